From an optimization exercise on the open Yosys and OpenROAD flow, aimed at small area and a short achievable clock period; shortcuts taken in it are not production practice.
The RTL was checked by simulation tests, not by an equivalence proof against the original design.
Order is by start time. A run may have started before the one above it ended, and the first run may already hold edits.
Some runs may be left out. An edit can pass the tests and still lose a function that they never use.
The clock port is modelled as an ideal driver; clocking choices that lean on that would not hold on a real chip.
Power is estimated from default activity; no workload was simulated.

[flow/run.sh]
#!/bin/bash
# synth_recipe.tcl (not shown) runs the flow's synth.tcl, then flattens the netlist and writes it again
# the make line also repeats each setting of config.mk as NAME=value (left out here)
make -C /OpenROAD-flow-scripts/flow DESIGN_CONFIG=/design/flow/config.mk WORK_HOME=/design/flow/orfs CLKGATE_MAP_FILE= SYNTH_SCRIPT=/design/flow/synth_recipe.tcl finish
[flow/config.mk]
export PLATFORM = sky130hd
export DESIGN_NAME = gm_packet_hub
export DESIGN_NICKNAME = gm_packet_hub
export VERILOG_FILES = /design/flow/design.v
export SDC_FILE = /design/flow/constraint.sdc
export NUM_CORES = 4
export LEC_CHECK = 0
export CAP_MARGIN = 20
export CORE_MARGIN = 2
export CORE_UTILIZATION = 35
export PLACE_DENSITY = 0.42
export SLEW_MARGIN = 20
export SYNTH_MEMORY_MAX_BITS = 16384
[flow/constraint.sdc]
create_clock -name core_clock -period 11.0 [get_ports {system_clk}]
set_input_delay 2.2000 -clock core_clock [delete_from_list [all_inputs] [get_ports {system_clk}]]
set_output_delay 2.2000 -clock core_clock [all_outputs]
set_load 0.01 [all_outputs]
[flow/design.v]
`timescale 1ns/1ps
package gm_pkg;
	localparam int PB_AW = 9;  
	localparam int PB_DW = 16;  
	localparam int PB_HALF = 256;  
	localparam int PLAYER_BLOCK = 64;  
	localparam int NUM_PLAYERS = 2;
	localparam int PLAYER_W = 2;  
	localparam int ROUND_WAIT = 200;  
	localparam int TIMER_W = 8;  
	localparam int DEST_W = 48;  
	localparam int OWN_W = 3;
	localparam logic [OWN_W-1:0] OWN_IDLE = 3'd0;
	localparam logic [OWN_W-1:0] OWN_TX = 3'd1;
	localparam logic [OWN_W-1:0] OWN_RX = 3'd2;
	localparam logic [OWN_W-1:0] OWN_PROC_READ = 3'd3;
	localparam logic [OWN_W-1:0] OWN_PROC_WRITE = 3'd4;
	localparam int ST_W = 4;
	localparam logic [ST_W-1:0] ST_RESET_TIMER = 4'd0;
	localparam logic [ST_W-1:0] ST_COUNTDOWN = 4'd1;
	localparam logic [ST_W-1:0] ST_INTERRUPT = 4'd2;
	localparam logic [ST_W-1:0] ST_INIT_SEND = 4'd3;
	localparam logic [ST_W-1:0] ST_READ_PB = 4'd4;
	localparam logic [ST_W-1:0] ST_SEND = 4'd5;
	localparam logic [ST_W-1:0] ST_WAIT_ACK = 4'd6;
	localparam logic [ST_W-1:0] ST_INIT_RECEIVE = 4'd7;
	localparam logic [ST_W-1:0] ST_RECEIVE_PACKETS = 4'd8;
	localparam logic [ST_W-1:0] ST_WAIT_UNTIL_LOW = 4'd9;
	localparam logic [ST_W-1:0] ST_RECEIVE_WRITE = 4'd10;
	localparam logic [ST_W-1:0] ST_NEXT_ADDRESS = 4'd11;
	localparam logic [ST_W-1:0] ST_TRANSMIT_PLAYERS = 4'd12;
	localparam logic [ST_W-1:0] ST_REQUEST_TX = 4'd13;
	localparam logic [ST_W-1:0] ST_TX_COMPLETE = 4'd14;
	localparam logic [ST_W-1:0] ST_TX_NEXT = 4'd15;
	localparam int RX_ST_W = 2;
	localparam logic [RX_ST_W-1:0] RX_NEXT = 2'd0;
	localparam logic [RX_ST_W-1:0] RX_WAIT = 2'd1;
	localparam logic [RX_ST_W-1:0] RX_START = 2'd2;
	localparam logic [RX_ST_W-1:0] RX_DO = 2'd3;
endpackage
`timescale 1ns/1ps
import gm_pkg::*;
module packet_buffer
	(
	input logic system_clk,
	input logic [PB_AW-1:0] address,  
	input logic [PB_DW-1:0] wdata,  
	input logic wren,  
	output logic [PB_DW-1:0] q  
	);
	logic [PB_DW-1:0] mem [0:(1 << PB_AW)-1];  
	logic [PB_AW-1:0] addr_q;  
	always_ff @(posedge system_clk)
	begin
		if (wren)
		begin
			mem[address] <= wdata;  
		end
		addr_q <= address;  
	end
	assign q = mem[addr_q];
endmodule
`timescale 1ns/1ps
import gm_pkg::*;
module buffer_arbiter
	(
	input logic system_clk,
	input logic rst_n,
	input logic transmitting,
	input logic rx_claim,
	input logic sending,
	input logic receiving,
	input logic [PB_AW-1:0] rx_address,  
	input logic [PB_DW-1:0] rx_wdata,
	input logic rx_wren,
	input logic [PB_AW-1:0] tx_address,  
	input logic [PB_AW-1:0] rd_address,  
	input logic [PB_AW-1:0] wr_address,  
	input logic [PB_DW-1:0] wr_wdata,
	input logic wr_wren,
	output logic [PB_AW-1:0] mem_address,  
	output logic [PB_DW-1:0] mem_wdata,
	output logic mem_wren
	);
	logic [OWN_W-1:0] owner;  
	always_ff @(posedge system_clk or negedge rst_n)
	begin
		if (!rst_n)
		begin
			owner <= OWN_IDLE;
		end
		else if (transmitting)
		begin
			owner <= OWN_TX;
		end
		else if (rx_claim)
		begin
			owner <= OWN_RX;  
		end
		else if (sending)
		begin
			owner <= OWN_PROC_READ;
		end
		else if (receiving)
		begin
			owner <= OWN_PROC_WRITE;
		end
	end
	always_comb
	begin
		mem_address = '0;  
		mem_wdata = '0;
		mem_wren = 1'b0;
		case (owner)
			OWN_TX:
			begin
				mem_address = tx_address;
			end
			OWN_RX:
			begin
				mem_address = rx_address;
				mem_wdata = rx_wdata;
				mem_wren = rx_wren;
			end
			OWN_PROC_READ:
			begin
				mem_address = rd_address;
			end
			OWN_PROC_WRITE:
			begin
				mem_address = wr_address;
				mem_wdata = wr_wdata;
				mem_wren = wr_wren;
			end
			default:
			begin
				mem_wren = 1'b0;  
			end
		endcase
	end
endmodule
`timescale 1ns/1ps
import gm_pkg::*;
module rx_admit
	(
	input logic system_clk,
	input logic rst_n,
	input logic rx_empty,
	input logic bus_free,
	input logic rx_waiting,
	output logic rx_claim,
	output logic move_packet
	);
	logic [RX_ST_W-1:0] state;
	assign rx_claim = !rx_empty && bus_free;
	always_ff @(posedge system_clk or negedge rst_n)
	begin
		if (!rst_n)
		begin
			state <= RX_START;
			move_packet <= 1'b0;
		end
		else
		begin
			case (state)
				RX_START:
				begin
					if (rx_claim)
					begin
						state <= RX_WAIT;
						move_packet <= 1'b1;  
					end
				end
				RX_WAIT:
				begin
					if (rx_waiting)
					begin
						state <= RX_DO;
						move_packet <= 1'b0;  
					end
				end
				RX_DO:
				begin
					state <= rx_waiting ? RX_DO : RX_NEXT;  
				end
				RX_NEXT:
				begin
					state <= rx_waiting ? RX_START : RX_NEXT;  
				end
			endcase
		end
	end
endmodule
`timescale 1ns/1ps
import gm_pkg::*;
module proc_exchange
	(
	input logic system_clk,
	input logic rst_n,
	input logic round_start,
	input logic rx_empty,
	input logic proc_ready,
	input logic proc_ack,
	input logic proc_data_ready,
	input logic proc_done,
	input logic tx_ready,
	input logic [PB_DW-1:0] proc_wdata,
	output logic bus_free,
	output logic sending,
	output logic receiving,
	output logic transmitting,
	output logic proc_request,
	output logic proc_valid,
	output logic proc_irq,
	output logic send_ship,
	output logic [PB_DW-1:0] proc_data,
	output logic [DEST_W-1:0] dest_address,
	output logic [PB_AW-1:0] player_base,
	output logic [PB_AW-1:0] rd_address,  
	input logic [PB_DW-1:0] rd_q,  
	output logic [PB_AW-1:0] wr_address,  
	output logic [PB_DW-1:0] wr_wdata,
	output logic wr_wren
	);
	logic [ST_W-1:0] state;
	logic [TIMER_W-1:0] timer;  
	logic [PB_AW-1:0] count;  
	logic [PB_AW-1:0] wr_addr;  
	logic wr_en;
	logic [PB_DW-1:0] wr_data;  
	logic [PLAYER_W-1:0] player;  
	assign rd_address = count;  
	assign wr_address = wr_addr;
	assign wr_wdata = wr_data;
	assign wr_wren = wr_en;
	always_ff @(posedge system_clk or negedge rst_n)
	begin
		if (!rst_n)
		begin
			state <= ST_RESET_TIMER;
			timer <= '0;
			count <= '0;
			wr_addr <= '0;
			wr_en <= 1'b0;
			player <= '0;
			bus_free <= 1'b1;
			sending <= 1'b0;
			receiving <= 1'b0;
			transmitting <= 1'b0;
			proc_request <= 1'b0;
			proc_valid <= 1'b0;
			proc_irq <= 1'b0;
			send_ship <= 1'b0;
		end
		else
		begin
			proc_irq <= 1'b0;  
			send_ship <= 1'b0;
			case (state)
				ST_RESET_TIMER:
				begin
					timer <= '0;
					bus_free <= 1'b1;  
					transmitting <= 1'b0;
					state <= round_start ? ST_COUNTDOWN : ST_RESET_TIMER;
				end
				ST_COUNTDOWN:
				begin
					if (timer != TIMER_W'(ROUND_WAIT))
					begin
						timer <= timer + 1'b1;  
					end
					count <= PB_AW'(PB_HALF);
					if (timer == TIMER_W'(ROUND_WAIT) && rx_empty)
					begin
						state <= ST_INTERRUPT;  
					end
				end
				ST_INTERRUPT:
				begin
					proc_irq <= 1'b1;
					proc_request <= 1'b1;
					bus_free <= 1'b0;  
					sending <= 1'b1;
					state <= ST_INIT_SEND;
				end
				ST_INIT_SEND:
				begin
					if (proc_ready)
					begin
						proc_request <= 1'b0;
						state <= ST_READ_PB;
					end
				end
				ST_READ_PB:
				begin
					state <= proc_ack ? ST_READ_PB : ST_SEND;  
				end
				ST_SEND:
				begin
					proc_valid <= 1'b1;  
					count <= count + 1'b1;
					state <= ST_WAIT_ACK;
				end
				ST_WAIT_ACK:
				begin
					if (proc_ack)
					begin
						proc_valid <= 1'b0;
						state <= (count == '0) ? ST_INIT_RECEIVE : ST_READ_PB;  
					end
				end
				ST_INIT_RECEIVE:
				begin
					sending <= 1'b0;
					receiving <= 1'b1;
					wr_addr <= '0;
					wr_en <= 1'b0;
					player <= '0;
					state <= ST_RECEIVE_PACKETS;
				end
				ST_RECEIVE_PACKETS:
				begin
					if (proc_done)
					begin
						state <= ST_TRANSMIT_PLAYERS;
					end
					else if (proc_data_ready)
					begin
						state <= ST_WAIT_UNTIL_LOW;
					end
				end
				ST_WAIT_UNTIL_LOW:
				begin
					state <= proc_data_ready ? ST_WAIT_UNTIL_LOW : ST_RECEIVE_WRITE;
				end
				ST_RECEIVE_WRITE:
				begin
					wr_en <= 1'b1;  
					state <= ST_NEXT_ADDRESS;
				end
				ST_NEXT_ADDRESS:
				begin
					wr_en <= 1'b0;
					wr_addr <= wr_addr + 1'b1;
					state <= ST_RECEIVE_PACKETS;
				end
				ST_TRANSMIT_PLAYERS:
				begin
					receiving <= 1'b0;
					transmitting <= 1'b1;
					if (tx_ready && transmitting)
					begin
						send_ship <= 1'b1;
						state <= ST_REQUEST_TX;
					end
				end
				ST_REQUEST_TX:
				begin
					state <= tx_ready ? ST_REQUEST_TX : ST_TX_COMPLETE;  
				end
				ST_TX_COMPLETE:
				begin
					state <= tx_ready ? ST_TX_NEXT : ST_TX_COMPLETE;  
				end
				ST_TX_NEXT:
				begin
					player <= player + 1'b1;
					if (player == PLAYER_W'(NUM_PLAYERS - 1))
					begin
						state <= ST_RESET_TIMER;
					end
					else
					begin
						state <= ST_TRANSMIT_PLAYERS;
					end
				end
			endcase
		end
	end
	always_ff @(posedge system_clk)
	begin
		if (state == ST_SEND)
		begin
			proc_data <= rd_q;  
		end
		if ((state == ST_RECEIVE_PACKETS || state == ST_WAIT_UNTIL_LOW) && proc_data_ready)
		begin
			wr_data <= proc_wdata;  
		end
		if (state == ST_TRANSMIT_PLAYERS)
		begin
			dest_address <= DEST_W'(player) + DEST_W'(1);  
			player_base <= PB_AW'(player) * PB_AW'(PLAYER_BLOCK);
		end
	end
endmodule
`timescale 1ns/1ps
import gm_pkg::*;
module gm_packet_hub
	(
	input logic system_clk,
	input logic rst_n,
	input logic round_start,
	input logic rx_empty,  
	input logic rx_waiting,
	input logic rx_wren,
	input logic proc_ready,
	input logic proc_ack,
	input logic proc_data_ready,
	input logic proc_done,
	input logic tx_ready,
	input logic [PB_AW-1:0] rx_address,
	input logic [PB_AW-1:0] tx_address,
	input logic [PB_DW-1:0] rx_data,
	input logic [PB_DW-1:0] proc_wdata,
	output logic move_packet,
	output logic send_ship,
	output logic proc_request,
	output logic proc_valid,
	output logic proc_irq,
	output logic [PB_DW-1:0] pb_q,
	output logic [PB_DW-1:0] proc_data,
	output logic [DEST_W-1:0] dest_address,
	output logic [PB_AW-1:0] player_base
	);
	logic bus_free;  
	logic sending;
	logic receiving;
	logic transmitting;
	logic rx_claim;
	logic [PB_AW-1:0] rd_address;  
	logic [PB_AW-1:0] wr_address;  
	logic [PB_DW-1:0] wr_wdata;
	logic wr_wren;
	logic [PB_AW-1:0] mem_address;  
	logic [PB_DW-1:0] mem_wdata;
	logic mem_wren;
	logic [PB_DW-1:0] mem_q;
	assign pb_q = mem_q;  
	packet_buffer u_packet_buffer (
		.system_clk (system_clk),
		.address (mem_address),
		.wdata (mem_wdata),
		.wren (mem_wren),
		.q (mem_q)
	);
	buffer_arbiter u_buffer_arbiter (
		.system_clk (system_clk),
		.rst_n (rst_n),
		.transmitting (transmitting),
		.rx_claim (rx_claim),
		.sending (sending),
		.receiving (receiving),
		.rx_address (rx_address),
		.rx_wdata (rx_data),
		.rx_wren (rx_wren),
		.tx_address (tx_address),
		.rd_address (rd_address),
		.wr_address (wr_address),
		.wr_wdata (wr_wdata),
		.wr_wren (wr_wren),
		.mem_address (mem_address),
		.mem_wdata (mem_wdata),
		.mem_wren (mem_wren)
	);
	rx_admit u_rx_admit (
		.system_clk (system_clk),
		.rst_n (rst_n),
		.rx_empty (rx_empty),
		.bus_free (bus_free),
		.rx_waiting (rx_waiting),
		.rx_claim (rx_claim),
		.move_packet (move_packet)
	);
	proc_exchange u_proc_exchange (
		.system_clk (system_clk),
		.rst_n (rst_n),
		.round_start (round_start),
		.rx_empty (rx_empty),
		.proc_ready (proc_ready),
		.proc_ack (proc_ack),
		.proc_data_ready (proc_data_ready),
		.proc_done (proc_done),
		.tx_ready (tx_ready),
		.proc_wdata (proc_wdata),
		.bus_free (bus_free),
		.sending (sending),
		.receiving (receiving),
		.transmitting (transmitting),
		.proc_request (proc_request),
		.proc_valid (proc_valid),
		.proc_irq (proc_irq),
		.send_ship (send_ship),
		.proc_data (proc_data),
		.dest_address (dest_address),
		.player_base (player_base),
		.rd_address (rd_address),
		.rd_q (mem_q),
		.wr_address (wr_address),
		.wr_wdata (wr_wdata),
		.wr_wren (wr_wren)
	);
endmodule
==> flow_metrics.tcl, run 1 <==
set metrics [dict create \
    arrival_ns 7.86 \
    max_cap_violations 0 \
    htree_levels 6 \
    vias 167700 \
    cts_buffers 932 \
    clk_latency_ns 1.18 \
    cts-resized-gates 0 \
    min_path_type "flop to flop" \
    dr.pass1.iters 5 \
    grt_pass1_vias 166600 \
    ys.flop_type "edfxtp_1" \
    antenna_found_initial 76 \
    path_class "flop to primary output" \
    slowest_stage "dfxtp_4" \
    power_density_nw_per_um2 188.9 \
    synthTopCellsByArea "edfxtp_1, mux4_2, mux2i_1, o221ai_1, mux4_1" \
    synth.largest_area_cell "edfxtp_1" \
    root_buffer "clkbuf_16" \
    rsz0062_at_grt "no" \
    slew_viol_final 0 \
    cts_setup_buffers 0 \
    synth_warnings 4 \
    synth_edf_count 8229 \
    cts_buffer_depth 5 \
    drtAntennaViolNets 0 \
    regToRegSetupSlack_ns 4.51 \
    synth.avg_cell_area_um2 20.37 \
    grt_overflow 0 \
    fmax_mhz 99.40 \
    ys_types 99 \
    fin_tns_setup_ns 0 \
    netlist_area_um2 324300 \
    postSynthRegisterBits 8285 \
    peakVddDrop_mv 0.1494 \
    num_rows 353 \
    path_max_fanout 76 \
    hold_viol_final 0 \
    design.core.area_um2 923500 \
    fp.dieH_um 966.6 \
    dp_slack_ns 2.296 \
    status "no timing/DRC/antenna violations" \
    cts_tree "done" \
    drc_errors 0 \
    dp_hpwl_um 684400 \
    end_kind "primary output" \
    wl_per_cell_um 37.08 \
    crit_path_frequent_cell "buf_12" \
    globalplace.congestion 0.8119 \
    die_w_um 966.6 \
    drt_iter0_markers 18330 \
    fin_crit_sh_pct 91.46 \
    leakagePower_nw 120.6 \
    fin_skew_ns 0.05934 \
    timing.final.ws_setup_ns 0.9393 \
    drive_above_1_share_pct 21.03 \
    worstPathRequired_ns 8.80 \
    cpPeakStageDelay_ns 0.95 \
    final.min_clock_period_ns 10.06 \
    ios 155 \
    grtUsageTotal_pct 23.18 \
    syn2layout_area_growth_pct 14.45 \
    postCtsHoldBufs 0 \
    grt_max_degree 162 \
    async_flop_share_pct 0.5673 \
    die_area_um2 934300 \
    clkTransAtPathRegs_ns 0.06 \
    start_util_pct 35.12 \
    tightest_slew_ns 1.338 \
    fin_nets 17040 \
    ys_seq_area_share_pct 76.61 \
    vias_per_cell 5.598 \
    netlist.area_leader.share_pct 76.20 \
    cts_num_sinks 8285 \
    synthCells 15920 \
    timing.slew.headroom_pct 8.520 \
    io_buffer_count 102 \
    crit_chain "buf_12 > buf_4 > buf_12 > mux4_1 > o22ai_1 > a22oi_1 > nand3_1 > nand4_1 > and4b_1 > clkdlybuf4s50_1" \
    routed_wirelength_um 1111000 \
    start_kind "flop" \
    finalSetupViolCount 0 \
    grt_pass1_wl_um 1502000 \
]
==> final timing paths <==
| kind | start | end | cells past startpoint |
|---|---|---|---|
| worst min register to register | u_proc_exchange.sending | u_buffer_arbiter.owner[2] | 1 |
| worst max-delay path | flop | pb_q[12] | 10 |
| worst min-delay path | u_proc_exchange.sending | u_buffer_arbiter.owner[2] | 1 |
| worst max register to register | flop | u_proc_exchange.proc_data[12] | 9 |
| max in group asynchronous | rst_n | u_proc_exchange.timer[2] | 2 |
| min in group asynchronous | rst_n | u_rx_admit.state[0] | 2 |
==> final cells by class <==
| class | instances | area, um2 |
|---|---|---|
| fill | 82240 | 552400 |
| sequential | 8285 | 248500 |
| multi-input combinational | 6617 | 69670 |
| clock buffer | 1198 | 24480 |
| tap | 12250 | 15320 |
| timing repair buffer | 1096 | 9916 |
| clock inverter | 441 | 3032 |
| inverter | 32 | 141.4 |
| antenna | 44 | 110.1 |
==> report_power, final <==
part,total (W),internal [W],leakage [nW],switching (W)
registers,0.0344,0.0343,77.1,0.000112
logic,0.00681,0.00232,30.1,0.00449
clock network,0.0289,0.0164,13.5,0.0126
total,0.0701,0.0530,121,0.0172
==> Yosys cell counts (45+ instances only) <==
| master | n |
|---|---|
| a211oi_1 | 64 |
| a21oi_1 | 391 |
| a22oi_1 | 132 |
| a31oi_1 | 81 |
| and2_1 | 51 |
| buf_1 | 56 |
| buf_2 | 161 |
| buf_4 | 105 |
| buf_6 | 183 |
| buf_8 | 69 |
| clkbuf_1 | 368 |
| dfrtp_1 | 45 |
| edfxtp_1 | 8229 |
| mux2i_1 | 1534 |
| mux4_1 | 177 |
| mux4_2 | 1130 |
| nand2_1 | 294 |
| nand3_1 | 117 |
| nand4_1 | 62 |
| nor2_1 | 714 |
| nor3_1 | 180 |
| o21ai_0 | 196 |
| o221ai_1 | 575 |
| o22ai_1 | 403 |
==> layer usage <==
metal  up-vias  track usage (%)  part of all wire, %
met4         8            5.866                  2.6
met3      1240            2.863                  5.0
li1      68950                -                    -
met5         -                0               0.0055
met1     92060            32.84                   44
met2      5442            38.21                   48
==> logic make-up (layout without fill, tap and decap cells) <==
family                     count (synthesis)  count (layout)  share of synthesized area [%]
AOI/OAI and AO/OA                       2096            2096                          4.541
other                                      1              96                       0.001156
muxes                                   2880            2880                          14.15
DFF                                     8285            8285                          76.61
and+or+nand+nor                         1568            1568                          2.184
buffers and inverters                   1068            2767                          2.437
xor gates and xnor gates                   9               9                        0.02431
adders and majority gates                 12              12                        0.04630
==> through the flow <==
step	hold WS (ns)	cells	utilization [%]	power (W)	instance area [um2]
3_5_place_dp	0.4889	28270	37.19	0.04191	343400
4_1_cts	0.4983	29910	40.17	0.07084	371000
6_report	0.4980	29960	40.19	0.07013	371200
2_1_floorplan	0.4555	15970	-	0.03904	324500
5_1_grt	0.5234	29920	40.18	0.07215	371100
3_3_place_gp	0.4657	28260	37.15	0.04190	343100
==> critical path: cells and delay by family (launching register included) <==
family	cells	cell delay (ns)
muxes	1	0.80
DFF	1	0.95
buffers and inverters	4	1.62
and+or+nand+nor	3	1.80
AOI/OAI and AO/OA	2	1.16
==> state kept, by name (all words and copies together), names as in the netlist, named ones only <==
name                          flops
u_proc_exchange.proc_request      1
u_proc_exchange.receiving         1
u_proc_exchange.proc_irq          1
u_proc_exchange.wr_data          16
u_proc_exchange.timer             8
u_proc_exchange.sending           1
u_proc_exchange.bus_free          1
u_proc_exchange.player_base       2
u_proc_exchange.proc_data        16
u_rx_admit.move_packet            1
u_proc_exchange.wr_addr           9
u_proc_exchange.state             4
u_buffer_arbiter.owner            3
u_proc_exchange.dest_address      3
u_proc_exchange.wr_en             1
u_rx_admit.state                  2
u_proc_exchange.player            2
u_packet_buffer.mem            8192
u_proc_exchange.transmitting      1
u_proc_exchange.proc_valid        1
u_proc_exchange.count             9
u_proc_exchange.send_ship         1
==> cell usage in the layout (no fill, tap or decap), drive strengths merged, types with 52 or more instances in the layout <==
cell type	Yosys	layout
edfxtp	8229	8229
mux2i	1534	1534
mux4	1307	1307
clkbuf	419	1198
buf	616	996
nor2	714	714
o221ai	585	585
o22ai	403	403
a21oi	391	391
clkinv	2	390
nand2	295	295
o21ai	200	200
nor3	183	183
a22oi	132	132
nand3	117	117
clkdlybuf4s50	0	100
a31oi	81	81
a211oi	66	66
nand4	62	62
conb	1	52
and2	52	52
==> run 2: changes to the inputs <==
--- a/flow/design.v
+++ b/flow/design.v
@@ -42,2 +42,45 @@
 import gm_pkg::*;
+module pb_word
+	(
+	input logic system_clk,
+	input logic we,
+	input logic [PB_DW-1:0] d,
+	output logic [PB_DW-1:0] q
+	);
+	always_ff @(posedge system_clk)
+	begin
+		if (we)
+		begin
+			q <= d;
+		end
+	end
+endmodule
+module pb_rd2
+	(
+	input logic s0_n,
+	input logic s1_n,
+	input logic m0,
+	input logic m1,
+	output logic y
+	);
+	assign y = ~((m0 | s0_n) & (m1 | s1_n));
+endmodule
+module pb_nand4
+	(
+	input logic a,
+	input logic b,
+	input logic c,
+	input logic d,
+	output logic y
+	);
+	assign y = ~(a & b & c & d);
+endmodule
+module pb_nor2
+	(
+	input logic a,
+	input logic b,
+	output logic y
+	);
+	assign y = ~(a | b);
+endmodule
 module packet_buffer
@@ -50,13 +93,106 @@
 	);
-	logic [PB_DW-1:0] mem [0:(1 << PB_AW)-1];  
-	logic [PB_AW-1:0] addr_q;  
-	always_ff @(posedge system_clk)
+	localparam int NW = 1 << PB_AW;
+	logic [PB_AW-1:0] pa;
+	logic [PB_DW-1:0] pd;
+	logic pe;
+	logic [PB_DW-1:0] q_r;
+	logic [7:0] r_lo, r_mid, r_hi;  
+	logic [7:0] w_lo, w_mid, w_hi;  
+	always_comb
 	begin
-		if (wren)
+		for (int k = 0; k < 8; k++)
 		begin
-			mem[address] <= wdata;  
+			r_lo[k] = (address[2:0] == 3'(k));
+			r_mid[k] = (address[5:3] == 3'(k));
+			r_hi[k] = (address[8:6] == 3'(k));
+			w_lo[k] = pe && (pa[2:0] == 3'(k));
+			w_mid[k] = (pa[5:3] == 3'(k));
+			w_hi[k] = (pa[8:6] == 3'(k));
 		end
-		addr_q <= address;  
 	end
-	assign q = mem[addr_q];
+	logic [NW-1:0] we;  
+	logic [NW-1:0] rs_n;  
+	logic [PB_DW-1:0] m [0:NW-1];  
+	logic [PB_DW-1:0] l1 [0:NW/2-1];  
+	logic [PB_DW-1:0] l2 [0:NW/4-1];  
+	logic [PB_DW-1:0] l3 [0:NW/16-1];  
+	logic [PB_DW-1:0] l4 [0:NW/32-1];  
+	logic [PB_DW-1:0] l5 [0:NW/128-1];  
+	genvar i, b;
+	generate
+		for (i = 0; i < NW; i++)
+		begin : g_w
+			assign we[i] = w_lo[i % 8] && w_mid[(i / 8) % 8] && w_hi[i / 64];
+			assign rs_n[i] = !(r_lo[i % 8] && r_mid[(i / 8) % 8] && r_hi[i / 64]);
+			pb_word u_word (
+				.system_clk (system_clk),
+				.we (we[i]),
+				.d (pd),
+				.q (m[i])
+			);
+		end
+		for (b = 0; b < PB_DW; b++)
+		begin : g_bit
+			for (i = 0; i < NW / 2; i++)
+			begin : g_l1
+				pb_rd2 u_rd (
+					.s0_n (rs_n[2 * i]),
+					.s1_n (rs_n[2 * i + 1]),
+					.m0 (m[2 * i][b]),
+					.m1 (m[2 * i + 1][b]),
+					.y (l1[i][b])
+				);
+			end
+			for (i = 0; i < NW / 4; i++)
+			begin : g_l2
+				pb_nor2 u_nor (
+					.a (l1[2 * i][b]),
+					.b (l1[2 * i + 1][b]),
+					.y (l2[i][b])
+				);
+			end
+			for (i = 0; i < NW / 16; i++)
+			begin : g_l3
+				pb_nand4 u_nand (
+					.a (l2[4 * i][b]),
+					.b (l2[4 * i + 1][b]),
+					.c (l2[4 * i + 2][b]),
+					.d (l2[4 * i + 3][b]),
+					.y (l3[i][b])
+				);
+			end
+			for (i = 0; i < NW / 32; i++)
+			begin : g_l4
+				pb_nor2 u_nor (
+					.a (l3[2 * i][b]),
+					.b (l3[2 * i + 1][b]),
+					.y (l4[i][b])
+				);
+			end
+			for (i = 0; i < NW / 128; i++)
+			begin : g_l5
+				pb_nand4 u_nand (
+					.a (l4[4 * i][b]),
+					.b (l4[4 * i + 1][b]),
+					.c (l4[4 * i + 2][b]),
+					.d (l4[4 * i + 3][b]),
+					.y (l5[i][b])
+				);
+			end
+		end
+	endgenerate
+	logic [PB_DW-1:0] rd;  
+	assign rd = ~(l5[0] | l5[1] | l5[2] | l5[3]);
+	logic hit;
+	logic [PB_DW-1:0] fd;
+	assign hit = wren || (pe && (pa == address));
+	assign fd = wren ? wdata : pd;
+	always_ff @(posedge system_clk)
+	begin
+		pa <= address;
+		pd <= wdata;
+		pe <= wren;
+		q_r <= hit ? fd : rd;
+	end
+	assign q = q_r;
 endmodule
@@ -84,3 +220,3 @@
 	);
-	logic [OWN_W-1:0] owner;  
+	logic own_tx, own_rx, own_rd, own_wr;  
 	always_ff @(posedge system_clk or negedge rst_n)
@@ -89,53 +225,19 @@
 		begin
-			owner <= OWN_IDLE;
-		end
-		else if (transmitting)
-		begin
-			owner <= OWN_TX;
-		end
-		else if (rx_claim)
-		begin
-			owner <= OWN_RX;  
-		end
-		else if (sending)
-		begin
-			owner <= OWN_PROC_READ;
-		end
-		else if (receiving)
-		begin
-			owner <= OWN_PROC_WRITE;
+			own_tx <= 1'b0;
+			own_rx <= 1'b0;
+			own_rd <= 1'b0;
+			own_wr <= 1'b0;
+		end
+		else if (transmitting || rx_claim || sending || receiving)
+		begin
+			own_tx <= transmitting;
+			own_rx <= !transmitting && rx_claim;
+			own_rd <= !transmitting && !rx_claim && sending;
+			own_wr <= !transmitting && !rx_claim && !sending;
 		end
 	end
-	always_comb
-	begin
-		mem_address = '0;  
-		mem_wdata = '0;
-		mem_wren = 1'b0;
-		case (owner)
-			OWN_TX:
-			begin
-				mem_address = tx_address;
-			end
-			OWN_RX:
-			begin
-				mem_address = rx_address;
-				mem_wdata = rx_wdata;
-				mem_wren = rx_wren;
-			end
-			OWN_PROC_READ:
-			begin
-				mem_address = rd_address;
-			end
-			OWN_PROC_WRITE:
-			begin
-				mem_address = wr_address;
-				mem_wdata = wr_wdata;
-				mem_wren = wr_wren;
-			end
-			default:
-			begin
-				mem_wren = 1'b0;  
-			end
-		endcase
-	end
+	assign mem_address = ({PB_AW{own_tx}} & tx_address) | ({PB_AW{own_rx}} & rx_address)
+		| ({PB_AW{own_rd}} & rd_address) | ({PB_AW{own_wr}} & wr_address);
+	assign mem_wdata = ({PB_DW{own_rx}} & rx_wdata) | ({PB_DW{own_wr}} & wr_wdata);
+	assign mem_wren = (own_rx && rx_wren) || (own_wr && wr_wren);
 endmodule
==> flow/flow/run.sh (new file) <==
#!/bin/bash
# Standard synthesis, then the standard ORFS layout steps with a larger
# setup repair margin, so that timing repair keeps working past the 11 ns
# clock. Each step's full output goes to its own log in the work folder.
set -euo pipefail
bash standard.sh synth > synth.log 2>&1
bash standard.sh SETUP_SLACK_MARGIN=7.5 finish > layout.log 2>&1
==> flow/standard.sh (new file) <==
#!/bin/bash
# synth_recipe.tcl (not shown) runs the flow's synth.tcl, then flattens the netlist and writes it again
# the make line also repeats each setting of config.mk as NAME=value (left out here)
make -C /OpenROAD-flow-scripts/flow DESIGN_CONFIG=/design/flow/config.mk WORK_HOME=/design/flow/orfs CLKGATE_MAP_FILE= SYNTH_SCRIPT=/design/flow/synth_recipe.tcl "${@:-finish}"
--- a/flow/config.mk
+++ b/flow/config.mk
@@ -9,5 +9,8 @@
 export CORE_MARGIN = 2
-export CORE_UTILIZATION = 35
-export PLACE_DENSITY = 0.42
+export CORE_UTILIZATION = 55
+export PLACE_DENSITY = 0.62
+export SETUP_SLACK_MARGIN = 5
 export SLEW_MARGIN = 20
+export SYNTH_HIERARCHICAL = 1
 export SYNTH_MEMORY_MAX_BITS = 16384
+export TNS_END_PERCENT = 100
removed: flow/run.sh
==> run 2 against run 1 <==
Effect of this change: first-iteration DRC count up 71%; still clean; combinational power down 53%; clock-buffer cell count down 170; wire length down 9.5%; utilization up 25 points; critical path depth up 6; hold slack worse by 0.065 ns; largest power group unchanged; cell count down 8.7%; die area down 42%; clock skew up 0.027 ns; critical path type is now input port to flop.
==> flow_metrics.tcl, run 2 <==
set metrics [dict create \
    status "no timing/DRC/antenna violations" \
    fin_skew_ns 0.08634 \
    root_buffer "clkbuf_16" \
    clkTransAtPathRegs_ns 0.06 \
    clk_latency_ns 1.18 \
    rsz0062_at_grt "yes" \
    hold_depth 0 \
    power_frac_seq_pct 54.5 \
    finalSetupViolCount 0 \
    fin_util_pct 65.59 \
    dpl_cell_area_um2 311200 \
    regToRegSetupSlack_ns 5.66 \
    fin_crit_sh_pct 51.15 \
    syn2layout_area_growth_pct 19.03 \
    design_power_total_w 0.06473 \
    synth_edf_count 8229 \
    whs_endpoint "u_proc_exchange.proc_data[5]" \
    htree_levels 6 \
    end_kind "flop" \
    cts_buffer_depth 4 \
    fmax_mhz 177.7 \
    leakagePower_nw 115.0 \
    mostFrequentLayoutCells "edfxtp_1, o22ai_1, nor2_1, buf_4, clkbuf_16" \
    drtAntennaViolNets 0 \
    largest-register "u_packet_buffer.g_w.u_word.q" \
    grt_max_degree 177 \
    drive_above_1_share_pct 18.96 \
    dp_hpwl_um 605500 \
    grt_pass1_vias 170400 \
    synthCells 17090 \
    intPower_w 0.05031 \
    routed_wirelength_um 1005000 \
    worstPathRequired_ns 12.06 \
    cts_buffers 802 \
    final_common_cell "edfxtp_1" \
    netlist.area_leader.share_pct 83.70 \
    ios 155 \
    start_kind "input port" \
    switching_share_pct 22.29 \
    fp.dieH_um 736.7 \
    dr.pass1.iters 7 \
    ys_seq_area_share_pct 84.39 \
    synth_most_common_cell "edfxtp_1" \
    path_max_fanout 16 \
    drc_errors 0 \
    largest_register_ffs 8192 \
    design.core.area_um2 535800 \
    vias 185900 \
    finalInstanceArea_um2 351400 \
    synth.avg_cell_area_um2 17.27 \
    synth_warnings 17 \
    cts_tree "done" \
    globalplace.congestion 0.9624 \
    r2r_end "u_packet_buffer.q_r[9]" \
    final.min_clock_period_ns 5.627 \
    antenna_found_initial 77 \
    max_cap_violations 0 \
    slew_viol_final 0 \
    netlist_area_um2 295200 \
    hold_path.startpoint "u_packet_buffer.q_r[5]" \
    num_rows 269 \
    crit_path_start "tx_address[3]" \
    hold_viol_final 0 \
    peakVddDrop_mv 0.1854 \
    io_buffer_count 102 \
    fin_nets 19500 \
    die_area_um2 542700 \
    vias_per_cell 6.793 \
    grt_pass1_wl_um 1357000 \
    ys_types 75 \
    p_switching_w 0.01443 \
    arrival_ns 6.69 \
    synth.largest_area_cell "edfxtp_1" \
    synthTopCellsByArea "edfxtp_1, o22ai_1, nor2_1, nand4_1, nand2_1" \
    cts_num_sinks 8319 \
    drt_iter0_markers 31430 \
    wl_per_cell_um 36.74 \
    ys.flop_type "edfxtp_1" \
    synth_commonest_cells "edfxtp_1, o22ai_1, nor2_1" \
    rr_worst_depth 19 \
    clock_power_share_pct 40.6 \
    fin_tns_setup_ns 0 \
    power_frac_comb_pct 5.0 \
    postSynthRegisterBits 8319 \
    power_density_nw_per_um2 184.2 \
    start_util_pct 55.10 \
    tightest_slew_ns 1.319 \
    r2r_start "u_buffer_arbiter.own_rx" \
    async_flop_share_pct 0.5770 \
    die_w_um 736.7 \
    grtUsageTotal_pct 36.10 \
    timing.slew.headroom_pct 11.79 \
    grt_overflow 0 \
    path_class "input port to flop" \
    min_path_type "flop to flop" \
]
==> run 2: cell types whose count changed in the layout (fill, tap and decap cells not counted), moves of 541 or more <==
| cell | before | now |
|---|---|---|
| mux2i_1 | 1534 | 4 |
| mux4_2 | 1130 | 0 |
| nand4_1 | 62 | 603 |
| o221ai_1 | 575 | 1 |
| o22ai_1 | 401 | 4026 |
| nor2_1 | 470 | 2478 |
==> run 2: logic make-up after synthesis <==
group                      Yosys count  share of synthesized area (%)
AOI/OAI and AO/OA                 4219                          8.988
other                                1                       0.001270
adders and majority gates           12                        0.05001
xor gates and xnor gates            14                        0.04153
muxes                                4                        0.01356
and+or+nand+nor                   4291                          6.136
buffers and inverters              231                         0.3814
DFF                               8319                          84.39
==> run 2: per-module statistics from Yosys (local to each module, per instance), excerpt <==
module          cells  area, um2
packet_buffer    1504       6870
pb_nor2             1      3.754
proc_exchange     329       3761
rx_admit           24      224.0
pb_word            16      480.5
pb_rd2              1      6.256
buffer_arbiter     66      516.7
pb_nand4            1      6.256
==> run 2: critical path, stage by stage <==
cell	delay, ns
buf_6	0.09
a22oi_2	0.29
nand2_4	0.19
or3b_4	0.46
nor2_4	0.21
buf_4	0.20
buf_12	0.14
nand2_4	0.22
o22ai_1	0.14
nor2_1	0.34
nand4_1	0.25
nor2_1	0.24
nand4_1	0.85
nor4_2	0.52
nand2b_1	0.11
o211ai_1	0.17
==> run 2: power by group through the flow <==
stage	Combinational (W)	Clock (W)	Sequential [W]
after floorplan	0.000752	0	0.0360
after detailed placement	0.00247	0	0.0359
after global placement	0.00238	0	0.0359
after global routing	0.00320	0.0276	0.0352
final	0.00322	0.0263	0.0353
after CTS	0.00298	0.0263	0.0353
==> run 2: layout make-up <==
class | instances | area [um2]
Tap cell | 7181 | 8985
Sequential cell | 8319 | 249300
Clock inverter | 446 | 3613
Fill cell | 36610 | 184400
Clock buffer | 1028 | 21150
Timing Repair Buffer | 1678 | 16220
Antenna cell | 86 | 215.2
Inverter | 21 | 78.83
Multi-Input combinational cell | 8601 | 51920
==> run 2: worst max path at each step <==
stage,depth (start not counted),to
4_1_cts,15,u_packet_buffer.q_r[2]
2_1_floorplan,15,u_packet_buffer.q_r[13]
3_3_place_gp,15,u_packet_buffer.q_r[5]
6_report,16,u_packet_buffer.q_r[6]
3_5_place_dp,14,u_packet_buffer.q_r[5]
5_1_grt,19,u_packet_buffer.q_r[13]
==> run 2: timing repair <==
item / 4_1_cts / 5_1_grt
setup buffers: 706 / 146
hold buffers: 0 / 0
gates cloned: 24 / 6
setup endpoints to repair: 861 / 776
pin swaps: 386 / 215
resized for setup: 1606 / 309
==> run 2: through the flow <==
step	instances	hold WS [ns]	setup WS, ns
floorplan	17140	0.4549	6.384
global placement	24900	0.4471	1.652
detailed placement	24920	0.4402	2.095
CTS	27120	0.4296	5.688
global route	27290	0.4307	5.571
finish	27360	0.4325	5.373
==> run 2: metal layers <==
| metal | track usage, % | share of wire, % | up-vias |
|---|---|---|---|
| met5 | 0 | 0.069 | - |
| met4 | 22.58 | 7.4 | 46 |
| met3 | 10.66 | 14 | 2415 |
| met2 | 52.21 | 44 | 13300 |
| met1 | 48.51 | 35 | 94900 |
| li1 | - | - | 75190 |
==> run 3: changes to the inputs <==
==> flow/run.sh (new file) <==
#!/bin/bash
# synth_recipe.tcl (not shown) runs the flow's synth.tcl, then flattens the netlist and writes it again
# the make line also repeats each setting of config.mk as NAME=value (left out here)
make -C /OpenROAD-flow-scripts/flow DESIGN_CONFIG=/design/flow/config.mk WORK_HOME=/design/flow/orfs CLKGATE_MAP_FILE= SYNTH_SCRIPT=/design/flow/synth_recipe.tcl finish
--- a/flow/config.mk
+++ b/flow/config.mk
@@ -9,4 +9,4 @@
 export CORE_MARGIN = 2
-export CORE_UTILIZATION = 55
-export PLACE_DENSITY = 0.62
+export CORE_UTILIZATION = 35
+export PLACE_DENSITY = 0.42
 export SETUP_SLACK_MARGIN = 5
removed: flow/flow/run.sh
removed: flow/standard.sh
==> run 3 against run 2 <==
Effect of this change: still clean on timing, DRC and antenna; clock-buffer cell count grew 89; first-iteration DRC count shrank 36%; sequential share of layout area shrank 0.051 points; combinational power shrank 5%; clock skew up 0.036 ns; via count is 4.8% lower; critical endpoint is now u_packet_buffer.q_r[11]; largest cell class unchanged; largest power group unchanged.
==> flow_metrics.tcl, run 3 <==
set metrics [dict create \
    r2r_start "u_buffer_arbiter.own_wr" \
    power_density_nw_per_um2 190.2 \
    ios 155 \
    antenna_found_initial 81 \
    slew_viol_final 0 \
    start_util_pct 35.10 \
    critical_path_buf_inv_count 3 \
    die_area_um2 850900 \
    cpPeakStageDelay_ns 0.90 \
    final_common_cell "edfxtp_1" \
    dp_slack_ns 1.531 \
    num_rows 337 \
    rsz0062_at_grt "yes" \
    critPathCapture "u_packet_buffer.q_r[11]" \
    fin_crit_sh_pct 58.87 \
    leakagePower_nw 113.2 \
    vias 177000 \
    root_buffer "clkbuf_16" \
    synthMuxAreaShare_pct 0.01356 \
    regToRegSetupSlack_ns 4.99 \
    synth_warnings 17 \
    cts_buffer_depth 4 \
    end_kind "flop" \
    ys_types 75 \
    mostFrequentLayoutCells "edfxtp_1, o22ai_1, nor2_1, buf_4, clkbuf_16" \
    synthCells 17090 \
    synth.largest_area_cell "edfxtp_1" \
    min_path_type "flop to flop" \
    synthAdderAreaFrac_pct 0.05001 \
    finalSetupViolCount 0 \
    dp.cells 29180 \
    arrival_ns 7.58 \
    crit_chain "clkdlybuf4s50_1 > a22oi_2 > nand2_4 > and3_4 > buf_12 > nand2_2 > buf_4 > o22ai_1 > nor2_1 > nand4_1 > nor2_1 > nand4_1 > nor4_4 > nand2b_1 > o211ai_2" \
    path_delay_family "simple AND/OR/NAND/NOR gates" \
    globalplace.congestion 0.8519 \
    synth.avg_cell_area_um2 17.27 \
    crit_cells 15 \
    grt_pass1_wl_um 1477000 \
    status "no timing/DRC/antenna violations" \
    rr_worst_depth 16 \
    synth-simple-area-share_pct 6.136 \
    grt_max_degree 153 \
    async_flop_share_pct 0.5770 \
    crit_path_start "tx_address[6]" \
    grt_overflow 0 \
    clkTransAtPathRegs_ns 0.06 \
    ys_seq_area_share_pct 84.39 \
    drive_above_1_share_pct 15.87 \
    drtAntennaViolNets 0 \
    synth_edf_count 8229 \
    design.core.area_um2 841200 \
    path_max_fanout 48 \
    dp_hpwl_um 711500 \
    slowest_stage "nand4_1" \
    vias_per_cell 5.693 \
    netlist.area_leader.share_pct 83.70 \
    cts_tree "done" \
    finalNonFillerCells 31090 \
    wl_per_cell_um 35.54 \
    grt_pass1_vias 170200 \
    netlist_area_um2 295200 \
    clk_latency_ns 1.24 \
    start_kind "input port" \
    fin_nets 19170 \
    syn2layout_area_growth_pct 19.10 \
    synth_commonest_cells "edfxtp_1, o22ai_1, nor2_1" \
    final.min_clock_period_ns 6.476 \
    cts_num_sinks 8319 \
    fin_skew_ns 0.1226 \
    cts_buffers 875 \
    largest-register "u_packet_buffer.g_w.u_word.q" \
    fmax_mhz 154.4 \
    htree_levels 6 \
    fp.dieH_um 922.5 \
    postSynthRegisterBits 8319 \
    path_class "input port to flop" \
    timing.final.ws_setup_ns 4.524 \
    hold_path.startpoint "u_proc_exchange.proc_request" \
    ys.flop_type "edfxtp_1" \
    timing.slew.headroom_pct 12.51 \
    synthTopCellsByArea "edfxtp_1, o22ai_1, nor2_1, nand4_1, nand2_1" \
    synth_compound_area_share_pct 8.988 \
    grtUsageTotal_pct 25.03 \
    worstPathRequired_ns 12.11 \
    routed_wirelength_um 1105000 \
    largest_register_ffs 8192 \
    drt_iter0_markers 20160 \
    die_w_um 922.5 \
    peakVddDrop_mv 0.1736 \
    drc_errors 0 \
    r2r_end "u_packet_buffer.q_r[11]" \
    tightest_slew_ns 1.312 \
    max_cap_violations 0 \
    synth_comb_area_leader "compound AO/OA/AOI/OAI gates" \
    postCtsHoldBufs 0 \
    synth_xor_area_share_pct 0.04153 \
    synth_most_common_cell "edfxtp_1" \
    io_buffer_count 102 \
    fin_tns_setup_ns 0 \
    hold_viol_final 0 \
    dr.pass1.iters 8 \
]
[run 3: logic make-up (layout without fill, tap and decap cells)]
| kind of cell | Yosys count | count (layout) |
|---|---|---|
| and+or+nand+nor | 4291 | 4295 |
| DFF | 8319 | 8319 |
| buffers and inverters | 231 | 2936 |
| muxes | 4 | 4 |
| xor gates and xnor gates | 14 | 14 |
| other | 1 | 101 |
| AOI/OAI and AO/OA | 4219 | 4219 |
| adders and majority gates | 12 | 12 |
[run 3: worst min path at each step]
stage | to | slack (ns) | cells past startpoint
final | u_proc_exchange.proc_request | 0.49 | 1
after global routing | u_proc_exchange.proc_request | 0.49 | 1
after CTS | u_proc_exchange.proc_request | 0.49 | 1
after detailed placement | u_proc_exchange.proc_request | 0.47 | 1
after global placement | u_proc_exchange.proc_request | 0.46 | 1
after floorplan | u_proc_exchange.wr_addr[8] | 0.45 | 1
[run 3: per-layer routing]
layer  track usage, %  vias to the layer above  routed length [um]
met2            39.76                     6839              512700
met5          0.08979                        -                 228
met1            34.35                    94000              464100
met4            9.653                       32               48510
met3            4.601                     1522               79140
li1                 -                    74580                   -
[run 3: area by class of cell]
class | instances | area (um2)
Clock buffer | 1117 | 22980
Inverter | 21 | 78.83
Multi-Input combinational cell | 8596 | 49050
Sequential cell | 8319 | 249200
Tap cell | 11190 | 14000
Clock inverter | 511 | 4274
Antenna cell | 49 | 122.6
Fill cell | 75730 | 489600
Timing Repair Buffer | 1287 | 11910
[run 3: repair_timing]
action / in CTS / in global routing
setup buffers: 114 / 102
hold endpoints to repair: 0 / 0
gates resized for setup: 643 / 265
pin swaps: 126 / 129
gates cloned: 4 / 4
setup endpoints to repair: 16 / 15
[run 3: per-module statistics from Yosys, one instance, submodules excluded, excerpt]
module          cells inside  flip-flops and latches
pb_nand4                   1                       0
rx_admit                  24                       3
pb_nor2                    1                       0
packet_buffer           1504                      42
proc_exchange            329                      78
buffer_arbiter            66                       4
pb_word                   16                      16
[run 3: power breakdown]
group          internal (W)  switching, W  leakage [nW]  total, W
clock network        0.0160        0.0125          13.3    0.0285
registers            0.0350      0.000325          77.2    0.0353
logic              0.000672       0.00239          22.7   0.00307
total                0.0517        0.0152           113    0.0669
[run 3: stage by stage]
| stage | hold slack (ns) | util (%) | power [W] | area (um2) |
|---|---|---|---|---|
| floorplan | 0.4549 | - | 0.03686 | 295500 |
| global placement | 0.4619 | 37.75 | 0.03867 | 317500 |
| detailed placement | 0.4741 | 37.87 | 0.03874 | 318600 |
| CTS | 0.4878 | 41.53 | 0.06726 | 349400 |
| global route | 0.4948 | 41.79 | 0.06861 | 351500 |
| finish | 0.4880 | 41.80 | 0.06689 | 351600 |
==> run 4: changes to the inputs <==
--- a/flow/design.v
+++ b/flow/design.v
@@ -94,8 +94,5 @@
 	localparam int NW = 1 << PB_AW;
-	logic [PB_AW-1:0] pa;
+	logic [7:0] w_lo, w_mid, w_hi;
 	logic [PB_DW-1:0] pd;
-	logic pe;
-	logic [PB_DW-1:0] q_r;
-	logic [7:0] r_lo, r_mid, r_hi;  
-	logic [7:0] w_lo, w_mid, w_hi;  
+	logic [7:0] r_lo, r_mid, r_hi;
 	always_comb
@@ -107,5 +104,2 @@
 			r_hi[k] = (address[8:6] == 3'(k));
-			w_lo[k] = pe && (pa[2:0] == 3'(k));
-			w_mid[k] = (pa[5:3] == 3'(k));
-			w_hi[k] = (pa[8:6] == 3'(k));
 		end
@@ -183,16 +177,20 @@
 	endgenerate
-	logic [PB_DW-1:0] rd;  
-	assign rd = ~(l5[0] | l5[1] | l5[2] | l5[3]);
 	logic hit;
 	logic [PB_DW-1:0] fd;
-	assign hit = wren || (pe && (pa == address));
+	assign hit = wren || (|(w_lo & r_lo) && |(w_mid & r_mid) && |(w_hi & r_hi));
 	assign fd = wren ? wdata : pd;
+	logic [PB_DW-1:0] part_r [0:3];
 	always_ff @(posedge system_clk)
 	begin
-		pa <= address;
+		w_lo <= wren ? r_lo : '0;
+		w_mid <= r_mid;
+		w_hi <= r_hi;
 		pd <= wdata;
-		pe <= wren;
-		q_r <= hit ? fd : rd;
+		part_r[0] <= hit ? ~fd : l5[0];
+		for (int j = 1; j < 4; j++)
+		begin
+			part_r[j] <= hit ? '0 : l5[j];
+		end
 	end
-	assign q = q_r;
+	assign q = ~(part_r[0] | part_r[1] | part_r[2] | part_r[3]);
 endmodule
==> flow/flow/run.sh (new file) <==
#!/bin/bash
# Standard synthesis, then the standard ORFS layout steps with: a larger
# setup repair margin (timing repair keeps working past the 11 ns clock,
# aiming at a period near what the design can reach), resizing not held to
# the same cell footprint, buf_4 as the port buffers, and one more repair
# pass after CTS and after global routing. Each step's full output goes to
# its own log in the work folder.
set -euo pipefail
F=$(pwd)/flow
bash standard.sh synth > synth.log 2>&1
bash standard.sh SETUP_SLACK_MARGIN=6.9 MATCH_CELL_FOOTPRINT=0 \
	"BUFFER_PORTS_ARGS=-buffer_cell sky130_fd_sc_hd__buf_4" \
	POST_CTS_TCL=$F/post_cts.tcl POST_GLOBAL_ROUTE_TCL=$F/post_grt.tcl \
	finish > layout.log 2>&1
==> flow/flow/post_cts.tcl (new file) <==
# Runs at the end of ORFS's CTS step: more setup repair passes on the
# placement parasitics, then legalize.
log_cmd estimate_parasitics -placement
repair_timing_helper -setup
detailed_placement
check_placement -verbose
log_cmd estimate_parasitics -placement
report_worst_slack -max
==> flow/flow/post_grt.tcl (new file) <==
# Runs at the end of ORFS's global route step: more setup repair passes on
# the global-route parasitics, then legalize, reroute the changed nets and
# write the route guides again for detailed routing.
log_cmd estimate_parasitics -global_routing
repair_timing_helper -setup
log_cmd global_route -start_incremental
log_cmd detailed_placement
log_cmd global_route -end_incremental
check_placement -verbose
log_cmd estimate_parasitics -global_routing
report_worst_slack -max
write_guides $::env(RESULTS_DIR)/route.guide
==> flow/standard.sh (new file) <==
#!/bin/bash
# synth_recipe.tcl (not shown) runs the flow's synth.tcl, then flattens the netlist and writes it again
# the make line also repeats each setting of config.mk as NAME=value (left out here)
make -C /OpenROAD-flow-scripts/flow DESIGN_CONFIG=/design/flow/config.mk WORK_HOME=/design/flow/orfs CLKGATE_MAP_FILE= SYNTH_SCRIPT=/design/flow/synth_recipe.tcl "${@:-finish}"
--- a/flow/config.mk
+++ b/flow/config.mk
@@ -9,4 +9,6 @@
 export CORE_MARGIN = 2
-export CORE_UTILIZATION = 35
-export PLACE_DENSITY = 0.42
+export CORE_UTILIZATION = 60
+export CTS_CLUSTER_DIAMETER = 50
+export CTS_CLUSTER_SIZE = 16
+export PLACE_DENSITY = 0.68
 export SETUP_SLACK_MARGIN = 5
@@ -15,2 +17,2 @@
 export SYNTH_MEMORY_MAX_BITS = 16384
-export TNS_END_PERCENT = 100
+export TNS_END_PERCENT = 50
removed: flow/run.sh
==> run 4 against run 3 <==
Effect of this change: still clean; fmax grew 44%; wire length shrank 11%; sequential share of layout area is 0.97 points higher; global-route usage is 12 points higher; critical path type unchanged.
==> flow_metrics.tcl, run 4 <==
set metrics [dict create \
    largest-register "u_packet_buffer.g_w.u_word.q" \
    routed_wirelength_um 987900 \
    grt_max_degree 166 \
    grt_pass1_vias 167800 \
    die_w_um 708.7 \
    timing.final.ws_setup_ns 6.513 \
    rr_worst_depth 3 \
    fmax_mhz 222.9 \
    wl_per_cell_um 38.25 \
    synth_commonest_cells "edfxtp_1, o22ai_1, nor2_1" \
    hold_path.startpoint "u_proc_exchange.proc_request" \
    netlist.area_leader.share_pct 82.93 \
    synth_most_common_cell "edfxtp_1" \
    r2r_end "u_packet_buffer.g_w[206].u_word.q[6]" \
    postSynthRegisterBits 8381 \
    critical_path_buf_inv_count 2 \
    max_cap_violations 0 \
    critPathCapture "u_packet_buffer.part_r[0][14]" \
    design_power_total_w 0.06372 \
    grtUsageTotal_pct 37.44 \
    ys.flop_type "edfxtp_1" \
    reg_top3 "u_packet_buffer.g_w.u_word.q (8192), u_packet_buffer.part_r (64)" \
    finalInstanceArea_um2 348900 \
    ios 155 \
    drive_above_1_share_pct 17.87 \
    design.core.area_um2 494200 \
    async_flop_share_pct 0.5727 \
    arrival_ns 5.45 \
    netlist_area_um2 298000 \
    fillCellCount 29780 \
    die_area_um2 502300 \
    fin_nets 18630 \
    slew_viol_final 0 \
    timing.slew.headroom_pct 14.71 \
    vias_per_cell 7.249 \
    crit_chain "buf_6 > a22oi_2 > nand2_4 > nor2b_4 > nand2_4 > buf_4 > nor2_4 > nand2_2 > o22ai_1 > nor2_2 > nand4_1 > nor2_1 > nand4_1 > o21ai_4 > a22oi_1" \
    clk_latency_ns 1.16 \
    antenna_found_initial 50 \
    crit_path_start "tx_address[1]" \
    synthCells 17220 \
    cpPeakStageDelay_ns 0.39 \
    path_class "input port to flop" \
    fin_tns_setup_ns 0 \
    globalplace.congestion 0.9280 \
    end_kind "flop" \
    drt_iter0_markers 35680 \
    tightest_slew_ns 1.279 \
    clkTransAtPathRegs_ns 0.06 \
    drc_errors 0 \
    syn2layout_area_growth_pct 17.10 \
    drtAntennaViolNets 0 \
    final.min_clock_period_ns 4.487 \
    cts_num_sinks 8381 \
    num_rows 258 \
    status "no timing/DRC/antenna violations" \
    dp_slack_ns 3.772 \
    slowest_stage "nand2_2" \
    r2r_start "u_packet_buffer.w_lo[6]" \
    path_delay_family "simple AND/OR/NAND/NOR gates" \
    finalSetupViolCount 0 \
    fp.dieH_um 708.7 \
    leakagePower_nw 115.6 \
    synth.avg_cell_area_um2 17.31 \
    largest_register_ffs 8192 \
    ys_seq_area_share_pct 84.03 \
    synth_edf_count 8229 \
    fin_crit_sh_pct 40.79 \
    ys_types 76 \
    grt_overflow 0 \
    hold_viol_final 0 \
    regToRegSetupSlack_ns 6.78 \
    peakVddDrop_mv 0.2034 \
    final_common_cell "edfxtp_1" \
    vias 187200 \
    power_density_nw_per_um2 182.6 \
    io_buffer_count 102 \
    min_path_type "flop to flop" \
    synth.largest_area_cell "edfxtp_1" \
    crit_cells 15 \
    path_max_fanout 16 \
    dpl_cell_area_um2 308500 \
    start_util_pct 60.29 \
    mostFrequentLayoutCells "edfxtp_1, o22ai_1, nor2_1, clkbuf_16, nand4_1" \
    cts_tree "done" \
    worstPathRequired_ns 11.97 \
    grt_pass1_wl_um 1309000 \
    synth_warnings 19 \
    synthTopCellsByArea "edfxtp_1, o22ai_1, nor2_1, nand4_1, and3_1" \
    dp_hpwl_um 568000 \
    fin_skew_ns 0.09012 \
    start_kind "input port" \
    dr.pass1.iters 6 \
]
run 4: changes by cell type after synthesis, moves of 48 or more:
| cell | change |
|---|---|
| and2_1 | +48 |
| dfxtp_1 | +62 |
| nor2_1 | -511 |
| nand2_1 | -81 |
| clkbuf_1 | +123 |
| and3_1 | +509 |
run 4: modules after synthesis (local to each module, per instance), a selection:
module | area [um2] | flops+latches | cells inside | copies in the design
rx_admit | 224.0 | 3 | 24 | 1
packet_buffer | 9609 | 104 | 1628 | 1
pb_word | 480.5 | 16 | 16 | 512
buffer_arbiter | 516.7 | 4 | 66 | 1
pb_nor2 | 3.754 | 0 | 1 | 2304
pb_nand4 | 6.256 | 0 | 1 | 576
proc_exchange | 3761 | 78 | 329 | 1
pb_rd2 | 6.256 | 0 | 1 | 4096
run 4: layout make-up:
type	count	area, um2	area share, %
Timing Repair Buffer	897	10380	2.973
Inverter	31	121.4	0.03478
Clock buffer	818	17630	5.052
Antenna cell	178	445.4	0.1277
Clock inverter	315	3854	1.104
Multi-Input combinational cell	8577	57510	16.48
Sequential cell	8381	250700	71.85
Tap cell	6630	8295	2.377
run 4: report_power, final:
group	switching [W]	leakage (nW)	total, W	internal [W]
Sequential	0.000680	77.7	0.0360	0.0353
Clock	0.0114	10.4	0.0242	0.0128
Combinational	0.00254	27.5	0.00354	0.000997
run 4: kinds of logic after synthesis:
| family | synth area share, % |
|---|---|
| adders and majority gates | 0.04955 |
| other | 0.001258 |
| DFF | 84.03 |
| muxes | 0.05122 |
| buffers and inverters | 0.5307 |
| and+or+nand+nor | 6.338 |
| xor gates and xnor gates | 0.01470 |
| AOI/OAI and AO/OA | 8.985 |
run 4: how the worst min path moves through the flow:
stage                                              end  slack [ns]  depth (start not counted)
after floorplan             u_proc_exchange.wr_addr[8]        0.45                          1
after global placement    u_proc_exchange.proc_request        0.46                          1
after detailed placement  u_proc_exchange.proc_request        0.47                          1
final                     u_proc_exchange.proc_request        0.48                          1
run 4: metrics by stage:
stage	utilization (%)	hold slack [ns]	cells
final	70.60	0.4811	25830
after floorplan	-	0.4549	17270
after detailed placement	62.42	0.4702	23890
after global placement	62.38	0.4607	23890
run 4: routing by layer:
metal	up-vias	track usage, %	routed length, um
li1	73920	-	-
met2	15850	54.95	437000
met3	2813	10.65	147000
met1	94630	50.76	331700
met4	16	21.69	72070
met5	-	0.06729	172
==> run 5: changes to the inputs <==
--- a/flow/config.mk
+++ b/flow/config.mk
@@ -10,4 +10,2 @@
 export CORE_UTILIZATION = 60
-export CTS_CLUSTER_DIAMETER = 50
-export CTS_CLUSTER_SIZE = 16
 export PLACE_DENSITY = 0.68
==> run 5 against run 4 <==
Effect of this change: still clean; area after synthesis unchanged; synthesized cell count unchanged; fmax up 0.20%; clock power up 9.1%; first-iteration DRC count down 1.5%; die area unchanged; global-route usage up 0.18 points; cell area up 0.80%; critical path depth up 6; wire length up 0.61%; cell count up 1.2%; largest cell class unchanged.
==> flow_metrics.tcl, run 5 <==
set metrics [dict create \
    status "no timing/DRC/antenna violations" \
    syn2layout_area_growth_pct 18.04 \
    async_flop_share_pct 0.5727 \
    grt_overflow 0 \
    arrival_ns 5.53 \
    drtAntennaViolNets 0 \
    synth.avg_cell_area_um2 17.31 \
    routed_wirelength_um 993900 \
    synth.largest_area_cell "edfxtp_1" \
    crit_path_frequent_cell "buf_6" \
    slowest_stage "o22ai_1" \
    hold_viol_final 0 \
    tightest_slew_ns 1.291 \
    fin_skew_ns 0.07418 \
    start_util_pct 60.29 \
    ys_types 76 \
    fin_nets 18780 \
    netlist_area_um2 298000 \
    dp.cells 23890 \
    final_common_cell "edfxtp_1" \
    dp_hpwl_um 568000 \
    antenna_found_initial 61 \
    dr.pass1.iters 19 \
    synth_warnings 19 \
    wl_per_cell_um 38.02 \
    fmax_mhz 223.3 \
    finalSetupViolCount 0 \
    start_kind "input port" \
    dpl_cell_area_um2 308500 \
    ys.flop_type "edfxtp_1" \
    path_max_fanout 8 \
    cts_tree "done" \
    cts_num_sinks 8381 \
    power_density_nw_per_um2 187.6 \
    synth_commonest_cells "edfxtp_1, o22ai_1, nor2_1" \
    top_layer_used "met5" \
    peakVddDrop_mv 0.1826 \
    grtUsageTotal_pct 37.61 \
    netlist.area_leader.share_pct 82.93 \
    largest_register_ffs 8192 \
    synthCells 17220 \
    postSynthRegisterBits 8381 \
    fin_crit_sh_pct 40.71 \
    clk_latency_ns 1.19 \
    synth_most_common_cell "edfxtp_1" \
    ys_seq_area_share_pct 84.03 \
    min_path_type "flop to flop" \
    crit_chain "buf_6 > a22oi_2 > nand2_2 > buf_12 > buf_6 > nor2b_4 > buf_6 > nand2b_4 > buf_12 > buf_6 > nor2_4 > buf_12 > buf_8 > nand2_8 > o22ai_1 > nor2_1 > nand4_1 > nor2_1 > nand4_1 > o21ai_0 > a22oi_1" \
    globalplace.congestion 0.9280 \
    slew_viol_final 0 \
    io_buffer_count 102 \
    ios 155 \
    clkTransAtPathRegs_ns 0.06 \
    grt_max_degree 166 \
    fp.dieH_um 708.7 \
    leakagePower_nw 117.4 \
    die_area_um2 502300 \
    vias_per_cell 7.220 \
    timing.slew.headroom_pct 13.91 \
    drt_iter0_markers 35140 \
    finalInstanceArea_um2 351700 \
    grt_pass1_wl_um 1316000 \
    path_class "input port to flop" \
    worstPathRequired_ns 12.05 \
    final.min_clock_period_ns 4.478 \
    fin_tns_setup_ns 0 \
    reg_top3 "u_packet_buffer.g_w.u_word.q (8192), u_packet_buffer.part_r (64)" \
    mostFrequentLayoutCells "edfxtp_1, o22ai_1, nor2_1, clkbuf_16, nand4_1" \
    met3_length_um 149100 \
    finalNonFillerCells 26140 \
    max_cap_violations 0 \
    vias 188700 \
    end_kind "flop" \
    synthTopCellsByArea "edfxtp_1, o22ai_1, nor2_1, nand4_1, and3_1" \
    fillCellCount 29600 \
    die_w_um 708.7 \
    design.core.area_um2 494200 \
    m1WireLength_um 331600 \
    fin_util_pct 71.17 \
    drc_errors 0 \
    wl_met2_um 437700 \
    synth_edf_count 8229 \
    drive_above_1_share_pct 17.86 \
    cpPeakStageDelay_ns 0.37 \
    grt_pass1_vias 169600 \
    largest-register "u_packet_buffer.g_w.u_word.q" \
    num_rows 258 \
]
-- run 5: changes by cell type in the layout (fill, tap and decap cells not counted), sizes merged, moves of 2 or more --
| cell | before | now |
|---|---|---|
| nand2b | 13 | 11 |
| bufinv | 53 | 46 |
| clkinv | 168 | 311 |
| nand2 | 585 | 591 |
| inv | 93 | 56 |
| clkbuf | 844 | 1089 |
| diode | 178 | 132 |
| buf | 871 | 900 |
| clkinvlp | 32 | 14 |
-- run 5: per-stage QoR --
| step | setup WS, ns | power, W | hold slack, ns |
|---|---|---|---|
| finish | 6.522 | 0.06597 | 0.4799 |
| global placement | 3.615 | 0.03889 | 0.4607 |
| detailed placement | 3.772 | 0.03894 | 0.4702 |
| floorplan | 6.511 | 0.03714 | 0.4549 |
-- run 5: power breakdown --
| group | internal (W) | switching [W] | total, W |
|---|---|---|---|
| clock | 0.0147 | 0.0117 | 0.0264 |
| sequential | 0.0353 | 0.000685 | 0.0360 |
| combinational | 0.000972 | 0.00254 | 0.00351 |
-- run 5: path summary, 6_finish.rpt --
check / from / to / slack (ns) / cells after the start
worst max-delay path: tx_address[1] / u_packet_buffer.part_r[0][10] / 6.52 / 21
worst min-delay path: u_proc_exchange.proc_request / u_proc_exchange.proc_request / 0.48 / 1
worst max register to register: u_buffer_arbiter.own_wr / u_packet_buffer.part_r[0][10] / 6.63 / 18
worst min register to register: u_proc_exchange.proc_request / u_proc_exchange.proc_request / 0.48 / 1
max in group asynchronous: rst_n / u_buffer_arbiter.own_rx / 9.44 / 1
min in group asynchronous: rst_n / u_proc_exchange.proc_irq / 1.08 / 1
-- run 5: metal layers --
layer	vias up	track usage [%]
li1	74430	-
met2	16150	55.12
met4	32	21.86
met5	-	0
met3	2926	10.61
met1	95190	51.12
-- run 5: kinds of logic (layout without fill, tap and decap cells) --
logic type,after synthesis,count (layout),synth area share [%]
flops,8381,8381,84.03
compound gates,4258,4261,8.985
simple gates,4190,4237,6.338
buf+inv,354,2416,0.5307
mux,14,14,0.05122
fa+ha+maj,12,12,0.04955
xor+xnor,5,5,0.01470
other cells,1,184,0.001258
-- run 5: area by class of cell --
class | instances | area [um2] | area share [%]
well taps | 6630 | 8295 | 2.358
flip-flops and latches | 8381 | 250700 | 71.27
clock buffers | 1069 | 21370 | 6.075
repair buffers | 920 | 10350 | 2.944
inverters | 31 | 118.9 | 0.03379
diodes | 132 | 330.3 | 0.09391
clock inverters | 396 | 3502 | 0.9957
multi-input cells | 8581 | 57070 | 16.23
-- run 5: critical path: cells and delay by family --
kind	cells	cell delay [ns]
buffers and inverters	8	1.22
AOI/OAI and AO/OA	4	0.89
and+or+nand+nor	9	1.10
-- run 5: per-module statistics from Yosys (local to each module, per instance), excerpt --
module	flip-flops and latches	copies in the design	area, um2
pb_rd2	0	4096	6.256
packet_buffer	104	1	9609
proc_exchange	78	1	3761
pb_nor2	0	2304	3.754
pb_word	16	512	480.5
rx_admit	3	1	224.0
pb_nand4	0	576	6.256
buffer_arbiter	4	1	516.7
==> run 6: changes to the inputs <==
==> flow/flow/run.sh (replaced) <==
#!/bin/bash
# Standard synthesis, then the standard ORFS layout steps with: a larger
# setup repair margin (timing repair keeps working past the 11 ns clock,
# aiming at a period near what the design can reach), resizing not held to
# the same cell footprint, buf_4 as the port buffers, and clock tree sink
# clusters of at most 22 sinks within 60 um with no dummy loads. Each
# step's full output goes to its own log in the work folder.
set -euo pipefail
bash standard.sh synth > synth.log 2>&1
bash standard.sh SETUP_SLACK_MARGIN=6.9 MATCH_CELL_FOOTPRINT=0 \
	"BUFFER_PORTS_ARGS=-buffer_cell sky130_fd_sc_hd__buf_4" \
	"CTS_ARGS=-sink_clustering_enable -repair_clock_nets -sink_clustering_size 22 -sink_clustering_max_diameter 60 -dont_use_dummy_load" \
	finish > layout.log 2>&1
removed: flow/flow/post_cts.tcl
removed: flow/flow/post_grt.tcl
==> run 6 against run 5 <==
Effect of this change: still clean; clock-buffer cell count shrank 526; setup slack improved by 0.013 ns; global-route usage fell by 0.31 points; non-clock buffer count shrank 42; die area stayed put; power down 12%; clock skew is 0.011 ns higher; sequential power barely moved; synthesized cell count stayed put; sequential share of layout area increased by 2.8 points; cell area down 3.8%; flip-flop and latch count is the same; largest cell class unchanged; highest routed layer unchanged.
==> flow_metrics.tcl, run 6 <==
set metrics [dict create \
    status "no timing/DRC/antenna violations" \
    dpl_cell_area_um2 308500 \
    ys_seq_area_share_pct 84.03 \
    power_frac_comb_pct 6.1 \
    start_kind "input port" \
    path_class "input port to flop" \
    design.core.area_um2 494200 \
    ys.flop_type "edfxtp_1" \
    fin_crit_sh_pct 40.59 \
    grt_max_degree 166 \
    cts_tree "done" \
    netlist.area_leader.share_pct 82.93 \
    root_buffer "clkbuf_16" \
    die_area_um2 502300 \
    wl_per_cell_um 38.75 \
    synthCells 17220 \
    ys_types 76 \
    grt_pass1_vias 165600 \
    vias 184500 \
    drive_above_1_share_pct 14.72 \
    antenna_found_initial 55 \
    arrival_ns 5.44 \
    clock_power_share_pct 31.9 \
    clkTransAtPathRegs_ns 0.08 \
    netlist_area_um2 298000 \
    die_w_um 708.7 \
    postSynthRegisterBits 8381 \
    start_util_pct 60.29 \
    leakagePower_nw 111.6 \
    synth_warnings 19 \
    synth_most_common_cell "edfxtp_1" \
    finalInstanceArea_um2 338400 \
    intPower_w 0.04499 \
    fin_util_pct 68.47 \
    rsz0062_at_grt "yes" \
    vias_per_cell 7.336 \
    final.min_clock_period_ns 4.465 \
    switching_share_pct 22.40 \
    fin_nets 18470 \
    fin_tns_setup_ns 0 \
    worstPathRequired_ns 11.97 \
    drtAntennaViolNets 0 \
    syn2layout_area_growth_pct 13.56 \
    tightest_slew_ns 1.267 \
    drt_iter0_markers 35260 \
    globalplace.congestion 0.9280 \
    slew_viol_final 0 \
    grt_overflow 0 \
    cts_buffer_depth 4 \
    dp_hpwl_um 568000 \
    hold_viol_final 0 \
    peakVddDrop_mv 0.2019 \
    dr.pass1.iters 7 \
    largest_register_ffs 8192 \
    synth_commonest_cells "edfxtp_1, o22ai_1, nor2_1" \
    grtUsageTotal_pct 37.30 \
    cpPeakStageDelay_ns 0.32 \
    slowest_stage "nand4_1" \
    num_rows 258 \
    crit_chain "buf_4 > a22oi_2 > nand2_4 > buf_4 > nor3_2 > clkbuf_16 > clkbuf_16 > buf_16 > nand2_8 > o22ai_1 > nor2_1 > nand4_1 > nor2_2 > nand4_1 > o21ai_0 > a22oi_1" \
    power_density_nw_per_um2 171.4 \
    drc_errors 0 \
    synth_edf_count 8229 \
    fp.dieH_um 708.7 \
    grt_pass1_wl_um 1302000 \
    min_path_type "flop to flop" \
    cts_num_sinks 8381 \
    power_frac_seq_pct 62.0 \
    final_common_cell "edfxtp_1" \
    synth.avg_cell_area_um2 17.31 \
    synth.largest_area_cell "edfxtp_1" \
    max_cap_violations 0 \
    p_switching_w 0.01299 \
    synthTopCellsByArea "edfxtp_1, o22ai_1, nor2_1, nand4_1, and3_1" \
    end_kind "flop" \
    reg_top3 "u_packet_buffer.g_w.u_word.q (8192), u_packet_buffer.part_r (64)" \
    holdWs_ns 0.4854 \
    finalSetupViolCount 0 \
    htree_levels 6 \
    cts_buffers 543 \
    fmax_mhz 224.0 \
    largest-register "u_packet_buffer.g_w.u_word.q" \
    io_buffer_count 102 \
    ios 155 \
    timing.slew.headroom_pct 15.50 \
    fin_skew_ns 0.08494 \
    routed_wirelength_um 974800 \
    path_max_fanout 16 \
    async_flop_share_pct 0.5727 \
    clk_latency_ns 1.13 \
    mostFrequentLayoutCells "edfxtp_1, o22ai_1, nor2_1, buf_4, nand4_1" \
]
run 6: cell counts after synthesis:
No cell type changed its count.
run 6: cell type report:
| class | instances | area (um2) |
|---|---|---|
| timing repair buffer | 878 | 9747 |
| fill | 31160 | 155800 |
| tap | 6630 | 8295 |
| antenna | 129 | 322.8 |
| inverter | 31 | 123.9 |
| multi-input combinational | 8566 | 55660 |
| clock buffer | 543 | 13590 |
| sequential | 8381 | 250600 |
run 6: per-layer routing:
layer	GRT usage [%]	vias up	part of all wire, %
met5	0	-	0.020
met2	54.89	15440	44
li1	-	73000	-
met3	10.14	2622	15
met1	51.08	93470	34
met4	20.92	16	7.0
run 6: metrics by stage:
stage               setup WS [ns]  instances  power [W]
finish                      6.535      25160    0.05799
global route                6.637      25060    0.05898
CTS                         6.631      24760    0.05741
detailed placement          3.772      23890    0.03894
global placement            3.615      23890    0.03889
floorplan                   6.511      17270    0.03714
run 6: path summary, 6_finish.rpt:
path                                                   start                             to  slack, ns  cells after the start
min in group asynchronous                              rst_n      u_proc_exchange.player[0]       1.14                      1
worst max-delay path                           tx_address[6]  u_packet_buffer.part_r[0][13]       6.53                     16
worst max register to register       u_buffer_arbiter.own_rx  u_packet_buffer.part_r[0][14]       6.77                     15
worst min register to register  u_proc_exchange.proc_request   u_proc_exchange.proc_request       0.49                      1
worst min-delay path            u_proc_exchange.proc_request   u_proc_exchange.proc_request       0.49                      1
max in group asynchronous                              rst_n        u_buffer_arbiter.own_rx       9.40                      1
run 6: Yosys stat by module, one instance, submodules excluded, a selection:
| module | times used | cells | flops+latches | area (um2) |
|---|---|---|---|---|
| pb_rd2 | 4096 | 1 | 0 | 6.256 |
| proc_exchange | 1 | 329 | 78 | 3761 |
| buffer_arbiter | 1 | 66 | 4 | 516.7 |
| packet_buffer | 1 | 1628 | 104 | 9609 |
| pb_nor2 | 2304 | 1 | 0 | 3.754 |
| pb_word | 512 | 16 | 16 | 480.5 |
| pb_nand4 | 576 | 1 | 0 | 6.256 |
| rx_admit | 1 | 24 | 3 | 224.0 |
run 6: kinds of logic (layout without fill, tap and decap cells):
| kind of cell | Yosys count | count (layout) | share of synthesized area, % |
|---|---|---|---|
| compound gates | 4258 | 4261 | 8.985 |
| xor+xnor | 5 | 5 | 0.01470 |
| fa+ha+maj | 12 | 12 | 0.04955 |
| buf+inv | 354 | 1452 | 0.5307 |
| flops | 8381 | 8381 | 84.03 |
| mux | 14 | 14 | 0.05122 |
| other cells | 1 | 181 | 0.001258 |
| simple gates | 4190 | 4222 | 6.338 |
run 6: power by group through the flow:
stage | combinational (W) | clock, W | sequential (W)
3_5_place_dp | 0.00238 | 0 | 0.0366
6_report | 0.00352 | 0.0185 | 0.0360
3_3_place_gp | 0.00233 | 0 | 0.0366
2_1_floorplan | 0.000806 | 0 | 0.0363
5_1_grt | 0.00353 | 0.0196 | 0.0359
4_1_cts | 0.00305 | 0.0185 | 0.0359
run 6: repair_timing:
| action | 4_1_cts | 5_1_grt |
|---|---|---|
| pin swaps | 188 | 298 |
| gates resized for setup | 1619 | 683 |
| setup buffers | 283 | 237 |
| gates cloned | 40 | 29 |
| hold buffers | 0 | 0 |
| setup endpoints to repair | 80 | 80 |
run 6: critical path: cells and delay by family:
kind | cells | cell delay, ns
AND/OR/NAND/NOR | 7 | 1.31
buffers and inverters | 5 | 1.04
AO/OA/AOI/OAI | 4 | 0.80
==> run 7: changes to the inputs <==
--- a/flow/flow/run.sh
+++ b/flow/flow/run.sh
@@ -9,3 +9,3 @@
 bash standard.sh synth > synth.log 2>&1
-bash standard.sh SETUP_SLACK_MARGIN=6.9 MATCH_CELL_FOOTPRINT=0 \
+bash standard.sh SETUP_SLACK_MARGIN=6.75 MATCH_CELL_FOOTPRINT=0 \
 	"BUFFER_PORTS_ARGS=-buffer_cell sky130_fd_sc_hd__buf_4" \
==> run 7 against run 6 <==
Effect of this change: largest cell class unchanged; still clean; clock skew grew 0.0049 ns; fmax is 0.89% lower; critical path type unchanged; critical endpoint is now u_packet_buffer.part_r[1][15]; highest routed layer unchanged; sequential share of layout area rose by 1.5 points.
==> flow_metrics.tcl, run 7 <==
set metrics [dict create \
    grt_pass1_vias 163900 \
    start_kind "input port" \
    max_cap_violations 0 \
    path_delay_family "simple AND/OR/NAND/NOR gates" \
    finalNonFillerCells 24830 \
    tightest_slew_ns 1.300 \
    status "no timing/DRC/antenna violations" \
    synthCells 17220 \
    synth_edf_count 8229 \
    fin_skew_ns 0.08985 \
    wl_per_cell_um 38.19 \
    synth_commonest_cells "edfxtp_1, o22ai_1, nor2_1" \
    leakagePower_nw 109.3 \
    final.min_clock_period_ns 4.505 \
    grtUsageTotal_pct 36.64 \
    r2r_start "u_buffer_arbiter.own_wr" \
    timing.slew.headroom_pct 13.31 \
    crit_path_start "tx_address[0]" \
    start_util_pct 60.29 \
    regArea_um2 250600 \
    die_w_um 708.7 \
    slowest_stage "nand4_1" \
    drtAntennaViolNets 0 \
    min_path_type "flop to flop" \
    globalplace.congestion 0.9280 \
    fp.dieH_um 708.7 \
    rsz0062_at_grt "yes" \
    synth_most_common_cell "edfxtp_1" \
    fin_crit_sh_pct 40.96 \
    synth.largest_area_cell "edfxtp_1" \
    netlist_area_um2 298000 \
    path_max_fanout 16 \
    drive_above_1_share_pct 11.99 \
    clk_latency_ns 1.12 \
    fillCellCount 32030 \
    worstPathRequired_ns 11.96 \
    vias_per_cell 7.290 \
    die_area_um2 502300 \
    syn2layout_area_growth_pct 11.36 \
    antenna_found_initial 59 \
    netlist.area_leader.share_pct 82.93 \
    grt_max_degree 166 \
    cts_tree "done" \
    vias 181000 \
    clkTransAtPathRegs_ns 0.08 \
    largest-register "u_packet_buffer.g_w.u_word.q" \
    clock_power_share_pct 32.1 \
    cts_buffer_depth 4 \
    power_frac_seq_pct 62.5 \
    drc_errors 0 \
    synthTopCellsByArea "edfxtp_1, o22ai_1, nor2_1, nand4_1, and3_1" \
    routed_wirelength_um 948000 \
    dp_hpwl_um 568000 \
    dp.cells 23890 \
    peakVddDrop_mv 0.1993 \
    hold_path.startpoint "u_proc_exchange.proc_request" \
    ys_seq_area_share_pct 84.03 \
    switching_share_pct 22.10 \
    drt_iter0_markers 34300 \
    htree_levels 6 \
    ys.flop_type "edfxtp_1" \
    design.core.area_um2 494200 \
    slew_viol_final 0 \
    p_switching_w 0.01271 \
    reg_top3 "u_packet_buffer.g_w.u_word.q (8192), u_packet_buffer.part_r (64)" \
    fin_nets 18160 \
    grt_overflow 0 \
    async_flop_share_pct 0.5727 \
    final_common_cell "edfxtp_1" \
    arrival_ns 5.47 \
    hold_viol_final 0 \
    postSynthRegisterBits 8381 \
    dr.pass1.iters 9 \
    fin_tns_setup_ns 0 \
    grt_pass1_wl_um 1282000 \
    cts_buffers 543 \
    fmax_mhz 222.0 \
    power_frac_comb_pct 5.4 \
    finalSetupViolCount 0 \
    ios 155 \
    critical_path_buf_inv_count 5 \
    synth_warnings 19 \
    io_buffer_count 102 \
    cpPeakStageDelay_ns 0.47 \
    path_class "input port to flop" \
    num_rows 258 \
    multi_input_area_um2 52740 \
    root_buffer "clkbuf_16" \
    largest_register_ffs 8192 \
    mostFrequentLayoutCells "edfxtp_1, o22ai_1, nor2_1, nand4_1, clkbuf_16" \
    end_kind "flop" \
    power_density_nw_per_um2 173.3 \
    intPower_w 0.04481 \
    ys_types 76 \
    holdWs_ns 0.4850 \
    cts_num_sinks 8381 \
    synth.avg_cell_area_um2 17.31 \
    crit_chain "buf_4 > a22oi_2 > buf_4 > nand2_4 > buf_4 > nand2_4 > buf_12 > nor2_4 > buf_12 > nand2_4 > o22ai_1 > nor2_1 > nand4_1 > nor2_4 > nand4_1 > and2_1" \
]
[run 7: cell counts after synthesis]
Identical to the previous run, type by type.
[run 7: repair_timing]
action	in CTS	in global routing
pin swaps	129	95
setup endpoints to repair	80	80
resized for setup	1341	322
hold buffers	0	0
cloned	17	14
setup buffers	164	81
[run 7: through the flow]
step / power, W / utilization (%) / cell area, um2 / setup WS, ns
finish: 0.05752 / 67.15 / 331800 / 6.495
global route: 0.05859 / 67.10 / 331600 / 6.629
CTS: 0.05720 / 66.57 / 329000 / 6.631
detailed placement: 0.03894 / 62.42 / 308500 / 3.772
global placement: 0.03889 / 62.38 / 308300 / 3.615
floorplan: 0.03714 / - / 298300 / 6.511
[run 7: cell type report]
cell class	count	area share, %
multi-input combinational	8542	15.89
tap	6630	2.500
sequential	8381	75.52
timing repair buffer	589	1.872
antenna	109	0.08219
inverter	31	0.03582
clock buffer	543	4.095
[run 7: power by group through the flow]
stage                     logic, W  registers (W)  clock network, W
after detailed placement   0.00238         0.0366                 0
final                      0.00312         0.0359            0.0185
after CTS                  0.00284         0.0359            0.0185
after global routing       0.00315         0.0359            0.0195
after floorplan           0.000806         0.0363                 0
after global placement     0.00233         0.0366                 0
[run 7: worst register-to-register path, cell delays in order (launching register included)]
cell and delay [ns]:
dfrtp_1 0.35, buf_4 0.29, a22oi_2 0.59, nand2_4 0.32, buf_4 0.25, nand2_4 0.11
buf_12 0.15, nor2_4 0.05, buf_12 0.22, nand2_4 0.30, o22ai_1 0.15, nor2_1 0.29
nand4_1 0.47, nor2_4 0.38, nand4_1 0.13, and2_1 0.16
[run 7: per-module statistics from Yosys, one instance, submodules excluded, a selection]
module / flops+latches / copies in the design / cells / cell area, um2
buffer_arbiter: 4 / 1 / 66 / 516.7
rx_admit: 3 / 1 / 24 / 224.0
packet_buffer: 104 / 1 / 1628 / 9609
pb_nand4: 0 / 576 / 1 / 6.256
pb_rd2: 0 / 4096 / 1 / 6.256
pb_word: 16 / 512 / 16 / 480.5
pb_nor2: 0 / 2304 / 1 / 3.754
proc_exchange: 78 / 1 / 329 / 3761
[run 7: kinds of logic (layout without fill, tap and decap cells)]
family	count (synthesis)	after routing	synth area share, %
compound gates	4258	4259	8.985
xor+xnor	5	5	0.01470
fa+ha+maj	12	12	0.04955
buf+inv	354	1163	0.5307
flops	8381	8381	84.03
mux	14	14	0.05122
other cells	1	161	0.001258
simple gates	4190	4200	6.338
[run 7: metal layers]
layer | global-route usage, % | vias up | share of wire, %
li1 | - | 72320 | -
met1 | 50.34 | 92020 | 34
met2 | 54.13 | 14330 | 45
met3 | 9.757 | 2291 | 14
met4 | 20.08 | 26 | 6.6
met5 | 0.07690 | - | 0.020
[run 7: final timing paths]
check | endpoint | slack, ns | cells after the start
setup / recovery | u_packet_buffer.part_r[1][15] | 6.49 | 16
hold / removal | u_proc_exchange.proc_request | 0.48 | 1
setup reg to reg | u_packet_buffer.part_r[1][15] | 6.70 | 15
hold reg to reg | u_proc_exchange.proc_request | 0.48 | 1
max in group asynchronous | u_buffer_arbiter.own_rx | 9.40 | 1
min in group asynchronous | u_proc_exchange.player[0] | 1.14 | 1
==> run 8: changes to the inputs <==
--- a/flow/flow/run.sh
+++ b/flow/flow/run.sh
@@ -9,3 +9,3 @@
 bash standard.sh synth > synth.log 2>&1
-bash standard.sh SETUP_SLACK_MARGIN=6.75 MATCH_CELL_FOOTPRINT=0 \
+bash standard.sh SETUP_SLACK_MARGIN=6.8 MATCH_CELL_FOOTPRINT=0 \
 	"BUFFER_PORTS_ARGS=-buffer_cell sky130_fd_sc_hd__buf_4" \
--- a/flow/config.mk
+++ b/flow/config.mk
@@ -9,4 +9,4 @@
 export CORE_MARGIN = 2
-export CORE_UTILIZATION = 60
-export PLACE_DENSITY = 0.68
+export CORE_UTILIZATION = 55
+export PLACE_DENSITY = 0.62
 export SETUP_SLACK_MARGIN = 5
==> run 8 against run 7 <==
Effect of this change: the layout now fails its checks (antenna rules); highest routed layer unchanged; largest cell class unchanged; clock power barely moved; power increased by 0.34%; sequential share of layout area is 0.78 points lower; fmax decreased by 0.67%; wire length increased by 1.1%; clock skew rose by 0.018 ns; hold slack gained 0.0074 ns; clock-buffer cell count is 3 lower; critical path depth did not move; flip-flop and latch count stayed put; first-iteration DRC count down 4.9%; cell count rose by 2.5%.
==> flow_metrics.tcl, run 8 <==
set metrics [dict create \
    synth.avg_cell_area_um2 17.31 \
    root_buffer "clkbuf_16" \
    finalInstanceArea_um2 335300 \
    synth.largest_area_cell "edfxtp_1" \
    design.core.area_um2 540200 \
    timing.slew.headroom_pct 12.84 \
    design_power_total_w 0.05772 \
    so_faults "antenna rules" \
    cpPeakStageDelay_ns 0.35 \
    multi_input_area_um2 54120 \
    switching_share_pct 22.26 \
    antenna_found_initial 57 \
    drt_iter0_markers 32610 \
    critical_path_buf_inv_count 6 \
    grt_pass1_vias 162200 \
    ios 155 \
    status "complete, but fails checks" \
    tightest_slew_ns 1.307 \
    synth_commonest_cells "edfxtp_1, o22ai_1, nor2_1" \
    finalNonFillerCells 25450 \
    slowest_stage "nand4_1" \
    fin_crit_sh_pct 41.23 \
    power_frac_seq_pct 62.3 \
    start_util_pct 55.16 \
    vias 178900 \
    syn2layout_area_growth_pct 12.53 \
    synth_most_common_cell "edfxtp_1" \
    max_cap_violations 0 \
    fin_nets 18220 \
    drtAntennaViolNets 2 \
    regToRegSetupSlack_ns 6.85 \
    synth_edf_count 8229 \
    hold_viol_final 0 \
    cts_buffers 540 \
    leakagePower_nw 109.8 \
    clk_latency_ns 1.13 \
    hold_depth 1 \
    wl_per_cell_um 37.64 \
    path_delay_family "simple AND/OR/NAND/NOR gates" \
    power_frac_comb_pct 5.8 \
    fillCellCount 38150 \
    intPower_w 0.04487 \
    path_class "input port to flop" \
    end_kind "flop" \
    num_rows 270 \
    synth_warnings 19 \
    netlist_area_um2 298000 \
    routed_wirelength_um 958200 \
    path_max_fanout 16 \
    whs_endpoint "u_proc_exchange.proc_request" \
    crit_chain "buf_4 > a22oi_2 > nand2_2 > buf_12 > clkinvlp_4 > nor3b_2 > clkbuf_16 > buf_4 > buf_12 > nand2_4 > o22ai_1 > nor2_1 > nand4_1 > nor2_4 > nand4_1 > and2_1" \
    power_density_nw_per_um2 172.1 \
    fp.dieH_um 740.1 \
    grt_pass1_wl_um 1286000 \
    die_w_um 740.1 \
    dp_hpwl_um 566200 \
    largest-register "u_packet_buffer.g_w.u_word.q" \
    fin_skew_ns 0.1080 \
    regArea_um2 250600 \
    async_flop_share_pct 0.5727 \
    min_path_type "flop to flop" \
    final.min_clock_period_ns 4.536 \
    peakVddDrop_mv 0.1674 \
    ys_seq_area_share_pct 84.03 \
    clock_power_share_pct 32.0 \
    die_area_um2 547700 \
    start_kind "input port" \
    netlist.area_leader.share_pct 82.93 \
    cts_tree "done" \
    grt_max_degree 175 \
    dpl_cell_area_um2 309500 \
    r2r_start "u_packet_buffer.w_lo[3]" \
    finalSetupViolCount 0 \
    worstPathRequired_ns 11.99 \
    mostFrequentLayoutCells "edfxtp_1, o22ai_1, nor2_1, nand4_1, clkbuf_16" \
    final_common_cell "edfxtp_1" \
    cts_num_sinks 8381 \
    slew_viol_final 0 \
    drc_errors 0 \
    rsz0062_at_grt "yes" \
    postSynthRegisterBits 8381 \
    synthTopCellsByArea "edfxtp_1, o22ai_1, nor2_1, nand4_1, and3_1" \
    dp.cells 24480 \
    reg_top3 "u_packet_buffer.g_w.u_word.q (8192), u_packet_buffer.part_r (64)" \
    fmax_mhz 220.5 \
    synthCells 17220 \
    p_switching_w 0.01285 \
    clkTransAtPathRegs_ns 0.07 \
    io_buffer_count 102 \
    ys_types 76 \
    r2r_end "u_packet_buffer.g_w[371].u_word.q[14]" \
    htree_levels 6 \
    holdWs_ns 0.4923 \
    globalplace.congestion 0.9123 \
    cts_buffer_depth 4 \
    drive_above_1_share_pct 12.73 \
    arrival_ns 5.52 \
    fin_tns_setup_ns 0 \
    rr_worst_depth 3 \
    grtUsageTotal_pct 33.48 \
    grt_overflow 0 \
    vias_per_cell 7.028 \
    dr.pass1.iters 6 \
    hold_path.startpoint "u_proc_exchange.proc_request" \
    largest_register_ffs 8192 \
    ys.flop_type "edfxtp_1" \
]
run 8: cell counts after synthesis:
Identical to the previous run, type by type.
run 8: what timing repair did:
item,4_1_cts,5_1_grt
pin swaps,181,178
cloned,26,34
setup buffers,148,132
gates resized for setup,1450,501
endpoints found under the setup margin,80,80
hold buffers,0,0
run 8: modules after synthesis (local to each module, per instance), excerpt:
module,times used,flops+latches,cells inside,area (um2)
packet_buffer,1,104,1628,9609
pb_word,512,16,16,480.5
proc_exchange,1,78,329,3761
pb_nor2,2304,0,1,3.754
pb_nand4,576,0,1,6.256
buffer_arbiter,1,4,66,516.7
pb_rd2,4096,0,1,6.256
rx_admit,1,3,24,224.0
run 8: worst max-delay path by stage:
stage	start	depth (start not counted)	to
final	tx_address[8]	16	u_packet_buffer.part_r[2][5]
after CTS	u_packet_buffer.part_r[2][7]	3	pb_q[7]
after global routing	u_packet_buffer.part_r[0][0]	2	pb_q[0]
after floorplan	tx_address[0]	14	u_packet_buffer.part_r[0][0]
after detailed placement	tx_address[0]	13	u_packet_buffer.part_r[0][0]
after global placement	tx_address[0]	13	u_packet_buffer.part_r[0][0]
run 8: cell type report:
type	count	area share [%]
multi-input combinational	8557	16.14
tap	7208	2.690
sequential	8381	74.74
antenna	96	0.07164
timing repair buffer	641	2.289
inverter	31	0.03582
clock buffer	540	4.030
run 8: power groups by stage:
stage / Clock (W) / Sequential, W / Combinational, W
after detailed placement: 0 / 0.0365 / 0.00242
after floorplan: 0 / 0.0363 / 0.000806
after global placement: 0 / 0.0366 / 0.00236
after CTS: 0.0186 / 0.0359 / 0.00296
after global routing: 0.0196 / 0.0359 / 0.00336
final: 0.0185 / 0.0359 / 0.00332
run 8: layer usage:
layer	GRT usage [%]	vias to the layer above	wire, um
met1	46.75	92160	346200
met5	0	-	68
met4	16.49	10	54070
li1	-	72480	-
met3	7.803	1745	125000
met2	50.18	12500	432900
run 8: per-stage QoR:
stage | setup slack [ns] | util (%)
final | 6.464 | 62.08
after detailed placement | 3.506 | 57.30
after global routing | 6.627 | 62.03
after global placement | 3.507 | 57.21
after floorplan | 6.511 | -
after CTS | 6.601 | 61.20
run 8: kinds of logic (layout without fill, tap and decap cells):
kind of cell / Yosys count / in the layout / share of synthesized area [%]
flops: 8381 / 8381 / 84.03
compound gates: 4258 / 4258 / 8.985
buf+inv: 354 / 1212 / 0.5307
simple gates: 4190 / 4216 / 6.338
fa+ha+maj: 12 / 12 / 0.04955
xor+xnor: 5 / 5 / 0.01470
other cells: 1 / 148 / 0.001258
mux: 14 / 14 / 0.05122

-- static timing again, ports no longer ideal --
How much do the figures lean on ideal ports? The routed layouts below were timed once more, with nothing changed but the port constraints. Step 1, drivers: a clkbuf_16 drives system_clk and a buf_2 each remaining input, both assumed. Step 2 also shifts input and output timing later by t, the mid clock arrival at the registers, as if the neighbouring blocks saw the same clock. Three values: ideal, step 1, step 2; two values: the first two.
run | t (ns) | slack for setup (ns) | worst setup path at the end | latest minus earliest clock arrival (ns) | worst slew at a driven data input, ns
run 1 | 1.278 | 0.939 / 0.793 / 2.072 | register to output | 0.093 / 0.093 | 0.07
run 2 | 1.266 | 5.373 / 5.466 / 4.200 | input to register | 0.092 / 0.092 | 0.06
run 3 | 1.324 | 4.524 / 4.644 / 3.321 | input to register | 0.123 / 0.123 | 0.06
run 4 | 1.244 | 6.513 / 6.496 / 5.359 | input to register | 0.091 / 0.091 | 0.08
run 5 | 1.275 | 6.522 / 6.489 / 5.336 | input to register | 0.079 / 0.078 | 0.09
run 6 | 1.194 | 6.535 / 6.511 / 5.425 | input to register | 0.110 / 0.110 | 0.09
run 7 | 1.193 | 6.495 / 6.503 / 5.399 | input to register | 0.110 / 0.110 | 0.08
run 8 | 1.200 | 6.464 / 6.470 / 5.352 | input to register | 0.114 / 0.114 | 0.32
For run 3, which loses most, drivers alone change the setup slack by +0.120 ns; drivers and shift together by -1.203 ns.
